Background: an optimization exercise with open tools, aiming at a short achievable clock period and few clock cycles. Do not read the settings as production practice. Function was checked by simulation only, so behaviour that the tests miss may differ from the original. Order is by start time. A run may have started before the one above it ended, and the first run may already hold edits. Not every run is shown, and edits may drop behaviour that the tests do not exercise. Power figures rest on the tool's default switching activity, not on a simulated workload.

$ cat flow/constraint.sdc
create_clock -name core_clock -period 8.0 [get_ports {i_clk}]
set_input_delay 1.6000 -clock core_clock [delete_from_list [all_inputs] [get_ports {i_clk}]]
set_output_delay 1.6000 -clock core_clock [all_outputs]
set_load 0.01 [all_outputs]
$ cat flow/run.sh
#!/bin/bash
# synth_recipe.tcl (not shown) runs the flow's synth.tcl, then flattens the netlist and writes it again
# the make line also repeats each setting of config.mk as NAME=value (left out here)
make -C /OpenROAD-flow-scripts/flow DESIGN_CONFIG=/design/flow/config.mk WORK_HOME=/design/flow/orfs CLKGATE_MAP_FILE= SYNTH_SCRIPT=/design/flow/synth_recipe.tcl finish
$ cat flow/design.v
`default_nettype none
package cpu_pkg;
	localparam int data_w = 8;
	localparam int sel_w = 5;
	localparam int num_regs = 4;
	localparam int alu_op_w = 3;
	localparam int cycle_w = 3;
	localparam logic [data_w-1:0] op_halt = 8'h00;
	localparam logic [data_w-1:0] op_noop = 8'h01;
	localparam logic [data_w-1:0] op_jump = 8'h03;
	localparam logic [data_w-1:0] op_math = 8'h04;
	localparam logic [data_w-1:0] op_ldfi = 8'h06;
	localparam logic [data_w-1:0] op_cpfr = 8'h08;
	localparam logic [data_w-1:0] op_stom = 8'h09;
	localparam logic [data_w-1:0] op_jinz = 8'h0a;
	localparam logic [sel_w-1:0] sel_reg0 = 5'd0;
	localparam logic [sel_w-1:0] sel_reg1 = 5'd1;
	localparam logic [sel_w-1:0] sel_reg2 = 5'd2;
	localparam logic [sel_w-1:0] sel_reg3 = 5'd3;
	localparam logic [sel_w-1:0] sel_d_in = 5'd8;
	localparam logic [sel_w-1:0] sel_rax = 5'd9;
	localparam logic [sel_w-1:0] sel_ram = 5'd10;
	localparam logic [sel_w-1:0] sel_rip = 5'd11;
	localparam logic [sel_w-1:0] sel_rip_1 = 5'd12;
	localparam logic [sel_w-1:0] sel_zero = 5'd13;
	localparam logic [alu_op_w-1:0] alu_add = 3'd0;
	localparam logic [alu_op_w-1:0] alu_sub = 3'd1;
	localparam logic [alu_op_w-1:0] alu_and = 3'd2;
	localparam logic [alu_op_w-1:0] alu_or = 3'd3;
	localparam logic [alu_op_w-1:0] alu_xor = 3'd4;
	typedef struct packed {
		logic [sel_w-1:0] select;
		logic load_addr;
		logic load_rip;
		logic load_alu;
		logic write_ram;
		logic [num_regs-1:0] load_reg;
	} ctrl_t;
	typedef struct packed {
		logic carry;
		logic equal;
		logic zero;
	} flags_t;
endpackage
`default_nettype wire
`timescale 1ns/10ps
`default_nettype none
module cpu_alu (
	input wire [cpu_pkg::data_w-1:0] i_a,
	input wire [cpu_pkg::data_w-1:0] i_b,
	input wire [cpu_pkg::data_w-1:0] i_op,
	output logic [cpu_pkg::data_w-1:0] o_result,
	output cpu_pkg::flags_t o_flags
);
	logic [cpu_pkg::data_w:0] m_wide;
	always_comb begin
		case (i_op[cpu_pkg::alu_op_w-1:0])
			cpu_pkg::alu_add: m_wide = {1'b0, i_a} + {1'b0, i_b};
			cpu_pkg::alu_sub: m_wide = {1'b0, i_a} - {1'b0, i_b};
			cpu_pkg::alu_and: m_wide = {1'b0, i_a & i_b};
			cpu_pkg::alu_or: m_wide = {1'b0, i_a | i_b};
			cpu_pkg::alu_xor: m_wide = {1'b0, i_a ^ i_b};
			default: m_wide = '0;
		endcase
	end
	assign o_result = m_wide[cpu_pkg::data_w-1:0];
	assign o_flags.carry = m_wide[cpu_pkg::data_w];
	assign o_flags.equal = (i_a == i_b);
	assign o_flags.zero = (m_wide[cpu_pkg::data_w-1:0] == '0);
endmodule
`default_nettype wire
`timescale 1ns/10ps
`default_nettype none
module cpu_ram (
	input wire i_clk,
	input wire [cpu_pkg::data_w-1:0] i_addr,
	input wire [cpu_pkg::data_w-1:0] i_wdata,
	input wire i_we,
	output logic [cpu_pkg::data_w-1:0] o_q
);
	logic [cpu_pkg::data_w-1:0] m_mem [2**cpu_pkg::data_w];
	always_ff @(posedge i_clk) begin
		if (i_we) begin
			m_mem[i_addr] <= i_wdata;
			o_q <= i_wdata;
		end else begin
			o_q <= m_mem[i_addr];
		end
	end
endmodule
`default_nettype wire
`timescale 1ns/10ps
`default_nettype none
module cpu_regs (
	input wire i_clk,
	input wire i_reset,
	input wire cpu_pkg::ctrl_t i_ctrl,
	input wire [cpu_pkg::data_w-1:0] i_data_in,
	input wire [cpu_pkg::data_w-1:0] i_ram_q,
	input wire [cpu_pkg::data_w-1:0] i_alu_result,
	input wire cpu_pkg::flags_t i_alu_flags,
	output logic [cpu_pkg::data_w-1:0] o_bus,
	output logic [cpu_pkg::data_w-1:0] o_mar,
	output logic [cpu_pkg::data_w-1:0] o_r0,
	output logic [cpu_pkg::data_w-1:0] o_r1,
	output cpu_pkg::flags_t o_flags
);
	logic [cpu_pkg::data_w-1:0] m_rip;
	logic [cpu_pkg::data_w-1:0] m_rax;
	logic [cpu_pkg::data_w-1:0] m_gpr [cpu_pkg::num_regs];
	always_comb begin
		case (i_ctrl.select)
			cpu_pkg::sel_reg0: o_bus = m_gpr[0];
			cpu_pkg::sel_reg1: o_bus = m_gpr[1];
			cpu_pkg::sel_reg2: o_bus = m_gpr[2];
			cpu_pkg::sel_reg3: o_bus = m_gpr[3];
			cpu_pkg::sel_d_in: o_bus = i_data_in;
			cpu_pkg::sel_rax: o_bus = m_rax;
			cpu_pkg::sel_ram: o_bus = i_ram_q;
			cpu_pkg::sel_rip: o_bus = m_rip;
			cpu_pkg::sel_rip_1: o_bus = m_rip + 1'b1;
			cpu_pkg::sel_zero: o_bus = '0;
			default: o_bus = '0;
		endcase
	end
	always_ff @(posedge i_clk) begin
		if (i_reset) begin
			o_mar <= '0;
			m_rip <= '0;
			o_flags <= '0;
		end else begin
			if (i_ctrl.load_addr)
				o_mar <= o_bus;
			if (i_ctrl.load_rip)
				m_rip <= o_bus;
			if (i_ctrl.load_alu)
				o_flags <= i_alu_flags;
		end
	end
	always_ff @(posedge i_clk) begin
		if (i_ctrl.load_alu)
			m_rax <= i_alu_result;
		for (int i = 0; i < cpu_pkg::num_regs; i++) begin
			if (i_ctrl.load_reg[i])
				m_gpr[i] <= o_bus;
		end
	end
	assign o_r0 = m_gpr[0];
	assign o_r1 = m_gpr[1];
endmodule
`default_nettype wire
`timescale 1ns/10ps
`default_nettype none
module cpu_control (
	input wire i_clk,
	input wire i_reset,
	input wire i_load_addr,
	input wire i_load_data,
	input wire i_execute,
	input wire [cpu_pkg::data_w-1:0] i_ram_q,
	input wire cpu_pkg::flags_t i_flags,
	output cpu_pkg::ctrl_t o_ctrl,
	output logic o_waiting
);
	typedef enum logic [3:0] {
		st_load_addr,
		st_load_addr_wait,
		st_load_data,
		st_load_data_wait,
		st_pre_execute,
		st_fetch,
		st_inc_rip,
		st_halt,
		st_noop,
		st_jump,
		st_math,
		st_ldfi,
		st_cpfr,
		st_stom,
		st_jinz
	} state_t;
	state_t m_state;
	state_t m_next;
	logic [cpu_pkg::cycle_w-1:0] m_cycle;
	logic [cpu_pkg::sel_w-1:0] m_code;
	logic m_latch_code;
	function automatic state_t decode_op(input logic [cpu_pkg::data_w-1:0] op);
		case (op)
			cpu_pkg::op_halt: decode_op = st_halt;
			cpu_pkg::op_noop: decode_op = st_noop;
			cpu_pkg::op_jump: decode_op = st_jump;
			cpu_pkg::op_math: decode_op = st_math;
			cpu_pkg::op_ldfi: decode_op = st_ldfi;
			cpu_pkg::op_cpfr: decode_op = st_cpfr;
			cpu_pkg::op_stom: decode_op = st_stom;
			cpu_pkg::op_jinz: decode_op = st_jinz;
			default: decode_op = st_halt;
		endcase
	endfunction
	function automatic logic [cpu_pkg::num_regs-1:0] reg_onehot(
		input logic [cpu_pkg::sel_w-1:0] code
	);
		reg_onehot = '0;
		if (code <= cpu_pkg::sel_reg3)
			reg_onehot[code[1:0]] = 1'b1;
	endfunction
	assign o_waiting = (m_state == st_load_addr);
	always_comb begin
		m_next = m_state;
		case (m_state)
			st_load_addr: begin
				if (i_load_addr)
					m_next = st_load_addr_wait;
				else if (i_execute)
					m_next = st_pre_execute;
			end
			st_load_addr_wait: if (!i_load_addr) m_next = st_load_data;
			st_load_data: if (i_load_data) m_next = st_load_data_wait;
			st_load_data_wait: if (!i_load_data) m_next = st_load_addr;
			st_pre_execute: if (!i_execute) m_next = st_fetch;
			st_fetch, st_inc_rip: if (m_cycle == 2) m_next = decode_op(i_ram_q);
			st_halt: m_next = st_load_addr;
			st_noop: m_next = st_inc_rip;
			st_jump: if (m_cycle == 2) m_next = st_fetch;
			st_math: if (m_cycle == 2) m_next = st_inc_rip;
			st_ldfi, st_cpfr: if (m_cycle == 3) m_next = st_inc_rip;
			st_stom: if (m_cycle == 4) m_next = st_inc_rip;
			st_jinz: begin
				if (m_cycle == 0 && i_flags.zero)
					m_next = st_inc_rip;
				else if (m_cycle == 2)
					m_next = st_fetch;
			end
			default: m_next = st_load_addr;
		endcase
	end
	always_comb begin
		o_ctrl = '0;
		o_ctrl.select = cpu_pkg::sel_zero;
		m_latch_code = 1'b0;
		case (m_state)
			st_load_addr: if (i_load_addr) begin
				o_ctrl.select = cpu_pkg::sel_d_in;
				o_ctrl.load_addr = 1'b1;
			end
			st_load_data: if (i_load_data) begin
				o_ctrl.select = cpu_pkg::sel_d_in;
				o_ctrl.write_ram = 1'b1;
			end
			st_pre_execute: begin
				o_ctrl.load_rip = 1'b1;
				o_ctrl.load_addr = 1'b1;
			end
			st_fetch: if (m_cycle == 0) begin
				o_ctrl.select = cpu_pkg::sel_rip;
				o_ctrl.load_addr = 1'b1;
			end
			st_inc_rip, st_math, st_jinz: begin
				if (m_cycle == 0) begin
					o_ctrl.select = cpu_pkg::sel_rip_1;
					o_ctrl.load_rip = 1'b1;
					o_ctrl.load_addr = 1'b1;
				end else if (m_cycle == 2 && m_state == st_math) begin
					o_ctrl.load_alu = 1'b1;
				end else if (m_cycle == 2 && m_state == st_jinz) begin
					o_ctrl.select = cpu_pkg::sel_ram;
					o_ctrl.load_rip = 1'b1;
				end
			end
			st_jump: begin
				if (m_cycle == 0) begin
					o_ctrl.select = cpu_pkg::sel_rip_1;
					o_ctrl.load_addr = 1'b1;
				end else if (m_cycle == 2) begin
					o_ctrl.select = cpu_pkg::sel_ram;
					o_ctrl.load_rip = 1'b1;
				end
			end
			st_ldfi, st_cpfr, st_stom: begin
				if (m_cycle <= 1) begin
					o_ctrl.select = cpu_pkg::sel_rip_1;
					o_ctrl.load_rip = 1'b1;
					o_ctrl.load_addr = 1'b1;
				end else if (m_cycle == 2) begin
					m_latch_code = 1'b1;
				end else if (m_state == st_ldfi) begin
					o_ctrl.select = cpu_pkg::sel_ram;
					o_ctrl.load_reg = reg_onehot(m_code);
				end else if (m_state == st_cpfr) begin
					o_ctrl.select = i_ram_q[cpu_pkg::sel_w-1:0];
					o_ctrl.load_reg = reg_onehot(m_code);
				end else if (m_cycle == 3) begin
					o_ctrl.select = cpu_pkg::sel_ram;
					o_ctrl.load_addr = 1'b1;
				end else begin
					o_ctrl.select = m_code;
					o_ctrl.write_ram = 1'b1;
				end
			end
			default: ;
		endcase
	end
	always_ff @(posedge i_clk) begin
		if (i_reset) begin
			m_state <= st_load_addr;
			m_cycle <= '0;
		end else begin
			m_state <= m_next;
			if (m_next != m_state)
				m_cycle <= '0;
			else if (m_cycle != '1)
				m_cycle <= m_cycle + 1'b1;
		end
	end
	always_ff @(posedge i_clk) begin
		if (m_latch_code)
			m_code <= i_ram_q[cpu_pkg::sel_w-1:0];
	end
endmodule
`default_nettype wire
`timescale 1ns/10ps
`default_nettype none
module cpu_top (
	input wire i_clk,
	input wire i_reset,
	input wire i_load_addr,
	input wire i_load_data,
	input wire i_execute,
	input wire [cpu_pkg::data_w-1:0] i_data_in,
	output logic [cpu_pkg::data_w-1:0] o_data_out,
	output logic o_waiting
);
	cpu_pkg::ctrl_t m_ctrl;
	cpu_pkg::flags_t m_alu_flags;
	cpu_pkg::flags_t m_flags;
	logic [cpu_pkg::data_w-1:0] m_bus;
	logic [cpu_pkg::data_w-1:0] m_mar;
	logic [cpu_pkg::data_w-1:0] m_r0;
	logic [cpu_pkg::data_w-1:0] m_r1;
	logic [cpu_pkg::data_w-1:0] m_ram_q;
	logic [cpu_pkg::data_w-1:0] m_alu_result;
	assign o_data_out = m_ram_q;
	cpu_control u_control (
		.i_clk(i_clk),
		.i_reset(i_reset),
		.i_load_addr(i_load_addr),
		.i_load_data(i_load_data),
		.i_execute(i_execute),
		.i_ram_q(m_ram_q),
		.i_flags(m_flags),
		.o_ctrl(m_ctrl),
		.o_waiting(o_waiting)
	);
	cpu_regs u_regs (
		.i_clk(i_clk),
		.i_reset(i_reset),
		.i_ctrl(m_ctrl),
		.i_data_in(i_data_in),
		.i_ram_q(m_ram_q),
		.i_alu_result(m_alu_result),
		.i_alu_flags(m_alu_flags),
		.o_bus(m_bus),
		.o_mar(m_mar),
		.o_r0(m_r0),
		.o_r1(m_r1),
		.o_flags(m_flags)
	);
	cpu_alu u_alu (
		.i_a(m_r0),
		.i_b(m_r1),
		.i_op(m_ram_q),
		.o_result(m_alu_result),
		.o_flags(m_alu_flags)
	);
	cpu_ram u_ram (
		.i_clk(i_clk),
		.i_addr(m_mar),
		.i_wdata(m_bus),
		.i_we(m_ctrl.write_ram),
		.o_q(m_ram_q)
	);
endmodule
`default_nettype wire
$ cat flow/config.mk
export PLATFORM = sky130hd
export DESIGN_NAME = cpu_top
export DESIGN_NICKNAME = cpu_top
export VERILOG_FILES = /design/flow/design.v
export SDC_FILE = /design/flow/constraint.sdc
export NUM_CORES = 4
export LEC_CHECK = 0
export CAP_MARGIN = 20
export CORE_MARGIN = 2
export CORE_UTILIZATION = 40
export SLEW_MARGIN = 20
==> qor.csv, run 1 <==
stage;metric;value;unit
outcome;run status;finished clean;
synth;unique cell type count in the Yosys netlist;93;
synth;sequential area share after synthesis;74.5;%
sta;Slew Viols, Final;0;
clock_tree;setup bufs post-CTS;0;
routing;ANT nets after route;0;
clock_tree;# clock sinks;2125;
floorplanning;I/O pins;22;
clock_tree;CTS max path bufs;3;
layout;ANT cells;0;
worst_hold_path;Worst Hold Depth;0;
synth;Mapped Area;85200;um2
placed_design;post-DP HPWL;139;mm
placed_design;post-place setup slack;0.790;ns
routing;router iterations before antenna repair;6;
routing;1st-iter DRT viols;5525;
worst_hold_path;hold_sp;u_regs.o_mar[1];
critical_path;crit path max-delay cell type;a311oi_1;
global_routing;largest net degree at the start of global routing;185;
critical_path;instance count on the critical path;8;
critical_path;crit path kind;flop to primary output;
sta;Setup Skew;0.0491;ns
synth;asr flop ratio synth;0;%
critical_path;Setup crit end kind;primary output;
sta;Slew HR;18.7;%
sta;Setup-failing EPs final;0;
synth;Primary FF master, synth;edfxtp_1;
critical_path;Max Fanout on Critical Path;36;
clock_tree;CTS buffer count;209;
synth;yosys warns;5;
critical_path;Critical Path AT;5.85;ns
floorplanning;Starting Density;40.2;%
critical_path;CP Buf/Inv Count;2;
routing;DRC;0;
floorplanning;num rows;169;
synth;synthesis-stage register bit count;2125;
run;max-cap check violation count;0;
placed_design;routability cong.;0.905;
clock_tree;CTS hold repair buffers;0;
critical_path;crit start category;flop;
synth;Syn Nets;4406;
clock_tree;root buffer cell;clkbuf_16;
sta;achievable frequency;134;MHz
layout;most common cell after layout, fill and taps aside;edfxtp_1;
layout;P&R area growth vs syn;12.1;%
sta;Hold Fails Final Rpt;0;
global_routing;first-pass GRT wire length;319;mm
synth;Post-Synthesis Cells;4359;
critical_path;CP top delay family;compound AO/OA/AOI/OAI gates;
worst_hold_path;Min-Delay Path Class;flop to flop;
synth;Syn Area/Cell;19.6;um2
sta;crit share post-route;93.1;%
routing;WL/cell;29.6;um
layout;share of layout cells above drive strength 1;19.8;%
critical_path;Reg2Reg Depth;23;
routing;vias per cell;5.85;
critical_path;flop2flop setup slack;0.65;ns
power_and_ir_drop;Pleak;29.1;nW
routing;DRT Wirelength;222;mm
critical_path;CP peak stage delay;0.97;ns
sta;unrepaired setup endpoints after global routing;no;
clock_tree;CTS tree;built;
global_routing;initial antenna violation count;8;
global_routing;gr ovfl total;0;
global_routing;number of global-route vias before repair;43375;
critical_path;Crit Reg-Reg Endpoint;u_regs.o_flags[0];
sta;final period demand of the worst path;7.45;ns
placed_design;number of buffers added on ports;21;
power_and_ir_drop;VDD IR-drop max;0.000250;V
layout;Final #Nets;4536;
floorplanning;Chip Width;466;um
clock_tree;post-cts resize count;0;
floorplanning;DIE AREA;217000;um2
critical_path;critical path data required time;6.40;ns
floorplanning;Core Region;212000;um2
synth;Post-synth EDFFs;2093;
sta;Final WS setup;0.550;ns
routing;overall via count from detail_route;43750;
clock_tree;clock latency (worst-skew pair);0.84;ns
critical_path;worst path cell trace;buf_4 -> mux4_2 -> mux2i_1 -> o22ai_1 -> a311oi_1 -> a31oi_1 -> and3_4 -> clkdlybuf4s50_1;
layout;most frequent cells in the layout;edfxtp_1, mux4_2, nor2_1;
power_and_ir_drop;Pwr Density;295;nW/um2
sta;Slew @ Worst Pin;1.21;ns
clock_tree;H-tree depth;4;
clock_tree;CTS clk-pin slew, worst paths;0.06;ns
power_and_ir_drop;Design Power;0.0282;W
floorplanning;Die H;466;um
global_routing;Tot GR Track Use;20.2;%
per-layer routing:
metal  routed length (um)  vias up  share of wire, %  global-route usage [%]
met4                 7380        2               3.3                    6.53
li1                     -    18156                 -                       -
met5                    7        -            0.0032                       0
met3                17000      389               7.7                    3.66
met2               104000     1921                47                    31.3
met1                93600    23282                42                    29.1
power breakdown:
part	switching [W]	internal, W
Combinational	0.00351	0.00184
Sequential	0.000159	0.0132
Clock	0.00416	0.00537
logic make-up after synthesis:
family	after synthesis	share of synthesized area, %
DFF	2125	74.5
muxes	745	15.2
and+or+nand+nor	698	3.74
AOI/OAI and AO/OA	458	3.78
buffers and inverters	283	2.09
adders and majority gates	34	0.508
xor gates and xnor gates	16	0.164
flip-flops by register name, summed over array words and instances (netlist names), 3 cells and up, named ones only:
| name | count |
|---|---|
| u_control.m_state | 4 |
| u_regs.m_rip | 8 |
| u_ram.m_mem | 2048 |
| u_regs.o_mar | 8 |
| u_regs.m_rax | 8 |
| u_control.m_cycle | 3 |
| u_regs.m_gpr | 32 |
| u_control.m_code | 5 |
synthesized netlist by cell type, types with 40 or more instances:
cell	number	area, um2
a21oi_1	80	400
a22oi_1	114	856
buf_2	54	270
buf_6	47	529
clkbuf_1	87	327
edfxtp_1	2093	62900
mux2i_1	291	2910
mux4_2	438	9860
nand2_1	113	424
nand3_1	49	245
nor2_1	354	1330
nor2b_1	40	250
o21ai_0	53	265
worst max path at each step:
stage,slack [ns],startpoint,end
4_1_cts,0.45,flop,o_data_out[5]
6_report,0.55,flop,o_data_out[7]
2_1_floorplan,-2.92,flop,u_ram.m_mem[0][5]
5_1_grt,0.11,flop,u_regs.o_flags[0]
3_3_place_gp,0.55,flop,u_regs.o_flags[0]
3_5_place_dp,0.79,flop,u_regs.o_flags[0]
layout make-up:
type	count	area (um2)
fill	17874	116000
sequential	2125	63500
timing repair buffer	163	1670
multi-input combinational	1951	20100
clock inverter	123	1070
tap	2821	3530
clock buffer	256	5490
inverter	39	154
worst reg2reg max path, cell delays in order, from the launching register on:
cell,delay (ns)
dfxtp_4,0.81
buf_4,0.81
mux4_2,0.67
mux2i_1,0.44
nor2_1,0.09
nor4_1,0.86
a222oi_1,0.29
buf_4,0.22
nand2_2,0.08
inv_2,0.05
nor3_1,0.34
mux2_2,0.40
inv_1,0.06
ha_1,0.21
nor2b_1,0.13
o21ai_0,0.22
a21boi_0,0.16
o21a_1,0.19
nor2_1,0.16
xnor2_1,0.16
nand2_1,0.07
a32o_1,0.27
or3_1,0.35
o31ai_1,0.21
per-stage QoR:
stage          area (um2)  utilization (%)  setup TNS (ns)  hold WS [ns]  cells
2_1_floorplan       85300                -        -1515.76         0.380   4359
3_3_place_gp        88900             42.0               0         0.400   7097
3_5_place_dp        89000             42.0               0         0.402   7099
4_1_cts             95500             45.1               0         0.428   7478
5_1_grt             95600             45.1               0         0.448   7478
6_report            95600             45.1               0         0.430   7478
Testbench counts, summed over its fixed seeds: cycles 104,677.
==> run 2: changes to the inputs <==
==> flow/design.v (replaced) <==
`default_nettype none
package cpu_pkg;
	localparam int data_w = 8;
	localparam logic [data_w-1:0] op_halt = 8'h00;
	localparam logic [data_w-1:0] op_noop = 8'h01;
	localparam logic [data_w-1:0] op_jump = 8'h03;
	localparam logic [data_w-1:0] op_math = 8'h04;
	localparam logic [data_w-1:0] op_ldfi = 8'h06;
	localparam logic [data_w-1:0] op_cpfr = 8'h08;
	localparam logic [data_w-1:0] op_stom = 8'h09;
	localparam logic [data_w-1:0] op_jinz = 8'h0a;
	localparam logic [data_w-1:0] sel_rax = 8'd9;
endpackage
`default_nettype wire
`timescale 1ns/10ps
`default_nettype none
module cpu_alu (
	input wire [7:0] i_a,
	input wire [7:0] i_b,
	input wire [2:0] i_op,
	output logic [7:0] o_result,
	output logic o_zero
);
	always_comb begin
		case (i_op)
			3'd0: o_result = i_a + i_b;
			3'd1: o_result = i_a - i_b;
			3'd2: o_result = i_a & i_b;
			3'd3: o_result = i_a | i_b;
			3'd4: o_result = i_a ^ i_b;
			default: o_result = '0;
		endcase
	end
	assign o_zero = (o_result == '0);
endmodule
`default_nettype wire
`timescale 1ns/10ps
`default_nettype none
module cpu_top (
	input wire i_clk,
	input wire i_reset,
	input wire i_load_addr,
	input wire i_load_data,
	input wire i_execute,
	input wire [7:0] i_data_in,
	output logic [7:0] o_data_out,
	output logic o_waiting
);
	typedef enum logic [2:0] {
		md_wait,       
		md_run,        
		md_hold,       
		md_addr,       
		md_gap,        
		md_data        
	} mode_t;
	mode_t m_mode;
	logic m_rel;                  
	logic [7:0] m_mem [256];
	logic [7:0] m_rip;
	logic [7:0] m_op;
	logic [7:0] m_b1;
	logic [7:0] m_b2;
	logic [7:0] m_gpr [4];
	logic [7:0] m_rax;
	logic m_zf;
	logic [7:0] m_addr;           
	logic [7:0] m_pdata;          
	logic m_pwrite;
	logic [7:0] m_dout;
	logic is_noop, is_jump, is_math, is_ldfi, is_cpfr, is_stom, is_jinz, is_halt;
	assign is_noop = (m_op == cpu_pkg::op_noop);
	assign is_jump = (m_op == cpu_pkg::op_jump);
	assign is_math = (m_op == cpu_pkg::op_math);
	assign is_ldfi = (m_op == cpu_pkg::op_ldfi);
	assign is_cpfr = (m_op == cpu_pkg::op_cpfr);
	assign is_stom = (m_op == cpu_pkg::op_stom);
	assign is_jinz = (m_op == cpu_pkg::op_jinz);
	assign is_halt = !(is_noop | is_jump | is_math | is_ldfi | is_cpfr | is_stom | is_jinz);
	logic taken;
	assign taken = is_jump | (is_jinz & !m_zf);
	logic exec_en, do_exec;
	assign exec_en = !i_reset & ((m_mode == md_run) | ((m_mode == md_wait) & i_execute));
	assign do_exec = exec_en & !is_halt;
	logic [7:0] sdata;            
	logic [7:0] cdata;            
	assign sdata = m_b1[3] ? m_rax : m_gpr[m_b1[1:0]];
	assign cdata = m_b2[3] ? m_rax : m_gpr[m_b2[1:0]];
	logic [7:0] alu_res;
	logic alu_zero;
	cpu_alu u_alu (
		.i_a(m_gpr[0]),
		.i_b(m_gpr[1]),
		.i_op(m_b1[2:0]),
		.o_result(alu_res),
		.o_zero(alu_zero)
	);
	logic [7:0] sw [1:5];
	logic [7:0] jw [0:2];
	always_comb begin
		for (int j = 1; j <= 5; j++) begin
			if (is_stom && j >= 3 && m_b2 == 8'(m_rip + 8'(j)))
				sw[j] = sdata;
			else
				sw[j] = m_mem[8'(m_rip + 8'(j))];
		end
		for (int k = 0; k <= 2; k++)
			jw[k] = m_mem[8'(m_b1 + 8'(k))];
	end
	logic [7:0] n_op, n_b1, n_b2, n_rip;
	always_comb begin
		if (taken) begin
			n_op = jw[0];
			n_b1 = jw[1];
			n_b2 = jw[2];
			n_rip = m_b1;
		end else if (is_noop) begin
			n_op = sw[1];
			n_b1 = sw[2];
			n_b2 = sw[3];
			n_rip = m_rip + 8'd1;
		end else if (is_jump | is_math | is_jinz) begin
			n_op = sw[2];
			n_b1 = sw[3];
			n_b2 = sw[4];
			n_rip = m_rip + 8'd2;
		end else begin
			n_op = sw[3];
			n_b1 = sw[4];
			n_b2 = sw[5];
			n_rip = m_rip + 8'd3;
		end
	end
	always_ff @(posedge i_clk) begin
		if (do_exec) begin
			m_op <= n_op;
			m_b1 <= n_b1;
			m_b2 <= n_b2;
			m_rip <= n_rip;
		end else begin
			m_op <= m_mem[0];
			m_b1 <= m_mem[1];
			m_b2 <= m_mem[2];
			m_rip <= 8'd0;
		end
	end
	always_ff @(posedge i_clk) begin
		if (do_exec & is_math)
			m_rax <= alu_res;
		for (int i = 0; i < 4; i++) begin
			if (do_exec & (is_ldfi | is_cpfr) & (m_b1[1:0] == 2'(i)))
				m_gpr[i] <= is_ldfi ? m_b2 : cdata;
		end
	end
	always_ff @(posedge i_clk) begin
		if (i_reset)
			m_zf <= 1'b0;
		else if (do_exec & is_math)
			m_zf <= alu_zero;
	end
	always_ff @(posedge i_clk) begin
		for (int a = 0; a < 256; a++) begin
			if (m_pwrite & (m_addr == 8'(a)))
				m_mem[a] <= m_pdata;
			else if (do_exec & is_stom & (m_b2 == 8'(a)))
				m_mem[a] <= sdata;
		end
	end
	always_ff @(posedge i_clk) begin
		if (i_reset) begin
			m_mode <= md_wait;
			m_pwrite <= 1'b0;
			m_rel <= 1'b0;
		end else begin
			m_pwrite <= 1'b0;
			case (m_mode)
				md_wait: begin
					if (i_load_addr) begin
						m_mode <= md_addr;
					end else if (i_execute) begin
						m_mode <= is_halt ? md_hold : md_run;
					end
					m_rel <= 1'b0;
				end
				md_run: begin
					if (is_halt)
						m_mode <= (m_rel | !i_execute) ? md_wait : md_hold;
					m_rel <= m_rel | !i_execute;
				end
				md_hold: if (!i_execute) m_mode <= md_wait;
				md_addr: if (!i_load_addr) m_mode <= md_gap;
				md_gap: if (i_load_data) begin
					m_mode <= md_data;
					m_pwrite <= 1'b1;
				end
				md_data: if (!i_load_data) m_mode <= md_wait;
				default: m_mode <= md_wait;
			endcase
		end
	end
	always_ff @(posedge i_clk) begin
		if (m_mode == md_wait && i_load_addr)
			m_addr <= i_data_in;
		if (m_mode == md_gap && i_load_data)
			m_pdata <= i_data_in;
	end
	always_ff @(posedge i_clk) begin
		if (m_mode == md_gap && i_load_data)
			m_dout <= i_data_in;
		else if (m_mode != md_data)
			m_dout <= m_mem[m_addr];
	end
	assign o_data_out = m_dout;
	assign o_waiting = (m_mode == md_wait) | ((m_mode == md_run) & is_halt & m_rel);
endmodule
`default_nettype wire
==> qor.csv, run 2 <==
stage;metric;value;unit
global_routing;largest net degree at the start of global routing;108;
global_routing;Tot GR Track Use;172;%
synth;Primary FF master, synth;edfxtp_1;
synth;most common cell in the netlist;nor2_1;
global_routing;number of global-route vias before repair;423292;
global_routing;first-pass GRT wire length;6480;mm
placed_design;post-DP HPWL;2960;mm
outcome;run status;stopped before the end;
synth;sequential area share after synthesis;27.0;%
floorplanning;I/O pins;22;
placed_design;number of buffers added on ports;21;
clock_tree;# clock sinks;2150;
synth;Syn Nets;32177;
synth;Post-synth top cells;nor2_1, clkbuf_1, a22oi_1;
outcome;failing step;global routing (5_1_grt);
clock_tree;CTS buffer count;234;
clock_tree;setup bufs post-CTS;0;
clock_tree;post-cts resize count;0;
floorplanning;Chip Width;774;um
synth;post-synth top area share;26.7;%
synth;Synth area leaders;edfxtp_1, a22oi_1, a21oi_1;
global_routing;gr ovfl total;347224;
outcome;Error;[ERROR GRT-0116] Global routing finished with congestion. Check the congestion regions in the DRC Viewer.;
synth;Post-synth EDFFs;2112;
floorplanning;Starting Density;40.1;%
synth;synthesis-stage register bit count;2150;
floorplanning;num rows;283;
clock_tree;root buffer cell;clkbuf_16;
synth;yosys warns;10;
synth;unique cell type count in the Yosys netlist;112;
synth;Syn Area/Cell;7.39;um2
synth;Mapped Area;237000;um2
clock_tree;H-tree depth;4;
synth;Synth area leader;edfxtp_1;
placed_design;routability cong.;3.12;
clock_tree;CTS max path bufs;4;
placed_design;post-place setup slack;0.428;ns
floorplanning;Die H;774;um
placed_design;DP Area;268000;um2
clock_tree;CTS hold repair buffers;0;
synth;Post-Synthesis Cells;32121;
synth;asr flop ratio synth;0;%
-- run 2: how the worst max path moves through the flow --
| stage | cells past startpoint | to | from | slack [ns] |
|---|---|---|---|---|
| after global placement | 16 | m_b2[3] | m_rip[0] | -0.16 |
| after floorplan | 22 | m_b1[6] | m_b1[2] | 3.16 |
| after CTS | 14 | m_op[7] | m_rip[2] | 0.42 |
| after detailed placement | 14 | m_op[7] | m_rip[2] | 0.43 |
-- run 2: power by group through the flow --
stage	clock (W)	sequential (W)	combinational, W
CTS	0.0109	0.0122	0.000659
detailed placement	0	0.0125	0.000657
global placement	0	0.0125	0.000651
floorplan	0	0.0125	0.000286
-- run 2: cell families after synthesis --
| family | after synthesis | synth area share (%) |
|---|---|---|
| flops | 2150 | 27.0 |
| compound gates | 13944 | 42.3 |
| buf+inv | 5216 | 8.39 |
| fa+ha+maj | 43 | 0.230 |
| simple gates | 10453 | 20.7 |
| mux | 227 | 1.07 |
| xor+xnor | 88 | 0.344 |
-- run 2: routing by layer --
| layer | overflow | GRT usage, % |
|---|---|---|
| met1 | 120343 | 174 |
| met2 | 169708 | 233 |
| met3 | 32344 | 124 |
| met4 | 21530 | 126 |
| met5 | 3299 | 112 |
-- run 2: per-stage QoR --
stage | utilization (%) | setup TNS, ns | instances
floorplan | - | 0 | 32121
global placement | 45.0 | -0.208 | 39290
detailed placement | 45.1 | 0 | 39322
CTS | 46.4 | 0 | 39753
Testbench counts for the RTL of run 2, summed over its fixed seeds: cycles 15,134.
==> run 3: changes to the inputs <==
==> flow/design.v (replaced) <==
`default_nettype none
package cpu_pkg;
	localparam int data_w = 8;
	localparam logic [data_w-1:0] op_halt = 8'h00;
	localparam logic [data_w-1:0] op_noop = 8'h01;
	localparam logic [data_w-1:0] op_jump = 8'h03;
	localparam logic [data_w-1:0] op_math = 8'h04;
	localparam logic [data_w-1:0] op_ldfi = 8'h06;
	localparam logic [data_w-1:0] op_cpfr = 8'h08;
	localparam logic [data_w-1:0] op_stom = 8'h09;
	localparam logic [data_w-1:0] op_jinz = 8'h0a;
	localparam logic [data_w-1:0] sel_rax = 8'd9;
endpackage
`default_nettype wire
`timescale 1ns/10ps
`default_nettype none
module cpu_alu (
	input wire [7:0] i_a,
	input wire [7:0] i_b,
	input wire [2:0] i_op,
	output logic [7:0] o_result,
	output logic o_zero
);
	always_comb begin
		case (i_op)
			3'd0: o_result = i_a + i_b;
			3'd1: o_result = i_a - i_b;
			3'd2: o_result = i_a & i_b;
			3'd3: o_result = i_a | i_b;
			3'd4: o_result = i_a ^ i_b;
			default: o_result = '0;
		endcase
	end
	assign o_zero = (o_result == '0);
endmodule
`default_nettype wire
`timescale 1ns/10ps
`default_nettype none
module cpu_top (
	input wire i_clk,
	input wire i_reset,
	input wire i_load_addr,
	input wire i_load_data,
	input wire i_execute,
	input wire [7:0] i_data_in,
	output logic [7:0] o_data_out,
	output logic o_waiting
);
	typedef enum logic [2:0] {
		md_wait,       
		md_run,        
		md_hold,       
		md_addr,       
		md_gap,        
		md_data        
	} mode_t;
	mode_t m_mode;
	logic m_first;                
	logic m_rel;                  
	logic [255:0] m_bit [10];
	logic [7:0] a_op, a_b1, a_b2;
	logic [7:0] b_op, b_b1, b_b2;
	logic b_valid;                
	logic [7:0] rip_b, rip_b1, rip_b2, rip_b3;    
	logic [255:0] rb_oh;          
	logic [7:0] m_gpr [4];
	logic [7:0] m_rax;
	logic m_zf;
	logic [255:0] m_addr_oh;      
	logic [7:0] m_pdata;          
	logic m_pwrite;
	logic [7:0] m_dout;
	function automatic logic [255:0] onehot(input logic [7:0] x);
		for (int i = 0; i < 256; i++)
			onehot[i] = (x == 8'(i));
	endfunction
	function automatic logic [255:0] rot(input logic [255:0] v, input int k);
		logic [511:0] d;
		d = {v, v} << k;
		rot = d[511:256];
	endfunction
	function automatic logic [7:0] rd(input logic [255:0] oh, input int k,
		input logic [255:0] b0, input logic [255:0] b1, input logic [255:0] b2,
		input logic [255:0] b3, input logic [255:0] b4, input logic [255:0] b5,
		input logic [255:0] b6, input logic [255:0] b7);
		logic [255:0] s;
		s = rot(oh, k);
		rd[0] = |(s & b0);
		rd[1] = |(s & b1);
		rd[2] = |(s & b2);
		rd[3] = |(s & b3);
		rd[4] = |(s & b4);
		rd[5] = |(s & b5);
		rd[6] = |(s & b6);
		rd[7] = |(s & b7);
	endfunction
	function automatic logic [1:0] len_of(input logic [7:0] op);
		len_of[0] = (op == cpu_pkg::op_jump) | (op == cpu_pkg::op_math) | (op == cpu_pkg::op_jinz);
		len_of[1] = (op == cpu_pkg::op_ldfi) | (op == cpu_pkg::op_cpfr) | (op == cpu_pkg::op_stom);
	endfunction
	logic a_noop, a_jump, a_math, a_ldfi, a_cpfr, a_stom, a_jinz, a_halt;
	logic b_noop, b_jump, b_math, b_ldfi, b_cpfr, b_stom, b_jinz, b_halt;
	assign a_noop = (a_op == cpu_pkg::op_noop);
	assign a_jump = (a_op == cpu_pkg::op_jump);
	assign a_math = (a_op == cpu_pkg::op_math);
	assign a_ldfi = (a_op == cpu_pkg::op_ldfi);
	assign a_cpfr = (a_op == cpu_pkg::op_cpfr);
	assign a_stom = (a_op == cpu_pkg::op_stom);
	assign a_jinz = (a_op == cpu_pkg::op_jinz);
	assign a_halt = !(a_noop | a_jump | a_math | a_ldfi | a_cpfr | a_stom | a_jinz);
	assign b_noop = (b_op == cpu_pkg::op_noop);
	assign b_jump = (b_op == cpu_pkg::op_jump);
	assign b_math = (b_op == cpu_pkg::op_math);
	assign b_ldfi = (b_op == cpu_pkg::op_ldfi);
	assign b_cpfr = (b_op == cpu_pkg::op_cpfr);
	assign b_stom = (b_op == cpu_pkg::op_stom);
	assign b_jinz = (b_op == cpu_pkg::op_jinz);
	assign b_halt = !(b_noop | b_jump | b_math | b_ldfi | b_cpfr | b_stom | b_jinz);
	logic a_taken, b_taken;
	assign a_taken = a_jump | (a_jinz & !m_zf);
	assign b_taken = b_jump | (b_jinz & !m_zf);
	logic [7:0] da_rb, da_b1, db_rb;
	assign da_rb = a_b2 - rip_b;
	assign da_b1 = a_b2 - b_b1;
	assign db_rb = b_b2 - rip_b;
	logic st_hit_b;
	logic pair;
	assign st_hit_b = a_stom & (da_rb < 8'd3);
	assign pair = b_valid & !a_jump & !a_jinz & !(a_math & b_jinz) & !st_hit_b;
	logic idle;
	assign idle = !((m_mode == md_run) | ((m_mode == md_wait) & !m_first)) | a_halt;
	logic go, exec_a, exec_b, ending;
	assign go = !i_reset & ((m_mode == md_run) | ((m_mode == md_wait) & !m_first & i_execute));
	assign exec_a = go & !a_halt;
	assign exec_b = exec_a & pair & !b_halt;
	assign ending = a_halt | (pair & b_halt);
	logic [7:0] a_sdata, a_cdata, a_val, a_alu;
	logic a_zero;
	assign a_sdata = a_b1[3] ? m_rax : m_gpr[a_b1[1:0]];
	assign a_cdata = a_b2[3] ? m_rax : m_gpr[a_b2[1:0]];
	assign a_val = a_ldfi ? a_b2 : a_cdata;
	cpu_alu u_alu_a (
		.i_a(m_gpr[0]),
		.i_b(m_gpr[1]),
		.i_op(a_b1[2:0]),
		.o_result(a_alu),
		.o_zero(a_zero)
	);
	logic [7:0] x_gpr [4];
	logic [7:0] x_rax;
	always_comb begin
		for (int i = 0; i < 4; i++)
			x_gpr[i] = ((a_ldfi | a_cpfr) & (a_b1[1:0] == 2'(i))) ? a_val : m_gpr[i];
		x_rax = a_math ? a_alu : m_rax;
	end
	logic [7:0] b_sdata, b_cdata, b_val, b_alu;
	logic b_zero;
	assign b_sdata = b_b1[3] ? x_rax : x_gpr[b_b1[1:0]];
	assign b_cdata = b_b2[3] ? x_rax : x_gpr[b_b2[1:0]];
	assign b_val = b_ldfi ? b_b2 : b_cdata;
	cpu_alu u_alu_b (
		.i_a(x_gpr[0]),
		.i_b(x_gpr[1]),
		.i_op(b_b1[2:0]),
		.o_result(b_alu),
		.o_zero(b_zero)
	);
	always_ff @(posedge i_clk) begin
		for (int i = 0; i < 4; i++) begin
			if (exec_b & (b_ldfi | b_cpfr) & (b_b1[1:0] == 2'(i)))
				m_gpr[i] <= b_val;
			else if (exec_a & (a_ldfi | a_cpfr) & (a_b1[1:0] == 2'(i)))
				m_gpr[i] <= a_val;
		end
		if (exec_b & b_math)
			m_rax <= b_alu;
		else if (exec_a & a_math)
			m_rax <= a_alu;
	end
	always_ff @(posedge i_clk) begin
		if (i_reset)
			m_zf <= 1'b0;
		else if (exec_b & b_math)
			m_zf <= b_zero;
		else if (exec_a & a_math)
			m_zf <= a_zero;
	end
	logic [255:0] a_wsel, b_wsel;
	logic [9:0] a_wdata, b_wdata, p_wdata;
	assign a_wsel = onehot(a_b2);
	assign b_wsel = onehot(b_b2);
	assign a_wdata = {len_of(a_sdata), a_sdata};
	assign b_wdata = {len_of(b_sdata), b_sdata};
	assign p_wdata = {len_of(m_pdata), m_pdata};
	always_ff @(posedge i_clk) begin
		for (int a = 0; a < 256; a++) begin
			for (int b = 0; b < 10; b++) begin
				if (m_pwrite & m_addr_oh[a])
					m_bit[b][a] <= p_wdata[b];
				else if (exec_b & b_stom & b_wsel[a])
					m_bit[b][a] <= b_wdata[b];
				else if (exec_a & a_stom & a_wsel[a])
					m_bit[b][a] <= a_wdata[b];
			end
		end
	end
	logic [1:0] b_len;           
	assign b_len = len_of(b_op);
	logic [255:0] s_oh, p_oh, fa_oh;
	always_comb begin
		s_oh = a_taken ? onehot(a_b1) : rb_oh;
		if (b_taken)
			p_oh = onehot(b_b1);
		else if (b_len[1])
			p_oh = rot(rb_oh, 3);
		else if (b_len[0])
			p_oh = rot(rb_oh, 2);
		else
			p_oh = rot(rb_oh, 1);
		if (idle)
			fa_oh = 256'd1;
		else
			fa_oh = pair ? p_oh : s_oh;
	end
	logic [7:0] npc;
	always_comb begin
		if (idle)
			npc = 8'd0;
		else if (!pair)
			npc = a_taken ? a_b1 : rip_b;
		else if (b_taken)
			npc = b_b1;
		else
			npc = b_len[1] ? rip_b3 : b_len[0] ? rip_b2 : rip_b1;
	end
	logic [8:0] hit_a, hit_b;
	always_comb begin
		for (int j = 0; j < 9; j++) begin
			hit_a[j] = !idle & a_stom & (
				(!pair & (da_rb == 8'(j))) |
				(pair & b_taken & (da_b1 == 8'(j))) |
				(pair & !b_taken & !b_len[1] & !b_len[0] & (da_rb == 8'(j + 1))) |
				(pair & !b_taken & b_len[0] & (da_rb == 8'(j + 2))) |
				(pair & !b_taken & b_len[1] & (da_rb == 8'(j + 3))));
			hit_b[j] = !idle & pair & b_stom & (
				(!b_len[1] & !b_len[0] & (db_rb == 8'(j + 1))) |
				(b_len[0] & (db_rb == 8'(j + 2))) |
				(b_len[1] & (db_rb == 8'(j + 3))));
		end
	end
	logic [255:0] l1, d_oh;
	assign l1 = ~(m_bit[8] | m_bit[9]);
	assign d_oh = rot(fa_oh & l1, 1) | rot(fa_oh & m_bit[8], 2) | rot(fa_oh & m_bit[9], 3);
	logic [7:0] c_rd [3];
	logic [7:0] d_rd [3];
	logic [1:0] c_len_rd;
	always_comb begin
		for (int k = 0; k < 3; k++) begin
			c_rd[k] = rd(fa_oh, k, m_bit[0], m_bit[1], m_bit[2], m_bit[3], m_bit[4],
				m_bit[5], m_bit[6], m_bit[7]);
			d_rd[k] = rd(d_oh, k, m_bit[0], m_bit[1], m_bit[2], m_bit[3], m_bit[4],
				m_bit[5], m_bit[6], m_bit[7]);
		end
		c_len_rd[0] = |(fa_oh & m_bit[8]);
		c_len_rd[1] = |(fa_oh & m_bit[9]);
	end
	logic [7:0] c_w [3];
	logic [1:0] c_len;
	logic d_ok;
	always_comb begin
		for (int k = 0; k < 3; k++) begin
			if (hit_b[k])
				c_w[k] = b_sdata;
			else if (hit_a[k])
				c_w[k] = a_sdata;
			else
				c_w[k] = c_rd[k];
		end
		if (hit_b[0])
			c_len = len_of(b_sdata);
		else if (hit_a[0])
			c_len = len_of(a_sdata);
		else
			c_len = c_len_rd;
		d_ok = !(|hit_a[5:0]) & !(|hit_b[5:0]);
	end
	logic hold_ir;
	assign hold_ir = (m_mode == md_wait) & !m_first & !i_execute;
	always_ff @(posedge i_clk) begin
		if (!hold_ir) begin
			a_op <= c_w[0];
			a_b1 <= c_w[1];
			a_b2 <= c_w[2];
			b_op <= d_rd[0];
			b_b1 <= d_rd[1];
			b_b2 <= d_rd[2];
			b_valid <= d_ok;
			if (c_len[1]) begin
				rip_b <= npc + 8'd3;
				rip_b1 <= npc + 8'd4;
				rip_b2 <= npc + 8'd5;
				rip_b3 <= npc + 8'd6;
				rb_oh <= rot(fa_oh, 3);
			end else if (c_len[0]) begin
				rip_b <= npc + 8'd2;
				rip_b1 <= npc + 8'd3;
				rip_b2 <= npc + 8'd4;
				rip_b3 <= npc + 8'd5;
				rb_oh <= rot(fa_oh, 2);
			end else begin
				rip_b <= npc + 8'd1;
				rip_b1 <= npc + 8'd2;
				rip_b2 <= npc + 8'd3;
				rip_b3 <= npc + 8'd4;
				rb_oh <= rot(fa_oh, 1);
			end
		end
	end
	always_ff @(posedge i_clk) begin
		if (i_reset) begin
			m_mode <= md_wait;
			m_pwrite <= 1'b0;
			m_rel <= 1'b0;
			m_first <= 1'b1;
		end else begin
			m_pwrite <= 1'b0;
			m_first <= ((m_mode == md_run) & !a_halt) | (m_mode == md_data);
			case (m_mode)
				md_wait: begin
					if (i_load_addr) begin
						m_mode <= md_addr;
					end else if (i_execute & !m_first) begin
						m_mode <= ending ? md_hold : md_run;
					end
					m_rel <= 1'b0;
				end
				md_run: begin
					if (ending)
						m_mode <= (m_rel | !i_execute) ? md_wait : md_hold;
					m_rel <= m_rel | !i_execute;
				end
				md_hold: if (!i_execute) m_mode <= md_wait;
				md_addr: if (!i_load_addr) m_mode <= md_gap;
				md_gap: if (i_load_data) begin
					m_mode <= md_data;
					m_pwrite <= 1'b1;
				end
				md_data: if (!i_load_data) m_mode <= md_wait;
				default: m_mode <= md_wait;
			endcase
		end
	end
	always_ff @(posedge i_clk) begin
		if (m_mode == md_wait && i_load_addr)
			m_addr_oh <= onehot(i_data_in);
		if (m_mode == md_gap && i_load_data)
			m_pdata <= i_data_in;
	end
	always_ff @(posedge i_clk) begin
		if (m_mode == md_gap && i_load_data)
			m_dout <= i_data_in;
		else if (m_mode != md_data)
			m_dout <= rd(m_addr_oh, 0, m_bit[0], m_bit[1], m_bit[2], m_bit[3], m_bit[4],
				m_bit[5], m_bit[6], m_bit[7]);
	end
	assign o_data_out = m_dout;
	assign o_waiting = (m_mode == md_wait) | ((m_mode == md_run) & a_halt & m_rel);
endmodule
`default_nettype wire
--- a/flow/config.mk
+++ b/flow/config.mk
@@ -8,4 +8,7 @@
 export CAP_MARGIN = 20
 export CORE_MARGIN = 2
-export CORE_UTILIZATION = 40
+export CORE_UTILIZATION = 55
+export GPL_TIMING_DRIVEN = 1
+export SETUP_SLACK_MARGIN = 3
 export SLEW_MARGIN = 20
+export TNS_END_PERCENT = 10
==> qor.csv, run 3 <==
stage;metric;value;unit
outcome;run status;stopped before the end;
outcome;failing step;global routing (5_1_grt);
outcome;Error;[ERROR GRT-0116] Global routing finished with congestion. Check the congestion regions in the DRC Viewer.;
placed_design;Cells after DPL;39056;
clock_tree;root buffer cell;clkbuf_16;
synth;Syn Area/Cell;7.97;um2
floorplanning;I/O pins;22;
synth;yosys warns;14;
placed_design;routability cong.;2.69;
synth;sequential area share after synthesis;36.4;%
floorplanning;Die H;698;um
floorplanning;Starting Density;55.3;%
synth;post-synth top area share;36.3;%
clock_tree;CTS buffer count;363;
global_routing;gr ovfl total;213248;
synth;Synth area leaders;edfxtp_1, a22oi_1, nand2_1;
synth;Post-synth top cells;nand2_1, a22oi_1, clkbuf_1;
global_routing;number of global-route vias before repair;400457;
synth;most common cell in the netlist;nand2_1;
synth;Synth area leader;edfxtp_1;
global_routing;largest net degree at the start of global routing;138;
clock_tree;CTS hold repair buffers;0;
placed_design;post-DP HPWL;2520;mm
global_routing;Tot GR Track Use;158;%
synth;Syn Nets;33365;
synth;asr flop ratio synth;0;%
synth;Post-Synthesis Cells;33269;
synth;unique cell type count in the Yosys netlist;107;
synth;synthesis-stage register bit count;3214;
synth;Mapped Area;265000;um2
floorplanning;num rows;254;
synth;Primary FF master, synth;edfxtp_1;
placed_design;number of buffers added on ports;21;
global_routing;first-pass GRT wire length;4980;mm
floorplanning;Chip Width;698;um
clock_tree;H-tree depth;5;
synth;Post-synth EDFFs;3207;
clock_tree;CTS max path bufs;4;
clock_tree;# clock sinks;3214;
-- run 3: cell types whose count changed after synthesis, sizes merged, moves of 510 or more --
| cell | previous run | this run |
|---|---|---|
| o21ai | 906 | 3069 |
| a22o | 1012 | 1613 |
| clkbuf | 3857 | 3263 |
| a22oi | 3812 | 3302 |
| a32oi | 959 | 25 |
| a221oi | 1005 | 1888 |
| nor2 | 3956 | 3158 |
| nand3 | 1839 | 769 |
| edfxtp | 2112 | 3207 |
| nand2 | 1643 | 4814 |
-- run 3: worst max-delay path by stage --
stage	end	slack, ns
4_1_cts	b_op[4]	1.62
3_5_place_dp	b_op[4]	0.28
3_3_place_gp	b_b1[3]	-0.13
2_1_floorplan	b_b2[7]	2.56
-- run 3: metal layers --
layer  overflow  track usage (%)
met2     107278              206
met3      19940              121
met5       2049              110
met4      15755              129
met1      68226              156
-- run 3: power by group through the flow --
stage / Sequential, W / Clock, W / Combinational (W)
3_5_place_dp: 0.0231 / 0 / 0.0339
2_1_floorplan: 0.0224 / 0 / 0.0184
3_3_place_gp: 0.0231 / 0 / 0.0331
4_1_cts: 0.0228 / 0.0164 / 0.0377
-- run 3: kinds of logic after synthesis --
| group | share of synthesized area (%) |
|---|---|
| DFF | 36.4 |
| xor gates and xnor gates | 0.215 |
| adders and majority gates | 0.406 |
| buffers and inverters | 6.26 |
| and+or+nand+nor | 17.8 |
| muxes | 1.07 |
| AOI/OAI and AO/OA | 37.9 |
-- run 3: metrics by stage --
| step | utilization, % | TNS (ns) | setup WS [ns] | area, um2 | total power (W) |
|---|---|---|---|---|---|
| after floorplan | - | 0 | 2.56 | 265000 | 0.0407 |
| after global placement | 60.9 | -0.180 | -0.134 | 292000 | 0.0563 |
| after detailed placement | 61.0 | 0 | 0.276 | 292000 | 0.0571 |
| after CTS | 67.0 | 0 | 1.62 | 321000 | 0.0769 |
-- run 3: what timing repair did --
item | CTS
cloned | 127
setup buffers | 720
resized for setup | 1840
pin swaps | 531
endpoints found under the setup margin | 5484
Testbench counts for the RTL of run 3, summed over its fixed seeds: cycles 8,234.
==> run 4: changes to the inputs <==
--- a/flow/design.v
+++ b/flow/design.v
@@ -58,14 +58,14 @@
 	logic m_first;                
 	logic m_rel;                  
-	logic [255:0] m_bit [10];
+	logic [255:0] m_bit [14];
 	logic [7:0] a_op, a_b1, a_b2;
 	logic [7:0] b_op, b_b1, b_b2;
+	logic [5:0] a_cls, b_cls;     
 	logic b_valid;                
 	logic [7:0] rip_b, rip_b1, rip_b2, rip_b3;    
-	logic [255:0] rb_oh;          
 	logic [7:0] m_gpr [4];
 	logic [7:0] m_rax;
 	logic m_zf;
-	logic [255:0] m_addr_oh;      
+	logic [7:0] m_idle_addr;      
 	logic [7:0] m_pdata;          
 	logic m_pwrite;
@@ -75,46 +75,30 @@
 			onehot[i] = (x == 8'(i));
 	endfunction
-	function automatic logic [255:0] rot(input logic [255:0] v, input int k);
-		logic [511:0] d;
-		d = {v, v} << k;
-		rot = d[511:256];
-	endfunction
-	function automatic logic [7:0] rd(input logic [255:0] oh, input int k,
-		input logic [255:0] b0, input logic [255:0] b1, input logic [255:0] b2,
-		input logic [255:0] b3, input logic [255:0] b4, input logic [255:0] b5,
-		input logic [255:0] b6, input logic [255:0] b7);
-		logic [255:0] s;
-		s = rot(oh, k);
-		rd[0] = |(s & b0);
-		rd[1] = |(s & b1);
-		rd[2] = |(s & b2);
-		rd[3] = |(s & b3);
-		rd[4] = |(s & b4);
-		rd[5] = |(s & b5);
-		rd[6] = |(s & b6);
-		rd[7] = |(s & b7);
-	endfunction
-	function automatic logic [1:0] len_of(input logic [7:0] op);
-		len_of[0] = (op == cpu_pkg::op_jump) | (op == cpu_pkg::op_math) | (op == cpu_pkg::op_jinz);
-		len_of[1] = (op == cpu_pkg::op_ldfi) | (op == cpu_pkg::op_cpfr) | (op == cpu_pkg::op_stom);
+	function automatic logic [5:0] cls_of(input logic [7:0] op);
+		cls_of[0] = (op == cpu_pkg::op_jump) | (op == cpu_pkg::op_math) | (op == cpu_pkg::op_jinz);
+		cls_of[1] = (op == cpu_pkg::op_ldfi) | (op == cpu_pkg::op_cpfr) | (op == cpu_pkg::op_stom);
+		cls_of[2] = (op == cpu_pkg::op_jump);
+		cls_of[3] = (op == cpu_pkg::op_jinz);
+		cls_of[4] = (op == cpu_pkg::op_stom);
+		cls_of[5] = (op == cpu_pkg::op_noop);
 	endfunction
 	logic a_noop, a_jump, a_math, a_ldfi, a_cpfr, a_stom, a_jinz, a_halt;
 	logic b_noop, b_jump, b_math, b_ldfi, b_cpfr, b_stom, b_jinz, b_halt;
-	assign a_noop = (a_op == cpu_pkg::op_noop);
-	assign a_jump = (a_op == cpu_pkg::op_jump);
-	assign a_math = (a_op == cpu_pkg::op_math);
-	assign a_ldfi = (a_op == cpu_pkg::op_ldfi);
-	assign a_cpfr = (a_op == cpu_pkg::op_cpfr);
-	assign a_stom = (a_op == cpu_pkg::op_stom);
-	assign a_jinz = (a_op == cpu_pkg::op_jinz);
-	assign a_halt = !(a_noop | a_jump | a_math | a_ldfi | a_cpfr | a_stom | a_jinz);
-	assign b_noop = (b_op == cpu_pkg::op_noop);
-	assign b_jump = (b_op == cpu_pkg::op_jump);
-	assign b_math = (b_op == cpu_pkg::op_math);
-	assign b_ldfi = (b_op == cpu_pkg::op_ldfi);
-	assign b_cpfr = (b_op == cpu_pkg::op_cpfr);
-	assign b_stom = (b_op == cpu_pkg::op_stom);
-	assign b_jinz = (b_op == cpu_pkg::op_jinz);
-	assign b_halt = !(b_noop | b_jump | b_math | b_ldfi | b_cpfr | b_stom | b_jinz);
+	assign a_noop = a_cls[5];
+	assign a_jump = a_cls[2];
+	assign a_jinz = a_cls[3];
+	assign a_math = a_cls[0] & !a_cls[2] & !a_cls[3];
+	assign a_stom = a_cls[4];
+	assign a_ldfi = a_cls[1] & !a_cls[4] & !a_op[3];
+	assign a_cpfr = a_cls[1] & !a_cls[4] & a_op[3];
+	assign a_halt = !(a_cls[0] | a_cls[1] | a_cls[5]);
+	assign b_noop = b_cls[5];
+	assign b_jump = b_cls[2];
+	assign b_jinz = b_cls[3];
+	assign b_math = b_cls[0] & !b_cls[2] & !b_cls[3];
+	assign b_stom = b_cls[4];
+	assign b_ldfi = b_cls[1] & !b_cls[4] & !b_op[3];
+	assign b_cpfr = b_cls[1] & !b_cls[4] & b_op[3];
+	assign b_halt = !(b_cls[0] | b_cls[1] | b_cls[5]);
 	logic a_taken, b_taken;
 	assign a_taken = a_jump | (a_jinz & !m_zf);
@@ -126,6 +110,6 @@
 	logic st_hit_b;
 	logic pair;
-	assign st_hit_b = a_stom & (da_rb < 8'd3);
-	assign pair = b_valid & !a_jump & !a_jinz & !(a_math & b_jinz) & !st_hit_b;
+	assign st_hit_b = a_stom & ((a_b2 == rip_b) | (a_b2 == rip_b1) | (a_b2 == rip_b2));
+	assign pair = 1'b0;
 	logic idle;
 	assign idle = !((m_mode == md_run) | ((m_mode == md_wait) & !m_first)) | a_halt;
@@ -186,45 +170,29 @@
 			m_zf <= a_zero;
 	end
-	logic [255:0] a_wsel, b_wsel;
-	logic [9:0] a_wdata, b_wdata, p_wdata;
-	assign a_wsel = onehot(a_b2);
-	assign b_wsel = onehot(b_b2);
-	assign a_wdata = {len_of(a_sdata), a_sdata};
-	assign b_wdata = {len_of(b_sdata), b_sdata};
-	assign p_wdata = {len_of(m_pdata), m_pdata};
+	logic w_b;
+	logic w_en;
+	logic [7:0] w_addr;
+	logic [13:0] w_data;
+	logic [255:0] w_sel;
+	assign w_b = pair & b_stom;
+	assign w_en = m_pwrite | (exec_a & a_stom) | (exec_b & b_stom);
+	assign w_addr = m_pwrite ? m_idle_addr : w_b ? b_b2 : a_b2;
+	assign w_data = m_pwrite ? {cls_of(m_pdata), m_pdata} :
+		w_b ? {cls_of(b_sdata), b_sdata} : {cls_of(a_sdata), a_sdata};
+	assign w_sel = onehot(w_addr);
 	always_ff @(posedge i_clk) begin
 		for (int a = 0; a < 256; a++) begin
-			for (int b = 0; b < 10; b++) begin
-				if (m_pwrite & m_addr_oh[a])
-					m_bit[b][a] <= p_wdata[b];
-				else if (exec_b & b_stom & b_wsel[a])
-					m_bit[b][a] <= b_wdata[b];
-				else if (exec_a & a_stom & a_wsel[a])
-					m_bit[b][a] <= a_wdata[b];
+			for (int b = 0; b < 14; b++) begin
+				if (w_en & w_sel[a])
+					m_bit[b][a] <= w_data[b];
 			end
 		end
 	end
 	logic [1:0] b_len;           
-	assign b_len = len_of(b_op);
-	logic [255:0] s_oh, p_oh, fa_oh;
-	always_comb begin
-		s_oh = a_taken ? onehot(a_b1) : rb_oh;
-		if (b_taken)
-			p_oh = onehot(b_b1);
-		else if (b_len[1])
-			p_oh = rot(rb_oh, 3);
-		else if (b_len[0])
-			p_oh = rot(rb_oh, 2);
-		else
-			p_oh = rot(rb_oh, 1);
-		if (idle)
-			fa_oh = 256'd1;
-		else
-			fa_oh = pair ? p_oh : s_oh;
-	end
+	assign b_len = b_cls[1:0];
 	logic [7:0] npc;
 	always_comb begin
 		if (idle)
-			npc = 8'd0;
+			npc = m_idle_addr;
 		else if (!pair)
 			npc = a_taken ? a_b1 : rip_b;
@@ -249,21 +217,74 @@
 		end
 	end
-	logic [255:0] l1, d_oh;
-	assign l1 = ~(m_bit[8] | m_bit[9]);
-	assign d_oh = rot(fa_oh & l1, 1) | rot(fa_oh & m_bit[8], 2) | rot(fa_oh & m_bit[9], 3);
+	logic [1:0] sh;
+	logic [63:0] base_oh;
+	logic [63:0] row0 [4];
+	logic [63:0] row1 [4];
+	assign sh = npc[1:0];
+	always_comb begin
+		for (int r = 0; r < 64; r++)
+			base_oh[r] = (npc[7:2] == 6'(r));
+		for (int m = 0; m < 4; m++) begin
+			row0[m] = (sh > 2'(m)) ? {base_oh[62:0], base_oh[63]} : base_oh;
+			row1[m] = {row0[m][62:0], row0[m][63]};
+		end
+	end
+	logic [13:0] e0 [4];
+	logic [7:0] e1 [4];
+	always_comb begin
+		for (int m = 0; m < 4; m++) begin
+			for (int b = 0; b < 14; b++) begin
+				e0[m][b] = 1'b0;
+				for (int r = 0; r < 64; r++)
+					e0[m][b] = e0[m][b] | (row0[m][r] & m_bit[b][4 * r + m]);
+			end
+			for (int b = 0; b < 8; b++) begin
+				e1[m][b] = 1'b0;
+				for (int r = 0; r < 64; r++)
+					e1[m][b] = e1[m][b] | (row1[m][r] & m_bit[b][4 * r + m]);
+			end
+		end
+	end
+	logic [7:0] w [6];
+	logic [5:0] wc [4];
+	always_comb begin
+		for (int j = 0; j < 6; j++) begin
+			w[j] = '0;
+			for (int m = 0; m < 4; m++) begin
+				if (2'(sh + 2'(j)) == 2'(m))
+					w[j] = (j < 4) ? e0[m][7:0] : e1[m];
+			end
+		end
+		for (int j = 0; j < 4; j++) begin
+			wc[j] = '0;
+			for (int m = 0; m < 4; m++) begin
+				if (2'(sh + 2'(j)) == 2'(m))
+					wc[j] = e0[m][13:8];
+			end
+		end
+	end
 	logic [7:0] c_rd [3];
 	logic [7:0] d_rd [3];
-	logic [1:0] c_len_rd;
+	logic [5:0] c_cls_rd, d_cls_rd;
 	always_comb begin
-		for (int k = 0; k < 3; k++) begin
-			c_rd[k] = rd(fa_oh, k, m_bit[0], m_bit[1], m_bit[2], m_bit[3], m_bit[4],
-				m_bit[5], m_bit[6], m_bit[7]);
-			d_rd[k] = rd(d_oh, k, m_bit[0], m_bit[1], m_bit[2], m_bit[3], m_bit[4],
-				m_bit[5], m_bit[6], m_bit[7]);
+		for (int k = 0; k < 3; k++)
+			c_rd[k] = w[k];
+		c_cls_rd = wc[0];
+		if (wc[0][1]) begin
+			for (int k = 0; k < 3; k++)
+				d_rd[k] = w[3 + k];
+			d_cls_rd = wc[3];
+		end else if (wc[0][0]) begin
+			for (int k = 0; k < 3; k++)
+				d_rd[k] = w[2 + k];
+			d_cls_rd = wc[2];
+		end else begin
+			for (int k = 0; k < 3; k++)
+				d_rd[k] = w[1 + k];
+			d_cls_rd = wc[1];
 		end
-		c_len_rd[0] = |(fa_oh & m_bit[8]);
-		c_len_rd[1] = |(fa_oh & m_bit[9]);
 	end
 	logic [7:0] c_w [3];
+	logic [5:0] c_cls;
 	logic [1:0] c_len;
 	logic d_ok;
@@ -278,10 +299,11 @@
 		end
 		if (hit_b[0])
-			c_len = len_of(b_sdata);
+			c_cls = cls_of(b_sdata);
 		else if (hit_a[0])
-			c_len = len_of(a_sdata);
+			c_cls = cls_of(a_sdata);
 		else
-			c_len = c_len_rd;
+			c_cls = c_cls_rd;
 		d_ok = !(|hit_a[5:0]) & !(|hit_b[5:0]);
+		c_len = c_cls[1:0];
 	end
 	logic hold_ir;
@@ -290,7 +312,9 @@
 		if (!hold_ir) begin
 			a_op <= c_w[0];
+			a_cls <= c_cls;
 			a_b1 <= c_w[1];
 			a_b2 <= c_w[2];
 			b_op <= d_rd[0];
+			b_cls <= d_cls_rd;
 			b_b1 <= d_rd[1];
 			b_b2 <= d_rd[2];
@@ -301,5 +325,4 @@
 				rip_b2 <= npc + 8'd5;
 				rip_b3 <= npc + 8'd6;
-				rb_oh <= rot(fa_oh, 3);
 			end else if (c_len[0]) begin
 				rip_b <= npc + 8'd2;
@@ -307,5 +330,4 @@
 				rip_b2 <= npc + 8'd4;
 				rip_b3 <= npc + 8'd5;
-				rb_oh <= rot(fa_oh, 2);
 			end else begin
 				rip_b <= npc + 8'd1;
@@ -313,5 +335,4 @@
 				rip_b2 <= npc + 8'd3;
 				rip_b3 <= npc + 8'd4;
-				rb_oh <= rot(fa_oh, 1);
 			end
 		end
@@ -352,6 +373,8 @@
 	end
 	always_ff @(posedge i_clk) begin
-		if (m_mode == md_wait && i_load_addr)
-			m_addr_oh <= onehot(i_data_in);
+		if (i_reset | ((m_mode == md_data) & !i_load_data))
+			m_idle_addr <= 8'd0;
+		else if (m_mode == md_wait && i_load_addr)
+			m_idle_addr <= i_data_in;
 		if (m_mode == md_gap && i_load_data)
 			m_pdata <= i_data_in;
@@ -360,7 +383,6 @@
 		if (m_mode == md_gap && i_load_data)
 			m_dout <= i_data_in;
-		else if (m_mode != md_data)
-			m_dout <= rd(m_addr_oh, 0, m_bit[0], m_bit[1], m_bit[2], m_bit[3], m_bit[4],
-				m_bit[5], m_bit[6], m_bit[7]);
+		else if ((m_mode == md_addr) | (m_mode == md_gap))
+			m_dout <= c_rd[0];
 	end
 	assign o_data_out = m_dout;
--- a/flow/config.mk
+++ b/flow/config.mk
@@ -8,7 +8,7 @@
 export CAP_MARGIN = 20
 export CORE_MARGIN = 2
-export CORE_UTILIZATION = 55
+export CORE_UTILIZATION = 45
 export GPL_TIMING_DRIVEN = 1
-export SETUP_SLACK_MARGIN = 3
+export SETUP_SLACK_MARGIN = 4
 export SLEW_MARGIN = 20
 export TNS_END_PERCENT = 10
==> qor.csv, run 4 <==
stage;metric;value;unit
routing;ANT nets after route;0;
synth;Synth area leaders;edfxtp_1, a22oi_1, a22o_1;
sta;final period demand of the worst path;5.99;ns
routing;1st-iter DRT viols;20868;
sta;Slew @ Worst Pin;1.24;ns
layout;fill count;24123;
critical_path;crit path kind;flop to flop;
run;max-cap check violation count;0;
power_and_ir_drop;VDD IR-drop max;0.000335;V
layout;biggest regs;m_bit x3584, m_gpr x32;
global_routing;first-pass GRT wire length;817;mm
synth;Post-synth top cells;edfxtp_1, a22oi_1, nor2_1;
placed_design;Cells after DPL;12569;
routing;WL/cell;45.5;um
critical_path;Critical Path AT;6.67;ns
clock_tree;# clock sinks;3686;
routing;vias per cell;7.22;
routing;DRT Wirelength;623;mm
critical_path;critical path data required time;8.68;ns
layout;final non-filler cell total;13703;
synth;asr flop ratio synth;0;%
global_routing;initial antenna violation count;40;
sta;setup_tns;0;ns
layout;most frequent cells in the layout;edfxtp_1, buf_4, a22oi_1;
critical_path;crit start category;flop;
critical_path;CP top delay family;compound AO/OA/AOI/OAI gates;
clock_tree;CTS clk-pin slew, worst paths;0.07;ns
sta;Slew HR;17.3;%
placed_design;routability cong.;0.976;
layout;P&R area growth vs syn;21.4;%
sta;unrepaired setup endpoints after global routing;yes;
layout;max reg flops;3584;
synth;Primary FF master, synth;edfxtp_1;
global_routing;Tot GR Track Use;38.3;%
clock_tree;H-tree depth;5;
synth;Syn Area/Cell;17.0;um2
clock_tree;clock latency (worst-skew pair);1.00;ns
floorplanning;num rows;205;
routing;router iterations before antenna repair;9;
clock_tree;CTS hold repair buffers;0;
sta;Setup-failing EPs final;0;
floorplanning;Chip Width;563;um
synth;Syn Nets;8313;
synth;unique cell type count in the Yosys netlist;97;
sta;crit share post-route;74.9;%
synth;synthesis-stage register bit count;3686;
synth;yosys warns;26;
synth;post-synth top area share;78.5;%
clock_tree;CTS max path bufs;4;
global_routing;number of global-route vias before repair;90299;
layout;Largest Register;m_bit;
clock_tree;CTS tree;built;
placed_design;post-DP HPWL;371;mm
power_and_ir_drop;Pleak;56.4;nW
sta;achievable frequency;167;MHz
critical_path;CP peak stage delay;0.91;ns
critical_path;worst path cell trace;or3_4 -> buf_4 -> a31oi_4 -> a31o_4 -> buf_12 -> nor2_4 -> buf_6 -> a222oi_1 -> o22a_1 -> nand4_1 -> nor4_2 -> nand4_1 -> buf_4 -> buf_6 -> a221oi_4 -> a21oi_2 -> a21oi_2 -> o21ai_1;
layout;most common cell after layout, fill and taps aside;edfxtp_1;
critical_path;Setup crit end kind;flop;
synth;Post-Synthesis Cells;8261;
synth;sequential area share after synthesis;78.7;%
worst_hold_path;Min-Delay Path Class;flop to flop;
placed_design;number of buffers added on ports;21;
synth;Mapped Area;140000;um2
sta;Hold Fails Final Rpt;0;
sta;Setup Skew;0.0729;ns
clock_tree;CTS buffer count;369;
clock_tree;root buffer cell;clkbuf_16;
layout;Final #Nets;9290;
synth;most common cell in the netlist;edfxtp_1;
synth;Synth area leader;edfxtp_1;
routing;DRC;0;
floorplanning;DIE AREA;317000;um2
global_routing;largest net degree at the start of global routing;180;
sta;Slew Viols, Final;0;
critical_path;flop2flop setup slack;2.01;ns
global_routing;gr ovfl total;0;
synth;Post-synth EDFFs;3671;
floorplanning;Starting Density;45.1;%
critical_path;crit path max-delay cell type;a222oi_1;
outcome;run status;finished clean;
floorplanning;Die H;563;um
layout;share of layout cells above drive strength 1;24.2;%
floorplanning;Core Region;311000;um2
critical_path;CP Buf/Inv Count;5;
floorplanning;I/O pins;22;
critical_path;Max Fanout on Critical Path;40;
routing;overall via count from detail_route;98951;
power_and_ir_drop;Pwr Density;489;nW/um2
## run 4: changes by cell type after synthesis, moves of 1328 or more
cell / delta
a22o_1: -1328
a21oi_1: -2538
o21ai_0: -2921
clkbuf_1: -2940
a221oi_1: -1738
a22oi_1: -2478
nor2_1: -2694
nand2_1: -4522
## run 4: repair_timing
action / in CTS / in global routing
resized for setup: 485 / 198
setup buffers: 291 / 113
pin swaps: 175 / 102
gates cloned: 24 / 6
endpoints found under the hold margin: 0 / 0
setup endpoints to repair: 1644 / 3411
## run 4: path summary, 6_finish.rpt
kind,startpoint,to,cells past startpoint
setup reg to reg,a_cls[0],m_dout[0],18
hold reg to reg,m_rel,m_rel,2
setup / recovery,a_cls[0],m_dout[0],18
hold / removal,m_rel,m_rel,2
## run 4: area by class of cell
type | instances | area (um2) | area share [%]
Sequential cell | 3686 | 111000 | 64.9
Multi-Input combinational cell | 3992 | 31700 | 18.6
Timing Repair Buffer | 1118 | 10500 | 6.13
Clock buffer | 441 | 9570 | 5.61
Tap cell | 4140 | 5180 | 3.04
Clock inverter | 232 | 2620 | 1.54
Inverter | 71 | 297 | 0.174
Antenna cell | 23 | 57.6 | 0.0338
## run 4: cell families after synthesis
family	synth area share (%)
XOR/XNOR	0.156
AO/OA/AOI/OAI	13.4
buffers and inverters	1.72
flip-flops	78.7
AND/OR/NAND/NOR	4.91
multiplexers	0.704
adder cells (fa/ha/maj)	0.358
## run 4: metrics by stage
stage	power [W]	hold slack, ns	cell area [um2]	utilization (%)	worst slack, ns
6_report	0.0833	0.529	170000	54.8	2.01
5_1_grt	0.0833	0.569	170000	54.8	2.26
4_1_cts	0.0788	0.526	168000	54.1	2.50
3_5_place_dp	0.0555	0.512	151000	48.5	0.600
3_3_place_gp	0.0553	0.507	151000	48.5	0.657
2_1_floorplan	0.0379	0.471	141000	-	2.90
## run 4: power breakdown
| part | switching (W) | leakage [nW] | internal [W] |
|---|---|---|---|
| registers | 0.000211 | 35.6 | 0.0236 |
| clock network | 0.00773 | 5.92 | 0.0100 |
| logic | 0.0294 | 14.8 | 0.0124 |
| total | 0.0373 | 56.4 | 0.0460 |
## run 4: per-layer routing
layer  track usage, %  wire length (um)
met1             50.8            212000
met5            0.331               322
met3             14.5            108000
met4             22.3             46200
met2             53.8            257000
## run 4: worst min-delay path, stage by stage, from the launching register on
cell and delay (ns):
dfxtp_1 0.32, a21oi_1 0.11, nor3_1 0.05
Testbench counts for the RTL of run 4, summed over its fixed seeds: cycles 15,134.

## re-timing with driven ports
No port has a modelled driver above. Below, the same layouts with a new extraction and two added sets of constraints.
Step 1 assumes that a clkbuf_16 drives the clock port and a buf_2 every other input.
Step 2 moves the port delays by t, midway between the first and last clock arrival at a register: inputs arrive t later, outputs are due t later. That takes back most of the time a late clock gives input paths.
a / b / c = ideal ports / drivers / drivers and shift; a / b = the first two.
run | t, ns | slack for setup (ns) | worst register clock-pin slew, ns
run 1 | 0.907 | 0.550 / 0.461 / 0.648 | 0.07 / 0.07
run 4 | 1.074 | 2.008 / 2.008 / 2.008 | 0.07 / 0.07
After both steps setup and hold are still met in every run listed.
